This design comes from an exercise in tuning for small area and a short achievable clock period on the open sky130 flow, not from production work.
RTL that was checked went through simulation tests only; none was proved equivalent to the original.
The runs stand in the order in which they began. Some may have run side by side, so a run need not build on the results above it, and the first need not be the original design.
Some runs may be left out. An edit can pass the tests and still lose a function that they never use.
The RTL of runs 2 and 3 was laid out without a check of its function.
Power figures rest on the tool's default switching activity, not on a simulated workload.

### config.mk
export PLATFORM = sky130hd
export DESIGN_NAME = mips_core_slice
export DESIGN_NICKNAME = mips_core_slice
export VERILOG_FILES = /design/flow/design.v
export SDC_FILE = /design/flow/constraint.sdc
export NUM_CORES = 4
export LEC_CHECK = 0
export CAP_MARGIN = 20
export CORE_MARGIN = 2
export CORE_UTILIZATION = 40
export SLEW_MARGIN = 20
### constraint.sdc
create_clock -name core_clock -period 6.0 [get_ports {clk}]
set_input_delay 1.2000 -clock core_clock [delete_from_list [all_inputs] [get_ports {clk}]]
set_output_delay 1.2000 -clock core_clock [all_outputs]
set_load 0.01 [all_outputs]
### design.v
`default_nettype none
package mips_isa_pkg;
	localparam int OPCODE_W    = 6;
	localparam int REG_FIELD_W = 5;
	localparam int SHAMT_W     = 5;
	localparam int FUNCT_W     = 6;
	localparam int IMM16_W     = 16;
	localparam int IMM26_W     = 26;
	localparam int RS_LSB    = 21;
	localparam int RT_LSB    = 16;
	localparam int RD_LSB    = 11;
	localparam int SHAMT_LSB = 6;
	localparam logic [OPCODE_W-1:0] OP_SPECIAL = 6'h00;
	localparam logic [OPCODE_W-1:0] OP_J       = 6'h02;
	localparam logic [OPCODE_W-1:0] OP_BEQ     = 6'h04;
	localparam logic [OPCODE_W-1:0] OP_BNE     = 6'h05;
	localparam logic [OPCODE_W-1:0] OP_ADDIU   = 6'h09;
	localparam logic [OPCODE_W-1:0] OP_SLTI    = 6'h0a;
	localparam logic [OPCODE_W-1:0] OP_SLTIU   = 6'h0b;
	localparam logic [OPCODE_W-1:0] OP_ANDI    = 6'h0c;
	localparam logic [OPCODE_W-1:0] OP_ORI     = 6'h0d;
	localparam logic [OPCODE_W-1:0] OP_XORI    = 6'h0e;
	localparam logic [OPCODE_W-1:0] OP_LUI     = 6'h0f;
	localparam logic [FUNCT_W-1:0] F_SLL  = 6'h00;
	localparam logic [FUNCT_W-1:0] F_SRL  = 6'h02;
	localparam logic [FUNCT_W-1:0] F_SRA  = 6'h03;
	localparam logic [FUNCT_W-1:0] F_ADDU = 6'h21;
	localparam logic [FUNCT_W-1:0] F_SUBU = 6'h23;
	localparam logic [FUNCT_W-1:0] F_AND  = 6'h24;
	localparam logic [FUNCT_W-1:0] F_OR   = 6'h25;
	localparam logic [FUNCT_W-1:0] F_XOR  = 6'h26;
	localparam logic [FUNCT_W-1:0] F_NOR  = 6'h27;
	localparam logic [FUNCT_W-1:0] F_SLT  = 6'h2a;
	localparam logic [FUNCT_W-1:0] F_SLTU = 6'h2b;
endpackage
`default_nettype wire
`default_nettype none
package core_pkg;
	localparam int XLEN       = 32;
	localparam int REG_ADDR_W = 5;
	localparam int NUM_REGS   = 32;
	localparam logic [REG_ADDR_W-1:0] LINK_REG_ZERO = '0;
	localparam logic [XLEN-1:0]       RESET_PC      = '0;
	localparam logic [3:0] ALU_NOP  = 4'd0;
	localparam logic [3:0] ALU_ADD  = 4'd1;
	localparam logic [3:0] ALU_SUB  = 4'd2;
	localparam logic [3:0] ALU_AND  = 4'd3;
	localparam logic [3:0] ALU_OR   = 4'd4;
	localparam logic [3:0] ALU_XOR  = 4'd5;
	localparam logic [3:0] ALU_NOR  = 4'd6;
	localparam logic [3:0] ALU_SLT  = 4'd7;
	localparam logic [3:0] ALU_SLTU = 4'd8;
	localparam logic [3:0] ALU_SLL  = 4'd9;
	localparam logic [3:0] ALU_SRL  = 4'd10;
	localparam logic [3:0] ALU_SRA  = 4'd11;
	localparam logic [3:0] ALU_LUI  = 4'd12;
endpackage
`default_nettype wire
`default_nettype none
`timescale 1ns/1ps
module decode_stage (
	input  wire                              clk,
	input  wire                              reset_i,
	input  wire                              inst_valid_i,
	input  wire  [core_pkg::XLEN-1:0]        inst_i,
	input  wire  [core_pkg::XLEN-1:0]        pc_i,
	output logic [core_pkg::REG_ADDR_W-1:0]  rf_rs_addr_o,
	output logic [core_pkg::REG_ADDR_W-1:0]  rf_rt_addr_o,
	input  wire  [core_pkg::XLEN-1:0]        rf_rs_data_i,
	input  wire  [core_pkg::XLEN-1:0]        rf_rt_data_i,
	input  wire                              alu_fwd_valid_i,
	input  wire                              alu_fwd_write_en_i,
	input  wire  [core_pkg::REG_ADDR_W-1:0]  alu_fwd_dest_i,
	input  wire  [core_pkg::XLEN-1:0]        alu_fwd_data_i,
	input  wire                              ex_valid_i,
	input  wire                              ex_write_en_i,
	input  wire  [core_pkg::REG_ADDR_W-1:0]  ex_dest_i,
	input  wire  [core_pkg::XLEN-1:0]        ex_data_i,
	output logic                             issue_valid_o,
	output logic [3:0]                       issue_alu_op_o,
	output logic [core_pkg::XLEN-1:0]        issue_operand_a_o,
	output logic [core_pkg::XLEN-1:0]        issue_operand_b_o,
	output logic [core_pkg::REG_ADDR_W-1:0]  issue_dest_o,
	output logic                             issue_write_en_o,
	output logic                             branch_valid_o,
	output logic                             branch_taken_o,
	output logic [core_pkg::XLEN-1:0]        branch_target_o
);
	localparam int XLEN    = core_pkg::XLEN;
	localparam int AW      = core_pkg::REG_ADDR_W;
	localparam int IMM16_W = mips_isa_pkg::IMM16_W;
	localparam int IMM26_W = mips_isa_pkg::IMM26_W;
	localparam int SHAMT_W = mips_isa_pkg::SHAMT_W;
	logic [mips_isa_pkg::OPCODE_W-1:0] opcode;
	logic [mips_isa_pkg::FUNCT_W-1:0]  funct;
	logic [AW-1:0]                     rs;
	logic [AW-1:0]                     rt;
	logic [AW-1:0]                     rd;
	logic [SHAMT_W-1:0]                shamt;
	logic [IMM16_W-1:0]                imm16;
	logic [IMM26_W-1:0]                imm26;
	logic [XLEN-1:0]                   imm_sext;
	logic [XLEN-1:0]                   imm_zext;
	logic [XLEN-1:0]                   rs_val;
	logic [XLEN-1:0]                   rt_val;
	logic [3:0]                        alu_op_d;
	logic [XLEN-1:0]                   opa_d;
	logic [XLEN-1:0]                   opb_d;
	logic [AW-1:0]                     dest_d;
	logic                              wr_d;
	logic                              br_d;
	logic                              br_taken_d;
	logic [XLEN-1:0]                   br_target_d;
	assign opcode   = inst_i[mips_isa_pkg::RS_LSB+mips_isa_pkg::REG_FIELD_W +: mips_isa_pkg::OPCODE_W];
	assign funct    = inst_i[0 +: mips_isa_pkg::FUNCT_W];
	assign rs       = inst_i[mips_isa_pkg::RS_LSB +: AW];
	assign rt       = inst_i[mips_isa_pkg::RT_LSB +: AW];
	assign rd       = inst_i[mips_isa_pkg::RD_LSB +: AW];
	assign shamt    = inst_i[mips_isa_pkg::SHAMT_LSB +: SHAMT_W];
	assign imm16    = inst_i[0 +: IMM16_W];
	assign imm26    = inst_i[0 +: IMM26_W];
	assign imm_sext = {{(XLEN-IMM16_W){imm16[IMM16_W-1]}}, imm16};
	assign imm_zext = {{(XLEN-IMM16_W){1'b0}}, imm16};
	assign rf_rs_addr_o = rs;
	assign rf_rt_addr_o = rt;
	always_comb begin
		if (rs == core_pkg::LINK_REG_ZERO)
			rs_val = rf_rs_data_i;
		else if (alu_fwd_valid_i && alu_fwd_write_en_i && alu_fwd_dest_i == rs)
			rs_val = alu_fwd_data_i;
		else if (ex_valid_i && ex_write_en_i && ex_dest_i == rs)
			rs_val = ex_data_i;
		else
			rs_val = rf_rs_data_i;
	end
	always_comb begin
		if (rt == core_pkg::LINK_REG_ZERO)
			rt_val = rf_rt_data_i;
		else if (alu_fwd_valid_i && alu_fwd_write_en_i && alu_fwd_dest_i == rt)
			rt_val = alu_fwd_data_i;
		else if (ex_valid_i && ex_write_en_i && ex_dest_i == rt)
			rt_val = ex_data_i;
		else
			rt_val = rf_rt_data_i;
	end
	always_comb begin
		alu_op_d = core_pkg::ALU_NOP;
		opa_d = rs_val;
		opb_d = rt_val;
		dest_d = rt;
		wr_d = 1'b1;
		case (opcode)
			mips_isa_pkg::OP_ADDIU: alu_op_d = core_pkg::ALU_ADD;
			mips_isa_pkg::OP_SLTI:  alu_op_d = core_pkg::ALU_SLT;
			mips_isa_pkg::OP_SLTIU: alu_op_d = core_pkg::ALU_SLTU;
			mips_isa_pkg::OP_ANDI:  alu_op_d = core_pkg::ALU_AND;
			mips_isa_pkg::OP_ORI:   alu_op_d = core_pkg::ALU_OR;
			mips_isa_pkg::OP_XORI:  alu_op_d = core_pkg::ALU_XOR;
			mips_isa_pkg::OP_LUI:   alu_op_d = core_pkg::ALU_LUI;
			mips_isa_pkg::OP_SPECIAL: begin
				dest_d = rd;
				case (funct)
					mips_isa_pkg::F_SLL:  alu_op_d = core_pkg::ALU_SLL;
					mips_isa_pkg::F_SRL:  alu_op_d = core_pkg::ALU_SRL;
					mips_isa_pkg::F_SRA:  alu_op_d = core_pkg::ALU_SRA;
					mips_isa_pkg::F_ADDU: alu_op_d = core_pkg::ALU_ADD;
					mips_isa_pkg::F_SUBU: alu_op_d = core_pkg::ALU_SUB;
					mips_isa_pkg::F_AND:  alu_op_d = core_pkg::ALU_AND;
					mips_isa_pkg::F_OR:   alu_op_d = core_pkg::ALU_OR;
					mips_isa_pkg::F_XOR:  alu_op_d = core_pkg::ALU_XOR;
					mips_isa_pkg::F_NOR:  alu_op_d = core_pkg::ALU_NOR;
					mips_isa_pkg::F_SLT:  alu_op_d = core_pkg::ALU_SLT;
					mips_isa_pkg::F_SLTU: alu_op_d = core_pkg::ALU_SLTU;
					default: wr_d = 1'b0;
				endcase
			end
			default: wr_d = 1'b0;
		endcase
		if (opcode == mips_isa_pkg::OP_ADDIU || opcode == mips_isa_pkg::OP_SLTI ||
				opcode == mips_isa_pkg::OP_SLTIU)
			opb_d = imm_sext;
		else if (opcode == mips_isa_pkg::OP_ANDI || opcode == mips_isa_pkg::OP_ORI ||
				opcode == mips_isa_pkg::OP_XORI || opcode == mips_isa_pkg::OP_LUI)
			opb_d = imm_zext;
		if (opcode == mips_isa_pkg::OP_SPECIAL && (alu_op_d == core_pkg::ALU_SLL ||
				alu_op_d == core_pkg::ALU_SRL || alu_op_d == core_pkg::ALU_SRA)) begin
			opa_d = rt_val;
			opb_d = {{(XLEN-SHAMT_W){1'b0}}, shamt};
		end
		if (dest_d == core_pkg::LINK_REG_ZERO)
			wr_d = 1'b0;
	end
	always_comb begin
		br_d = opcode == mips_isa_pkg::OP_J || opcode == mips_isa_pkg::OP_BEQ ||
			opcode == mips_isa_pkg::OP_BNE;
		br_taken_d = 1'b0;
		br_target_d = pc_i + {imm_sext[XLEN-3:0], 2'b00};
		case (opcode)
			mips_isa_pkg::OP_J: begin
				br_taken_d = 1'b1;
				br_target_d = {pc_i[XLEN-1 -: XLEN-IMM26_W-2], imm26, 2'b00};
			end
			mips_isa_pkg::OP_BEQ: br_taken_d = (rs_val == rt_val);
			mips_isa_pkg::OP_BNE: br_taken_d = (rs_val != rt_val);
			default: br_taken_d = 1'b0;
		endcase
	end
	always_ff @(posedge clk) begin
		if (reset_i) begin
			issue_valid_o <= 1'b0;
			issue_write_en_o <= 1'b0;
			issue_alu_op_o <= core_pkg::ALU_NOP;
			branch_valid_o <= 1'b0;
			branch_taken_o <= 1'b0;
			branch_target_o <= core_pkg::RESET_PC;
		end else begin
			issue_valid_o <= inst_valid_i;
			issue_write_en_o <= inst_valid_i & wr_d;
			issue_alu_op_o <= alu_op_d;
			branch_valid_o <= inst_valid_i & br_d;
			branch_taken_o <= inst_valid_i & br_taken_d;
			if (inst_valid_i && br_d)
				branch_target_o <= br_target_d;
		end
	end
	always_ff @(posedge clk) begin
		issue_operand_a_o <= opa_d;
		issue_operand_b_o <= opb_d;
		issue_dest_o <= dest_d;
	end
endmodule
`default_nettype wire
`default_nettype none
`timescale 1ns/1ps
module execute_stage (
	input  wire                              clk,
	input  wire                              reset_i,
	input  wire                              issue_valid_i,
	input  wire  [3:0]                       issue_alu_op_i,
	input  wire  [core_pkg::XLEN-1:0]        issue_operand_a_i,
	input  wire  [core_pkg::XLEN-1:0]        issue_operand_b_i,
	input  wire  [core_pkg::REG_ADDR_W-1:0]  issue_dest_i,
	input  wire                              issue_write_en_i,
	output logic                             alu_fwd_valid_o,
	output logic                             alu_fwd_write_en_o,
	output logic [core_pkg::REG_ADDR_W-1:0]  alu_fwd_dest_o,
	output logic [core_pkg::XLEN-1:0]        alu_fwd_data_o,
	output logic                             ex_valid_o,
	output logic                             ex_write_en_o,
	output logic [core_pkg::REG_ADDR_W-1:0]  ex_dest_o,
	output logic [core_pkg::XLEN-1:0]        ex_data_o
);
	localparam int XLEN    = core_pkg::XLEN;
	localparam int IMM16_W = mips_isa_pkg::IMM16_W;
	localparam int SHAMT_W = mips_isa_pkg::SHAMT_W;
	logic [XLEN-1:0]    alu_res;
	logic [SHAMT_W-1:0] sh;
	assign sh = issue_operand_b_i[SHAMT_W-1:0];
	always_comb begin
		case (issue_alu_op_i)
			core_pkg::ALU_ADD:  alu_res = issue_operand_a_i + issue_operand_b_i;
			core_pkg::ALU_SUB:  alu_res = issue_operand_a_i - issue_operand_b_i;
			core_pkg::ALU_AND:  alu_res = issue_operand_a_i & issue_operand_b_i;
			core_pkg::ALU_OR:   alu_res = issue_operand_a_i | issue_operand_b_i;
			core_pkg::ALU_XOR:  alu_res = issue_operand_a_i ^ issue_operand_b_i;
			core_pkg::ALU_NOR:  alu_res = ~(issue_operand_a_i | issue_operand_b_i);
			core_pkg::ALU_SLT:  alu_res = {{(XLEN-1){1'b0}},
				$signed(issue_operand_a_i) < $signed(issue_operand_b_i)};
			core_pkg::ALU_SLTU: alu_res = {{(XLEN-1){1'b0}}, issue_operand_a_i < issue_operand_b_i};
			core_pkg::ALU_SLL:  alu_res = issue_operand_a_i << sh;
			core_pkg::ALU_SRL:  alu_res = issue_operand_a_i >> sh;
			core_pkg::ALU_SRA:  alu_res = $unsigned($signed(issue_operand_a_i) >>> sh);
			core_pkg::ALU_LUI:  alu_res = {issue_operand_b_i[IMM16_W-1:0], {(XLEN-IMM16_W){1'b0}}};
			default:            alu_res = '0;
		endcase
	end
	assign alu_fwd_valid_o = issue_valid_i;
	assign alu_fwd_write_en_o = issue_write_en_i;
	assign alu_fwd_dest_o = issue_dest_i;
	assign alu_fwd_data_o = alu_res;
	always_ff @(posedge clk) begin
		if (reset_i) begin
			ex_valid_o <= 1'b0;
			ex_write_en_o <= 1'b0;
		end else begin
			ex_valid_o <= issue_valid_i;
			ex_write_en_o <= issue_write_en_i;
		end
	end
	always_ff @(posedge clk) begin
		ex_dest_o <= issue_dest_i;
		ex_data_o <= alu_res;
	end
endmodule
`default_nettype wire
`default_nettype none
`timescale 1ns/1ps
module result_stage (
	input  wire                              clk,
	input  wire                              reset_i,
	input  wire                              ex_valid_i,
	input  wire                              ex_write_en_i,
	input  wire  [core_pkg::REG_ADDR_W-1:0]  ex_dest_i,
	input  wire  [core_pkg::XLEN-1:0]        ex_data_i,
	input  wire  [core_pkg::REG_ADDR_W-1:0]  rf_rs_addr_i,
	input  wire  [core_pkg::REG_ADDR_W-1:0]  rf_rt_addr_i,
	output logic [core_pkg::XLEN-1:0]        rf_rs_data_o,
	output logic [core_pkg::XLEN-1:0]        rf_rt_data_o,
	output logic                             wb_valid_o,
	output logic [core_pkg::REG_ADDR_W-1:0]  wb_addr_o,
	output logic [core_pkg::XLEN-1:0]        wb_data_o
);
	logic [core_pkg::XLEN-1:0] regs [core_pkg::NUM_REGS];
	logic                      wr_en;
	assign wr_en = ex_valid_i & ex_write_en_i;
	always_ff @(posedge clk) begin
		if (reset_i) begin
			for (int i = 0; i < core_pkg::NUM_REGS; i++)
				regs[i] <= '0;
		end else if (wr_en) begin
			regs[ex_dest_i] <= ex_data_i;
		end
	end
	assign rf_rs_data_o = (rf_rs_addr_i == core_pkg::LINK_REG_ZERO) ? '0 : regs[rf_rs_addr_i];
	assign rf_rt_data_o = (rf_rt_addr_i == core_pkg::LINK_REG_ZERO) ? '0 : regs[rf_rt_addr_i];
	always_ff @(posedge clk) begin
		if (reset_i)
			wb_valid_o <= 1'b0;
		else
			wb_valid_o <= wr_en;
	end
	always_ff @(posedge clk) begin
		wb_addr_o <= ex_dest_i;
		wb_data_o <= ex_data_i;
	end
endmodule
`default_nettype wire
`default_nettype none
`timescale 1ns/1ps
module mips_core_slice (
	input  wire             clk,
	input  wire             reset_i,
	input  wire             inst_valid_i,
	input  wire [31:0]      inst_i,
	input  wire [31:0]      pc_i,
	output logic            branch_valid_o,
	output logic            branch_taken_o,
	output logic [31:0]     branch_target_o,
	output logic            wb_valid_o,
	output logic [4:0]      wb_addr_o,
	output logic [31:0]     wb_data_o
);
	logic      alu_fwd_valid;
	logic      alu_fwd_write_en;
	logic [core_pkg::REG_ADDR_W-1:0] alu_fwd_dest;
	logic [core_pkg::XLEN-1:0] alu_fwd_data;
	logic      ex_valid;
	logic      ex_write_en;
	logic [core_pkg::REG_ADDR_W-1:0] ex_dest;
	logic [core_pkg::XLEN-1:0] ex_data;
	logic      issue_valid;
	logic [3:0] issue_alu_op;
	logic [core_pkg::XLEN-1:0] issue_operand_a;
	logic [core_pkg::XLEN-1:0] issue_operand_b;
	logic [core_pkg::REG_ADDR_W-1:0] issue_dest;
	logic      issue_write_en;
	logic [core_pkg::REG_ADDR_W-1:0] rf_rs_addr;
	logic [core_pkg::REG_ADDR_W-1:0] rf_rt_addr;
	logic [core_pkg::XLEN-1:0] rf_rs_data;
	logic [core_pkg::XLEN-1:0] rf_rt_data;
	decode_stage decode_stage_inst (
		.clk                (clk),
		.reset_i            (reset_i),
		.inst_valid_i       (inst_valid_i),
		.inst_i             (inst_i),
		.pc_i               (pc_i),
		.rf_rs_addr_o       (rf_rs_addr),
		.rf_rt_addr_o       (rf_rt_addr),
		.rf_rs_data_i       (rf_rs_data),
		.rf_rt_data_i       (rf_rt_data),
		.alu_fwd_valid_i    (alu_fwd_valid),
		.alu_fwd_write_en_i (alu_fwd_write_en),
		.alu_fwd_dest_i     (alu_fwd_dest),
		.alu_fwd_data_i     (alu_fwd_data),
		.ex_valid_i         (ex_valid),
		.ex_write_en_i      (ex_write_en),
		.ex_dest_i          (ex_dest),
		.ex_data_i          (ex_data),
		.issue_valid_o      (issue_valid),
		.issue_alu_op_o     (issue_alu_op),
		.issue_operand_a_o  (issue_operand_a),
		.issue_operand_b_o  (issue_operand_b),
		.issue_dest_o       (issue_dest),
		.issue_write_en_o   (issue_write_en),
		.branch_valid_o     (branch_valid_o),
		.branch_taken_o     (branch_taken_o),
		.branch_target_o    (branch_target_o)
	);
	execute_stage execute_stage_inst (
		.clk                (clk),
		.reset_i            (reset_i),
		.issue_valid_i      (issue_valid),
		.issue_alu_op_i     (issue_alu_op),
		.issue_operand_a_i  (issue_operand_a),
		.issue_operand_b_i  (issue_operand_b),
		.issue_dest_i       (issue_dest),
		.issue_write_en_i   (issue_write_en),
		.alu_fwd_valid_o    (alu_fwd_valid),
		.alu_fwd_write_en_o (alu_fwd_write_en),
		.alu_fwd_dest_o     (alu_fwd_dest),
		.alu_fwd_data_o     (alu_fwd_data),
		.ex_valid_o         (ex_valid),
		.ex_write_en_o      (ex_write_en),
		.ex_dest_o          (ex_dest),
		.ex_data_o          (ex_data)
	);
	result_stage result_stage_inst (
		.clk           (clk),
		.reset_i       (reset_i),
		.ex_valid_i    (ex_valid),
		.ex_write_en_i (ex_write_en),
		.ex_dest_i     (ex_dest),
		.ex_data_i     (ex_data),
		.rf_rs_addr_i  (rf_rs_addr),
		.rf_rt_addr_i  (rf_rt_addr),
		.rf_rs_data_o  (rf_rs_data),
		.rf_rt_data_o  (rf_rt_data),
		.wb_valid_o    (wb_valid_o),
		.wb_addr_o     (wb_addr_o),
		.wb_data_o     (wb_data_o)
	);
endmodule
`default_nettype wire
### run.sh
#!/bin/bash
# synth_recipe.tcl (not shown) runs the flow's synth.tcl, then flattens the netlist and writes it again
# the make line also repeats each setting of config.mk as NAME=value (left out here)
make -C /OpenROAD-flow-scripts/flow DESIGN_CONFIG=/design/flow/config.mk WORK_HOME=/design/flow/orfs CLKGATE_MAP_FILE= SYNTH_SCRIPT=/design/flow/synth_recipe.tcl finish
==> impl_metrics.json, run 1 <==
{
  "syn_inst": 6222,
  "grt_busiest_layer": "met2",
  "holdCritPathClass": "reg -> reg",
  "dp_hpwl_um": 218000,
  "skew_ns": 0.0361,
  "synth-edff-count": 1024,
  "crit_path_start_kind": "flop",
  "wl_um": 316000,
  "drv_slew": 0,
  "coreArea_um2": 185000,
  "synth_xor_area_share_pct": 0.953,
  "cts_resized": 0,
  "grt_use_met1_pct": 41.6,
  "ys_seq_area_share_pct": 46.3,
  "htree_levels": 4,
  "pin_count": 139,
  "period_share_pct": 94.2,
  "synth_nets": 6421,
  "startpoint": "decode_stage_inst.issue_operand_a_o[14]$_DFF_P_",
  "syn_avg_cell_area_um2": 12.0,
  "setup_viol": 0,
  "final_cells": 8947,
  "finalCriticalPeriod_ns": 5.65,
  "synth.top_cells.by_area": "edfxtp_1 (41%), mux4_2 (17%), and2_1 (8.8%), dfxtp_1 (5.0%), ha_1 (2.2%)",
  "finalSetupTns_ns": 0,
  "worstMarginPinSlew_ns": 1.24,
  "clk_latency_ns": 0.82,
  "dr_total_vias": 58400,
  "yosysTopAreaCell": "edfxtp_1",
  "cts_buffers": 139,
  "rows": 158,
  "drtAntennaViolNets": 0,
  "cts_tree": "done",
  "port_buffers": 138,
  "nNetsFinal": 6541,
  "grt_use_met3_pct": 7.54,
  "drive_above_1_share_pct": 21.1,
  "synthAdderAreaFrac_pct": 2.25,
  "cts_hold_buf": 0,
  "critPathKind": "reg -> reg",
  "max-cap-violations": 0,
  "final-hold-violation-count": 0,
  "synthMuxAreaShare_pct": 19.8,
  "cp-end-kind": "flop",
  "area_growth_pct": 14.1,
  "cts.sinks": 1210,
  "grt_overflow": 0,
  "power_density_nw_per_um2": 289,
  "dieArea_um2": 190000,
  "die_h_um": 435,
  "ir_drop_uv": 339,
  "die_w_um": 435,
  "antenna_found_initial": 24,
  "synth_top_cell_area_share_pct": 41.3,
  "crit_required_ns": 6.70,
  "cts.path.max_buffers": 3,
  "synth_flop_cell": "edfxtp_1",
  "gp_congestion": 1.01,
  "arrival_ns": 6.35,
  "rsz0062_at_grt": "no",
  "grt_pass1_wl_um": 441000,
  "initial_core_util_pct": 40.2,
  "yosys.area_share.simple_pct": 16.5,
  "ys_seq_elements": 1210,
  "drt-initial-drc-count": 8775,
  "async_reset_ff_share_pct": 0,
  "grt_pass1_vias": 56500,
  "grt_max_degree": 83,
  "status": "finished clean",
  "min_from": "decode_stage_inst.branch_target_o[1]$_SDFFE_PP0P_",
  "max_freq_mhz": 177,
  "grt_usage_pct": 32.6,
  "synth_warnings": 3,
  "root_buffer": "clkbuf_16",
  "cp_max_fo": 10,
  "gr-usage-met2_pct": 50.7,
  "clkSlewWorstSetupHoldPaths_ns": 0.06,
  "r2r_start": "decode_stage_inst.issue_operand_a_o[14]$_DFF_P_",
  "routed_via_density": 6.53,
  "p_leak_nw": 31.1,
  "avgRoutedWirePerCell_um": 35.3,
  "dr.pass1.iters": 8,
  "drc_errors": 0,
  "postCtsSetupBuffers": 0,
  "max_slew_margin_pct": 17.0,
  "synth_cell_types": 100,
  "synth_comb_area_leader": "multiplexers",
  "dp_cells": 8680,
  "synth-compound-area-share_pct": 10.1,
  "synthesis.area_um2": 74400
}
cell usage in the layout (no fill, tap or decap), types with 36 or more instances in the layout:
master	count
nand2_1	338
nor3_1	83
dfxtp_1	176
a211oi_1	61
nor2_1	300
a21oi_1	260
o22ai_1	80
inv_1	135
ha_1	129
or2_2	47
edfxtp_1	1024
nor2b_1	52
clkdlybuf4s50_1	127
mux2i_1	134
o21ai_0	185
a22oi_1	98
mux4_2	571
buf_4	376
and2_1	1045
nand4_1	36
nand3_1	91
xnor2_1	52
clkbuf_16	146
o211ai_1	40
through the flow:
stage	hold slack [ns]	instance area (µm²)	util, %	worst slack (ns)	power, mW
after global placement	0.432	80200	43.3	0.281	15.7
after global routing	0.467	84900	45.8	0.130	25.1
after CTS	0.459	84900	45.8	0.526	24.4
after floorplan	0.329	74400	-	0.734	13.2
final	0.463	84900	45.8	0.346	24.5
after detailed placement	0.432	80200	43.3	0.395	15.7
cell type report:
cell class,instances,area [µm²]
Multi-Input combinational cell,4304,37300
Clock inverter,70,785
Timing Repair Buffer,545,4850
Clock buffer,183,3850
Inverter,142,534
Fill cell,16700,100000
Sequential cell,1210,34500
Tap cell,2480,3100
Antenna cell,13,32.5
critical path: stages, from the launching register on:
cell and delay [ns]:
dfxtp_1 0.82, inv_1 0.37, ha_1 0.52, a221oi_1 0.71, o311a_1 0.27, o22a_1 0.23
o21ai_0 0.26, o221a_2 0.35, o221ai_1 0.70, nand2_1 0.16, a21oi_1 0.22, o2111ai_1 0.16
nor4_1 0.32, nand2_1 0.12, xnor2_1 0.14, a22o_1 0.19
sequential cells by signal, indices dropped and copies added, names as in the netlist:
register / count
execute_stage_inst.ex_valid_o: 1
execute_stage_inst.ex_dest_o: 5
execute_stage_inst.ex_write_en_o: 1
decode_stage_inst.issue_write_en_o: 1
decode_stage_inst.issue_dest_o: 5
result_stage_inst.regs: 1024
decode_stage_inst.issue_operand_b_o: 32
result_stage_inst.wb_data_o: 32
decode_stage_inst.branch_valid_o: 1
decode_stage_inst.branch_target_o: 32
decode_stage_inst.issue_valid_o: 1
decode_stage_inst.issue_operand_a_o: 32
result_stage_inst.wb_addr_o: 5
decode_stage_inst.issue_alu_op_o: 4
result_stage_inst.wb_valid_o: 1
execute_stage_inst.ex_data_o: 32
decode_stage_inst.branch_taken_o: 1
Yosys cell counts (85+ instances only):
cell type  number
and2_1       1044
edfxtp_1     1024
mux4_2        571
clkbuf_1      401
nand2_1       338
nor2_1        335
a21oi_1       260
dfxtp_1       186
o21ai_0       185
inv_1         136
mux2i_1       134
ha_1          129
a22oi_1        98
nand3_1        91
nor3_1         85
layer usage:
| layer | vias up | routed length, µm |
|---|---|---|
| li1 | 23900 | - |
| met1 | 29600 | 118000 |
| met2 | 3986 | 143000 |
| met3 | 1003 | 33100 |
| met4 | 10 | 22100 |
| met5 | - | 77 |
kinds of logic after synthesis:
family,Yosys count
xor+xnor,81
buf+inv,708
fa+ha+maj,132
mux,745
flops,1210
simple gates,2237
compound gates,1109
power by group:
part	internal [mW]	total, mW	switching [mW]
Combinational	2.05	5.77	3.72
Clock	5.08	8.79	3.71
Sequential	9.51	9.98	0.475
worst paths after layout:
| path | end | slack (ns) | cells after the start |
|---|---|---|---|
| setup / recovery | decode_stage_inst.branch_taken_o$_SDFF_PP0_ | 0.35 | 15 |
| hold / removal | decode_stage_inst.branch_target_o[1]$_SDFFE_PP0P_ | 0.46 | 2 |
| setup reg to reg | decode_stage_inst.branch_taken_o$_SDFF_PP0_ | 0.35 | 15 |
| hold reg to reg | decode_stage_inst.branch_target_o[1]$_SDFFE_PP0P_ | 0.46 | 2 |
==> run 2, diff against run 1 <==
==> design.v (replaced) <==
`default_nettype none
package mips_isa_pkg;
	localparam int OPCODE_W    = 6;
	localparam int REG_FIELD_W = 5;
	localparam int SHAMT_W     = 5;
	localparam int FUNCT_W     = 6;
	localparam int IMM16_W     = 16;
	localparam int IMM26_W     = 26;
	localparam int RS_LSB    = 21;
	localparam int RT_LSB    = 16;
	localparam int RD_LSB    = 11;
	localparam int SHAMT_LSB = 6;
	localparam logic [OPCODE_W-1:0] OP_SPECIAL = 6'h00;
	localparam logic [OPCODE_W-1:0] OP_J       = 6'h02;
	localparam logic [OPCODE_W-1:0] OP_BEQ     = 6'h04;
	localparam logic [OPCODE_W-1:0] OP_BNE     = 6'h05;
	localparam logic [OPCODE_W-1:0] OP_ADDIU   = 6'h09;
	localparam logic [OPCODE_W-1:0] OP_SLTI    = 6'h0a;
	localparam logic [OPCODE_W-1:0] OP_SLTIU   = 6'h0b;
	localparam logic [OPCODE_W-1:0] OP_ANDI    = 6'h0c;
	localparam logic [OPCODE_W-1:0] OP_ORI     = 6'h0d;
	localparam logic [OPCODE_W-1:0] OP_XORI    = 6'h0e;
	localparam logic [OPCODE_W-1:0] OP_LUI     = 6'h0f;
	localparam logic [FUNCT_W-1:0] F_SLL  = 6'h00;
	localparam logic [FUNCT_W-1:0] F_SRL  = 6'h02;
	localparam logic [FUNCT_W-1:0] F_SRA  = 6'h03;
	localparam logic [FUNCT_W-1:0] F_ADDU = 6'h21;
	localparam logic [FUNCT_W-1:0] F_SUBU = 6'h23;
	localparam logic [FUNCT_W-1:0] F_AND  = 6'h24;
	localparam logic [FUNCT_W-1:0] F_OR   = 6'h25;
	localparam logic [FUNCT_W-1:0] F_XOR  = 6'h26;
	localparam logic [FUNCT_W-1:0] F_NOR  = 6'h27;
	localparam logic [FUNCT_W-1:0] F_SLT  = 6'h2a;
	localparam logic [FUNCT_W-1:0] F_SLTU = 6'h2b;
endpackage
`default_nettype wire
`default_nettype none
package core_pkg;
	localparam int XLEN       = 32;
	localparam int REG_ADDR_W = 5;
	localparam int NUM_REGS   = 32;
	localparam logic [REG_ADDR_W-1:0] LINK_REG_ZERO = '0;
	localparam logic [XLEN-1:0]       RESET_PC      = '0;
	localparam logic [3:0] ALU_NOP  = 4'd0;
	localparam logic [3:0] ALU_ADD  = 4'd1;
	localparam logic [3:0] ALU_SUB  = 4'd2;
	localparam logic [3:0] ALU_AND  = 4'd3;
	localparam logic [3:0] ALU_OR   = 4'd4;
	localparam logic [3:0] ALU_XOR  = 4'd5;
	localparam logic [3:0] ALU_NOR  = 4'd6;
	localparam logic [3:0] ALU_SLT  = 4'd7;
	localparam logic [3:0] ALU_SLTU = 4'd8;
	localparam logic [3:0] ALU_SLL  = 4'd9;
	localparam logic [3:0] ALU_SRL  = 4'd10;
	localparam logic [3:0] ALU_SRA  = 4'd11;
	localparam logic [3:0] ALU_LUI  = 4'd12;
endpackage
`default_nettype wire
`default_nettype none
`timescale 1ns/1ps
module mips_core_slice (
	input  wire             clk,
	input  wire             reset_i,
	input  wire             inst_valid_i,
	input  wire [31:0]      inst_i,
	input  wire [31:0]      pc_i,
	output logic            branch_valid_o,
	output logic            branch_taken_o,
	output logic [31:0]     branch_target_o,
	output logic            wb_valid_o,
	output logic [4:0]      wb_addr_o,
	output logic [31:0]     wb_data_o
);
	logic [5:0]  opcode, funct;
	logic [4:0]  rs, rt, rd, shamt;
	logic [15:0] imm16;
	assign opcode = inst_i[31:26];
	assign rs     = inst_i[25:21];
	assign rt     = inst_i[20:16];
	assign rd     = inst_i[15:11];
	assign shamt  = inst_i[10:6];
	assign funct  = inst_i[5:0];
	assign imm16  = inst_i[15:0];
	logic        x_we;           
	logic [4:0]  x_dest;
	logic [31:0] x_a, x_b;
	logic [4:0]  x_sh;
	logic [3:0]  x_lut;          
	logic        x_arith;        
	logic        x_sub;          
	logic        x_slt;          
	logic        x_signed;       
	logic        x_shift;        
	logic        x_left;         
	logic        x_sra;          
	logic        x_br_j;         
	logic        x_br_eq;        
	logic        e_we;
	logic [4:0]  e_dest;
	logic [31:0] e_data;
	logic [31:1][31:0] regs;
	logic [31:0] bx;
	logic [32:0] sum;
	logic [31:0] carry;
	logic [31:0] lut_res;
	logic [31:0] sh_in, sh_out, sh_res;
	logic [63:0] sh_wide;
	logic        lt;
	logic [31:0] alu_res;
	assign bx    = x_b ^ {32{x_sub}};
	assign sum   = {1'b0, x_a} + {1'b0, bx} + {32'd0, x_sub};
	assign carry = sum[31:0] ^ x_a ^ bx;
	always_comb begin
		for (int i = 0; i < 32; i++)
			lut_res[i] = x_lut[{x_a[i], x_b[i]}];
	end
	assign lt = x_signed ? ((x_a[31] ^ x_b[31]) ? x_a[31] : sum[31]) : ~sum[32];
	always_comb begin
		for (int i = 0; i < 32; i++)
			sh_in[i] = x_left ? x_b[31-i] : x_b[i];
	end
	assign sh_wide = {{32{x_sra & x_b[31]}}, sh_in} >> x_sh;
	always_comb begin
		for (int i = 0; i < 32; i++)
			sh_out[i] = x_left ? sh_wide[31-i] : sh_wide[i];
	end
	assign sh_res = sh_out & {32{x_shift}};
	assign alu_res = (lut_res ^ (carry & {32{x_arith}})) | sh_res |
		{31'd0, x_slt & lt};
	logic [31:0] rs_oh, rt_oh;
	logic [31:0] rf_rs, rf_rt;
	assign rs_oh = 32'd1 << rs;
	assign rt_oh = 32'd1 << rt;
	always_comb begin
		rf_rs = '0;
		rf_rt = '0;
		for (int i = 1; i < 32; i++) begin
			rf_rs = rf_rs | (regs[i] & {32{rs_oh[i]}});
			rf_rt = rf_rt | (regs[i] & {32{rt_oh[i]}});
		end
	end
	logic fwd_rs, fwd_rt;
	assign fwd_rs = x_we && x_dest == rs;
	assign fwd_rt = x_we && x_dest == rt;
	logic        is_special, is_imm_sext, is_imm_zext;
	logic        d_we, d_br, d_arith, d_sub, d_slt, d_signed, d_shift, d_left, d_sra;
	logic [3:0]  d_lut;
	logic [4:0]  d_dest;
	logic [31:0] d_a, d_b, d_tgt;
	localparam logic [3:0] LUT_AND  = 4'b1000;
	localparam logic [3:0] LUT_OR   = 4'b1110;
	localparam logic [3:0] LUT_XOR  = 4'b0110;
	localparam logic [3:0] LUT_XNOR = 4'b1001;
	localparam logic [3:0] LUT_NOR  = 4'b0001;
	localparam logic [3:0] LUT_B    = 4'b1010;
	assign is_special = opcode == 6'h00;
	always_comb begin
		d_we = 1'b0;
		d_lut = 4'b0000;
		d_arith = 1'b0;
		d_sub = 1'b0;
		d_slt = 1'b0;
		d_signed = 1'b0;
		d_shift = 1'b0;
		d_left = 1'b0;
		d_sra = 1'b0;
		is_imm_sext = 1'b0;
		is_imm_zext = 1'b0;
		case (opcode)
			6'h00: begin
				d_we = 1'b1;
				case (funct)
					6'h00: begin d_shift = 1'b1; d_left = 1'b1; end
					6'h02: d_shift = 1'b1;
					6'h03: begin d_shift = 1'b1; d_sra = 1'b1; end
					6'h21: begin d_arith = 1'b1; d_lut = LUT_XOR; end
					6'h23: begin d_arith = 1'b1; d_lut = LUT_XNOR; d_sub = 1'b1; end
					6'h24: d_lut = LUT_AND;
					6'h25: d_lut = LUT_OR;
					6'h26: d_lut = LUT_XOR;
					6'h27: d_lut = LUT_NOR;
					6'h2a: begin d_slt = 1'b1; d_sub = 1'b1; d_signed = 1'b1; end
					6'h2b: begin d_slt = 1'b1; d_sub = 1'b1; end
					default: d_we = 1'b0;
				endcase
			end
			6'h09: begin d_we = 1'b1; is_imm_sext = 1'b1; d_arith = 1'b1; d_lut = LUT_XOR; end
			6'h0a: begin d_we = 1'b1; is_imm_sext = 1'b1; d_slt = 1'b1; d_sub = 1'b1; d_signed = 1'b1; end
			6'h0b: begin d_we = 1'b1; is_imm_sext = 1'b1; d_slt = 1'b1; d_sub = 1'b1; end
			6'h0c: begin d_we = 1'b1; is_imm_zext = 1'b1; d_lut = LUT_AND; end
			6'h0d: begin d_we = 1'b1; is_imm_zext = 1'b1; d_lut = LUT_OR; end
			6'h0e: begin d_we = 1'b1; is_imm_zext = 1'b1; d_lut = LUT_XOR; end
			6'h0f: begin d_we = 1'b1; d_lut = LUT_B; end
			default: ;
		endcase
	end
	assign d_dest = is_special ? rd : rt;
	assign d_br = opcode == 6'h02 || opcode == 6'h04 || opcode == 6'h05;
	assign d_a = fwd_rs ? alu_res : rf_rs;
	always_comb begin
		if (is_imm_sext)
			d_b = {{16{imm16[15]}}, imm16};
		else if (is_imm_zext)
			d_b = {16'd0, imm16};
		else if (opcode == 6'h0f)
			d_b = {imm16, 16'd0};
		else if (fwd_rt)
			d_b = alu_res;
		else
			d_b = rf_rt;
	end
	assign d_tgt = (opcode == 6'h02) ? {pc_i[31:28], inst_i[25:0], 2'b00} :
		pc_i + {{14{imm16[15]}}, imm16, 2'b00};
	always_ff @(posedge clk) begin
		if (reset_i) begin
			x_we <= 1'b0;
			branch_valid_o <= 1'b0;
			e_we <= 1'b0;
			wb_valid_o <= 1'b0;
		end else begin
			x_we <= inst_valid_i & d_we & (d_dest != 5'd0);
			branch_valid_o <= inst_valid_i & d_br;
			e_we <= x_we;
			wb_valid_o <= e_we;
		end
	end
	always_ff @(posedge clk) begin
		x_dest <= d_dest;
		x_a <= d_a;
		x_b <= d_b;
		x_sh <= shamt;
		x_lut <= d_lut;
		x_arith <= d_arith;
		x_sub <= d_sub;
		x_slt <= d_slt;
		x_signed <= d_signed;
		x_shift <= d_shift;
		x_left <= d_left;
		x_sra <= d_sra;
		x_br_j <= opcode == 6'h02;
		x_br_eq <= opcode == 6'h04;
		branch_target_o <= d_tgt;
		e_dest <= x_dest;
		e_data <= alu_res;
		wb_addr_o <= e_dest;
		wb_data_o <= e_data;
	end
	logic [31:0] w_data;
	assign w_data = alu_res & {32{~reset_i}};
	always_ff @(posedge clk) begin
		for (int i = 1; i < 32; i++)
			if (reset_i || (x_we && x_dest == i[4:0]))
				regs[i] <= w_data;
	end
	assign branch_taken_o = x_br_j | (x_br_eq ~^ (x_a == x_b));
endmodule
`default_nettype wire
==> impl_metrics.json, run 2 <==
{
  "setup_ws_ns": 0.787,
  "max_freq_mhz": 192,
  "synthAdderAreaFrac_pct": 1.41,
  "root_buffer": "clkbuf_16",
  "ir_drop_uv": 273,
  "finalCriticalPeriod_ns": 5.21,
  "synth-edff-count": 992,
  "cts.path.max_buffers": 3,
  "max_slew_margin_pct": 15.5,
  "p_seq_share_pct": 46.3,
  "holdPathStages": 0,
  "place_area_um2": 61400,
  "crit_slowest_cell": "dfxtp_1",
  "critical_path_buf_inv_count": 1,
  "crit_required_ns": 4.80,
  "cp-end-kind": "output pin",
  "gp_congestion": 1.01,
  "synth_xor_area_share_pct": 3.09,
  "clkSlewWorstSetupHoldPaths_ns": 0.06,
  "final_cells": 6522,
  "synth_top_cell_area_share_pct": 53.1,
  "preCtsSetupSlack_ns": 0.911,
  "critPathKind": "reg -> out",
  "skew_ns": 0.0623,
  "clk_latency_ns": 0.82,
  "wl_um": 277000,
  "syn_avg_cell_area_um2": 12.9,
  "critical_path.top_delay_family": "simple AND/OR/NAND/NOR gates",
  "finalSetupTns_ns": 0,
  "cts_hold_buf": 0,
  "cts_resized": 0,
  "internal_power_mw": 15.6,
  "grt_pass1_wl_um": 372000,
  "die_h_um": 379,
  "final_common_cell": "edfxtp_1",
  "grt_pass1_vias": 45400,
  "drc_errors": 0,
  "rsz0062_at_grt": "no",
  "postCtsSetupBuffers": 0,
  "grt_overflow": 0,
  "synth_cell_types": 84,
  "synthMuxAreaShare_pct": 4.93,
  "dp_cells": 6267,
  "antenna_found_initial": 17,
  "comb_power_share_pct": 14.4,
  "drt-initial-drc-count": 12000,
  "port_buffers": 138,
  "pin_count": 139,
  "holdCritPathClass": "reg -> reg",
  "worstMarginPinSlew_ns": 1.26,
  "largest_register_ffs": 992,
  "synth_flop_cell": "edfxtp_1",
  "dieArea_um2": 143000,
  "dp_hpwl_um": 171000,
  "ys_seq_elements": 1189,
  "swShare_pct": 28.2,
  "initial_core_util_pct": 40.3,
  "drv_slew": 0,
  "rows": 137,
  "nNetsFinal": 4655,
  "cp_max_fo": 10,
  "dr_total_vias": 49200,
  "p_leak_nw": 23.5,
  "synthesis.area_um2": 56100,
  "yosys.area_share.simple_pct": 7.68,
  "htree_levels": 4,
  "status": "finished clean",
  "synth_nets": 4477,
  "power_density_nw_per_um2": 329,
  "async_reset_ff_share_pct": 0,
  "cts_tree": "done",
  "grt_usage_pct": 37.6,
  "final_cell_mix": "edfxtp_1 (992), a22oi_1 (325), a22o_1 (294), a221oi_1 (293), buf_4 (222)",
  "regMostFlops": "regs",
  "yosysTopAreaCell": "edfxtp_1",
  "rr_worst_depth": 11,
  "syn_inst": 4348,
  "synth_warnings": 1,
  "cts_buffers": 130,
  "drive_above_1_share_pct": 15.7,
  "ys_seq_area_share_pct": 60.1,
  "synth.top_cells.by_area": "edfxtp_1 (53%), dfxtp_1 (7.0%), a22o_1 (4.6%), a221oi_1 (4.6%), a22oi_1 (4.3%)",
  "crit_path_start_kind": "flop",
  "max-cap-violations": 0,
  "die_w_um": 379,
  "routed_via_density": 7.54,
  "switching_power_mw": 6.12,
  "final-hold-violation-count": 0,
  "final_area_um2": 66100,
  "path_cells": "xor2_1, nor4_1, nand4_1, and4b_1, xor2_1, nand2b_1, clkdlybuf4s50_1",
  "grt_max_degree": 61,
  "clkPwrFrac_pct": 39.2,
  "crit_cells": 7,
  "power_mw": 21.7,
  "synthTopCellsByCount": "edfxtp_1 (992), a22oi_1 (325), a22o_1 (294)",
  "arrival_ns": 4.01,
  "synth-compound-area-share_pct": 20.0,
  "synthMostInstantiatedCell": "edfxtp_1",
  "synth_comb_area_leader": "compound AO/OA/AOI/OAI gates",
  "coreArea_um2": 139000,
  "dr.pass1.iters": 14,
  "avgRoutedWirePerCell_um": 42.5,
  "area_growth_pct": 17.7,
  "drtAntennaViolNets": 0,
  "setup_viol": 0,
  "cts.sinks": 1189,
  "cpPeakStageDelay_ns": 0.89,
  "period_share_pct": 86.9,
  "path_common_cell": "xor2_1"
}
[run 2: cells by family (layout without fill, tap and decap cells)]
logic type,after synthesis,count (layout)
mux,162,162
compound gates,1453,1453
simple gates,890,890
flops,1189,1189
xor+xnor,198,198
buf+inv,394,677
other cells,0,15
fa+ha+maj,62,62
[run 2: power by group through the flow]
stage	clock [mW]	sequential, mW	combinational, mW
after global placement	0	10.2	2.96
final	8.52	10.1	3.14
after CTS	8.51	10.0	2.99
after global routing	8.85	10.1	3.24
after detailed placement	0	10.2	2.97
after floorplan	0	9.88	1.87
[run 2: worst register-to-register path, cell delays in order (launching register included)]
cell      delay, ns
dfxtp_2        0.95
mux4_2         0.66
nor2_1         0.12
nor2_1         0.05
o21ai_0        0.40
mux2i_1        0.17
mux2i_1        0.41
nand2_1        0.11
o211ai_1       0.35
nand2_1        0.54
o21ai_0        0.88
nand2_1        0.11
[run 2: metrics by stage]
stage,utilization [%],hold WS (ns)
2_1_floorplan,-,0.310
3_3_place_gp,44.1,0.312
3_5_place_dp,44.1,0.312
4_1_cts,47.3,0.325
5_1_grt,47.4,0.328
6_report,47.4,0.322
[run 2: final timing paths]
| check | slack, ns | start | to |
|---|---|---|---|
| min reg2reg | 0.32 | e_data[17]$_DFF_P_ | wb_data_o[17]$_DFF_P_ |
| max | 0.79 | x_b[9]$_DFF_P_ | branch_taken_o |
| min | 0.32 | e_data[17]$_DFF_P_ | wb_data_o[17]$_DFF_P_ |
| max reg2reg | 1.14 | x_left$_SDFF_PN0_ | x_b[4]$_DFF_P_ |
[run 2: layout make-up]
type / count / area (µm²)
Sequential cell: 1189 / 33700
Tap cell: 1876 / 2350
Fill cell: 12100 / 73300
Timing Repair Buffer: 389 / 3630
Inverter: 51 / 191
Antenna cell: 15 / 37.5
Clock inverter: 76 / 988
Clock buffer: 161 / 3500
Multi-Input combinational cell: 2765 / 21600
[run 2: metal layers]
layer	vias up	routed length [µm]	GRT usage, %
li1	18200	-	-
met1	23700	91000	44.6
met2	5511	111000	52.9
met3	1778	48100	18.2
met4	22	27200	27.2
met5	-	135	0
==> run 3, diff against run 2 <==
--- a/design.v
+++ b/design.v
@@ -96,4 +96,5 @@
 	logic        x_br_j;         
 	logic        x_br_eq;        
+	logic [7:0]  x_ne;           
 	logic        e_we;
 	logic [4:0]  e_dest;
@@ -240,4 +241,6 @@
 		x_br_j <= opcode == 6'h02;
 		x_br_eq <= opcode == 6'h04;
+		for (int j = 0; j < 8; j++)
+			x_ne[j] <= d_a[4*j +: 4] != d_b[4*j +: 4];
 		branch_target_o <= d_tgt;
 		e_dest <= x_dest;
@@ -253,5 +256,5 @@
 				regs[i] <= w_data;
 	end
-	assign branch_taken_o = x_br_j | (x_br_eq ~^ (x_a == x_b));
+	assign branch_taken_o = x_br_j | (x_br_eq ^ (|x_ne));
 endmodule
 `default_nettype wire
--- a/config.mk
+++ b/config.mk
@@ -8,4 +8,6 @@
 export CAP_MARGIN = 20
 export CORE_MARGIN = 2
-export CORE_UTILIZATION = 40
+export CORE_UTILIZATION = 30
+export SETUP_SLACK_MARGIN = 2.5
 export SLEW_MARGIN = 20
+export TNS_END_PERCENT = 5
==> impl_metrics.json, run 3 <==
{
  "synth_nets": 4757,
  "regMostFlops": "regs",
  "synth-edff-count": 992,
  "drc_errors": 0,
  "final_common_cell": "edfxtp_1",
  "critPathKind": "reg -> out",
  "max_slew_margin_pct": 14.9,
  "skew_ns": 0.0489,
  "grt_max_degree": 53,
  "async_reset_ff_share_pct": 0,
  "top_layer": "met5",
  "synthMostInstantiatedCell": "edfxtp_1",
  "max-cap-violations": 0,
  "grt_pass1_wl_um": 395000,
  "nNetsFinal": 5186,
  "cts_tree": "done",
  "postLayoutCoreUtil_pct": 37.7,
  "rrSetupSlack_ns": 1.70,
  "grt_pass1_vias": 46700,
  "die_w_um": 440,
  "ir_drop_uv": 332,
  "worstMarginPinSlew_ns": 1.27,
  "place_area_um2": 63700,
  "grt_overflow": 0,
  "multi_input_area_um2": 23600,
  "wl_met2_um": 123000,
  "drv_slew": 0,
  "routed_via_density": 6.72,
  "avgRoutedWirePerCell_um": 39.1,
  "die_h_um": 440,
  "port_buffers": 138,
  "wl_um": 301000,
  "root_buffer": "clkbuf_16",
  "final_cell_mix": "edfxtp_1 (992), a22oi_1 (830), nand2_1 (430), buf_4 (395), dfxtp_1 (190)",
  "drt-initial-drc-count": 11500,
  "area_growth_pct": 25.4,
  "final-hold-violation-count": 0,
  "syn_inst": 4628,
  "wl_met1_um": 101000,
  "synthTopCellsByCount": "edfxtp_1 (992), a22oi_1 (832), nand2_1 (444)",
  "htree_levels": 4,
  "drive_above_1_share_pct": 21.5,
  "ys_seq_elements": 1197,
  "final_area_um2": 71500,
  "synth.top_cells.by_area": "edfxtp_1 (52%), a22oi_1 (11%), dfxtp_1 (7.2%), mux4_2 (3.6%), nand2_1 (2.9%)",
  "cts.path.max_buffers": 3,
  "dp_hpwl_um": 181000,
  "largest_register_ffs": 992,
  "dr.pass1.iters": 10,
  "num-fill-cells": 17900,
  "gp_congestion": 0.987,
  "clk_latency_ns": 0.81,
  "crit_path_start_kind": "flop",
  "finalCriticalPeriod_ns": 4.35,
  "clkSlewWorstSetupHoldPaths_ns": 0.07,
  "dieArea_um2": 194000,
  "dr_total_vias": 51600,
  "pin_count": 139,
  "initial_core_util_pct": 30.1,
  "grt_usage_pct": 29.5,
  "cp_max_fo": 1,
  "coreArea_um2": 190000,
  "cp-end-kind": "output pin",
  "arrival_ns": 3.15,
  "finalSetupTns_ns": 0,
  "synth_cell_types": 96,
  "ys_seq_area_share_pct": 59.4,
  "yosysTopAreaCell": "edfxtp_1",
  "holdCritPathClass": "reg -> reg",
  "setup_viol": 0,
  "ff_latch_area_um2": 33900,
  "met3WireLength_um": 49400,
  "rows": 160,
  "p_leak_nw": 26.2,
  "status": "finished clean",
  "synth_top_cell_area_share_pct": 52.2,
  "period_share_pct": 72.5,
  "power_density_nw_per_um2": 314,
  "cts_buffers": 131,
  "synth_warnings": 1,
  "syn_avg_cell_area_um2": 12.3,
  "max_freq_mhz": 230,
  "synthesis.area_um2": 57000,
  "crit_required_ns": 4.80,
  "dp_cells": 7208,
  "synth_flop_cell": "edfxtp_1",
  "rsz0062_at_grt": "yes",
  "final_cells": 7685,
  "cts.sinks": 1197,
  "drtAntennaViolNets": 0,
  "antenna_found_initial": 13
}
[run 3: path summary, 6_finish.rpt]
path | end | start | depth (start not counted)
worst min-delay path | wb_data_o[7]$_DFF_P_ | e_data[7]$_DFF_P_ | 0
worst min register to register | wb_data_o[7]$_DFF_P_ | e_data[7]$_DFF_P_ | 0
worst max-delay path | branch_taken_o | x_ne[1]$_DFF_P_ | 5
worst max register to register | x_ne[7]$_DFF_P_ | x_sub$_DFF_P_ | 15
[run 3: metrics by stage]
step,worst slack (ns),hold WS (ns),total power [mW]
floorplan,1.33,0.310,12.2
global placement,0.650,0.311,13.8
detailed placement,0.591,0.312,13.8
CTS,1.67,0.326,22.0
global route,1.57,0.332,22.9
finish,1.65,0.324,22.4
[run 3: layout make-up]
| class | count | share of cell area [%] |
|---|---|---|
| clock buffer | 164 | 4.85 |
| timing repair buffer | 634 | 8.75 |
| multi-input combinational | 3043 | 33.0 |
| antenna | 11 | 0.0385 |
| clock inverter | 75 | 1.24 |
| sequential | 1197 | 47.4 |
| tap | 2511 | 4.39 |
| inverter | 50 | 0.276 |
[run 3: critical path, stage by stage, from the launching register on]
cell and delay [ns]:
dfxtp_1 0.33, nor4_1 0.89, nand2_1 0.30, xnor2_1 0.20, nand2b_1 0.07, clkdlybuf4s50_1 0.57
[run 3: cell families (layout without fill, tap and decap cells)]
logic type / count (synthesis) / in the layout / synth area share [%]
compound gates: 1476 / 1478 / 19.2
xor+xnor: 191 / 191 / 2.93
fa+ha+maj: 62 / 62 / 1.39
buf+inv: 392 / 923 / 2.76
flops: 1197 / 1197 / 59.4
mux: 160 / 160 / 4.88
other cells: 0 / 11 / 0
simple gates: 1150 / 1152 / 9.42
[run 3: repair_timing]
item                       4_1_cts  5_1_grt
pin swaps                       14       82
hold buffers                     0        0
gates resized for setup         71      191
setup buffers                   41      179
setup endpoints to repair     1107     1070
cloned                           0        6
[run 3: layer usage]
layer,track usage [%],vias up
met4,20.3,12
li1,-,19500
met5,0.248,-
met1,35.8,25100
met2,42.4,5544
met3,12.1,1544
[run 3: power by group]
group,internal [mW],leakage (nW),switching [mW],total (mW)
Sequential,9.70,11.9,0.547,10.2
Clock,4.65,2.10,3.60,8.25
Combinational,1.51,12.2,2.43,3.93
Total,15.9,26.2,6.57,22.4
==> run 4, diff against run 3 <==
--- a/design.v
+++ b/design.v
@@ -84,6 +84,8 @@
 	logic        x_we;           
 	logic [4:0]  x_dest;
-	logic [31:0] x_a, x_b;
-	logic [4:0]  x_sh;
+	logic [31:0] x_a;            
+	logic [31:0] x_bx;           
+	logic [4:0]  x_sh;           
+	logic [4:0]  x_rot;          
 	logic [3:0]  x_lut;          
 	logic        x_arith;        
@@ -101,32 +103,52 @@
 	logic [31:0] e_data;
 	logic [31:1][31:0] regs;
-	logic [31:0] bx;
-	logic [32:0] sum;
-	logic [31:0] carry;
+	logic [31:0] p, g;
+	logic [31:0] carry;          
+	logic        cout;
 	logic [31:0] lut_res;
-	logic [31:0] sh_in, sh_out, sh_res;
-	logic [63:0] sh_wide;
+	logic [31:0] sh_res;
 	logic        lt;
 	logic [31:0] alu_res;
-	assign bx    = x_b ^ {32{x_sub}};
-	assign sum   = {1'b0, x_a} + {1'b0, bx} + {32'd0, x_sub};
-	assign carry = sum[31:0] ^ x_a ^ bx;
+	assign p = x_a ^ x_bx;
+	assign g = x_a & x_bx;
+	logic [31:0] pg_g [6];
+	logic [31:0] pg_p [6];
+	always_comb begin
+		pg_g[0] = g;
+		pg_p[0] = p;
+		pg_g[0][0] = g[0] | (p[0] & x_sub);
+		for (int l = 0; l < 5; l++) begin
+			for (int i = 0; i < 32; i++) begin
+				if (i >= (1 << l)) begin
+					pg_g[l+1][i] = pg_g[l][i] | (pg_p[l][i] & pg_g[l][i - (1 << l)]);
+					pg_p[l+1][i] = pg_p[l][i] & pg_p[l][i - (1 << l)];
+				end else begin
+					pg_g[l+1][i] = pg_g[l][i];
+					pg_p[l+1][i] = pg_p[l][i];
+				end
+			end
+		end
+	end
+	assign carry = {pg_g[5][30:0], x_sub};
+	assign cout  = pg_g[5][31];
 	always_comb begin
 		for (int i = 0; i < 32; i++)
-			lut_res[i] = x_lut[{x_a[i], x_b[i]}];
-	end
-	assign lt = x_signed ? ((x_a[31] ^ x_b[31]) ? x_a[31] : sum[31]) : ~sum[32];
+			lut_res[i] = x_lut[{x_a[i], x_bx[i]}];
+	end
+	assign lt = x_signed ? ((x_a[31] ^ x_bx[31]) ? p[31] ^ carry[31] : x_a[31]) : ~cout;
+	logic [63:0] rot_wide;
+	logic [31:0] rot, sh_mask;
+	logic        sh_fill;
+	assign rot_wide = {x_bx, x_bx} >> x_rot;
+	assign rot = rot_wide[31:0];
 	always_comb begin
 		for (int i = 0; i < 32; i++)
-			sh_in[i] = x_left ? x_b[31-i] : x_b[i];
-	end
-	assign sh_wide = {{32{x_sra & x_b[31]}}, sh_in} >> x_sh;
-	always_comb begin
-		for (int i = 0; i < 32; i++)
-			sh_out[i] = x_left ? sh_wide[31-i] : sh_wide[i];
-	end
-	assign sh_res = sh_out & {32{x_shift}};
-	assign alu_res = (lut_res ^ (carry & {32{x_arith}})) | sh_res |
-		{31'd0, x_slt & lt};
+			sh_mask[i] = x_left ? (5'(i) >= x_sh) : ({1'b0, 5'(i)} + {1'b0, x_sh} < 6'd32);
+	end
+	assign sh_fill = x_sra & x_bx[31];
+	assign sh_res = ((rot & sh_mask) | ({32{sh_fill}} & ~sh_mask)) & {32{x_shift}};
+	logic [31:0] res_n;
+	assign res_n = lut_res | sh_res;
+	assign alu_res = (res_n ^ (carry & {32{x_arith}})) | {31'd0, x_slt & lt};
 	logic [31:0] rs_oh, rt_oh;
 	logic [31:0] rf_rs, rf_rt;
@@ -144,5 +166,5 @@
 	assign fwd_rs = x_we && x_dest == rs;
 	assign fwd_rt = x_we && x_dest == rt;
-	logic        is_special, is_imm_sext, is_imm_zext;
+	logic        is_special, is_imm_sext, is_imm_zext, is_lui;
 	logic        d_we, d_br, d_arith, d_sub, d_slt, d_signed, d_shift, d_left, d_sra;
 	logic [3:0]  d_lut;
@@ -152,5 +174,4 @@
 	localparam logic [3:0] LUT_OR   = 4'b1110;
 	localparam logic [3:0] LUT_XOR  = 4'b0110;
-	localparam logic [3:0] LUT_XNOR = 4'b1001;
 	localparam logic [3:0] LUT_NOR  = 4'b0001;
 	localparam logic [3:0] LUT_B    = 4'b1010;
@@ -168,4 +189,5 @@
 		is_imm_sext = 1'b0;
 		is_imm_zext = 1'b0;
+		is_lui = 1'b0;
 		case (opcode)
 			6'h00: begin
@@ -176,5 +198,5 @@
 					6'h03: begin d_shift = 1'b1; d_sra = 1'b1; end
 					6'h21: begin d_arith = 1'b1; d_lut = LUT_XOR; end
-					6'h23: begin d_arith = 1'b1; d_lut = LUT_XNOR; d_sub = 1'b1; end
+					6'h23: begin d_arith = 1'b1; d_lut = LUT_XOR; d_sub = 1'b1; end
 					6'h24: d_lut = LUT_AND;
 					6'h25: d_lut = LUT_OR;
@@ -192,5 +214,5 @@
 			6'h0d: begin d_we = 1'b1; is_imm_zext = 1'b1; d_lut = LUT_OR; end
 			6'h0e: begin d_we = 1'b1; is_imm_zext = 1'b1; d_lut = LUT_XOR; end
-			6'h0f: begin d_we = 1'b1; d_lut = LUT_B; end
+			6'h0f: begin d_we = 1'b1; is_lui = 1'b1; d_lut = LUT_B; end
 			default: ;
 		endcase
@@ -204,5 +226,5 @@
 		else if (is_imm_zext)
 			d_b = {16'd0, imm16};
-		else if (opcode == 6'h0f)
+		else if (is_lui)
 			d_b = {imm16, 16'd0};
 		else if (fwd_rt)
@@ -213,4 +235,28 @@
 	assign d_tgt = (opcode == 6'h02) ? {pc_i[31:28], inst_i[25:0], 2'b00} :
 		pc_i + {{14{imm16[15]}}, imm16, 2'b00};
+	logic [31:0] cmp_v, z1, z0, chk;
+	logic [7:0]  ne_alu, ne_rf, d_ne;
+	assign cmp_v = fwd_rs ? rf_rt : rf_rs;
+	always_comb begin
+		for (int i = 1; i < 32; i++) begin
+			z1[i] = x_arith ? p[i] ^ g[i-1] : res_n[i];
+			z0[i] = x_arith ? p[i] ^ (g[i-1] | p[i-1]) : res_n[i];
+		end
+		z1[0] = x_arith ? p[0] ^ x_sub : res_n[0] | (x_slt & lt);
+		z0[0] = z1[0];
+		chk[0] = ~(cmp_v[0] ^ z1[0]);
+		for (int i = 1; i < 32; i++)
+			chk[i] = ~(cmp_v[i] ^ (cmp_v[i-1] ? z1[i] : z0[i]));
+		for (int j = 0; j < 8; j++) begin
+			ne_alu[j] = ~&chk[4*j +: 4];
+			ne_rf[j] = rf_rs[4*j +: 4] != rf_rt[4*j +: 4];
+		end
+		if (fwd_rs && fwd_rt)
+			d_ne = 8'd0;
+		else if (fwd_rs || fwd_rt)
+			d_ne = ne_alu;
+		else
+			d_ne = ne_rf;
+	end
 	always_ff @(posedge clk) begin
 		if (reset_i) begin
@@ -229,6 +275,7 @@
 		x_dest <= d_dest;
 		x_a <= d_a;
-		x_b <= d_b;
+		x_bx <= d_b ^ {32{d_sub}};
 		x_sh <= shamt;
+		x_rot <= d_left ? 5'd0 - shamt : shamt;
 		x_lut <= d_lut;
 		x_arith <= d_arith;
@@ -241,6 +288,5 @@
 		x_br_j <= opcode == 6'h02;
 		x_br_eq <= opcode == 6'h04;
-		for (int j = 0; j < 8; j++)
-			x_ne[j] <= d_a[4*j +: 4] != d_b[4*j +: 4];
+		x_ne <= d_ne;
 		branch_target_o <= d_tgt;
 		e_dest <= x_dest;
==> impl_metrics.json, run 4 <==
{
  "status": "finished clean",
  "clkSlewWorstSetupHoldPaths_ns": 0.06,
  "area_growth_pct": 29.2,
  "power_density_nw_per_um2": 292,
  "holdCritPathClass": "reg -> reg",
  "critPathKind": "in -> reg",
  "cp_max_fo": 23,
  "final_cells": 8603,
  "max_slew_margin_pct": 15.3,
  "ys_seq_elements": 1201,
  "pin_count": 139,
  "dr_total_vias": 60700,
  "drt-initial-drc-count": 14200,
  "final-hold-violation-count": 0,
  "final_cell_mix": "edfxtp_1 (992), a22oi_1 (532), buf_4 (529), and3_1 (414), nand3_1 (285)",
  "gp_congestion": 1.05,
  "avgRoutedWirePerCell_um": 41.3,
  "cp-end-kind": "flop",
  "synth_top_cell_area_share_pct": 48.3,
  "max_freq_mhz": 263,
  "die_h_um": 457,
  "rows": 166,
  "dr.pass1.iters": 14,
  "async_reset_ff_share_pct": 0,
  "synth-edff-count": 992,
  "ff_latch_area_um2": 34100,
  "grt_pass1_vias": 53900,
  "grt_max_degree": 50,
  "cts.sinks": 1201,
  "setup_viol": 0,
  "finalSetupTns_ns": 0,
  "skew_ns": 0.0528,
  "htree_levels": 4,
  "synthesis.area_um2": 61600,
  "drv_slew": 0,
  "coreArea_um2": 204000,
  "p_leak_nw": 30.2,
  "drive_above_1_share_pct": 26.3,
  "nNetsFinal": 5964,
  "regMostFlops": "regs",
  "wl_um": 355000,
  "synth_cell_types": 105,
  "power_mw": 23.2,
  "multi_input_area_um2": 28600,
  "grt_pass1_wl_um": 460000,
  "antenna_found_initial": 26,
  "ir_drop_uv": 268,
  "cts.path.max_buffers": 3,
  "synth.top_cells.by_area": "edfxtp_1 (48%), dfxtp_1 (6.8%), a22oi_1 (6.5%), and3_1 (4.3%), mux4_2 (3.2%)",
  "cts_tree": "done",
  "period_share_pct": 63.3,
  "drtAntennaViolNets": 0,
  "holdWs_ns": 0.317,
  "die_w_um": 457,
  "dieArea_um2": 209000,
  "final_common_cell": "edfxtp_1",
  "routed_via_density": 7.06,
  "port_buffers": 138,
  "synth_nets": 5384,
  "grt_usage_pct": 31.7,
  "rsz0062_at_grt": "yes",
  "synth_warnings": 3,
  "initial_core_util_pct": 30.1,
  "synth_flop_cell": "edfxtp_1",
  "clk_latency_ns": 0.84,
  "arrival_ns": 4.49,
  "syn_avg_cell_area_um2": 11.9,
  "crit_path_start_kind": "input port",
  "synthTopCellsByCount": "edfxtp_1 (992), a22oi_1 (535), and3_1 (423)",
  "worstMarginPinSlew_ns": 1.27,
  "syn_inst": 5192,
  "ys_seq_area_share_pct": 55.1,
  "finalCriticalPeriod_ns": 3.80,
  "largest_register_ffs": 992,
  "dp_hpwl_um": 218000,
  "root_buffer": "clkbuf_16",
  "synthMostInstantiatedCell": "edfxtp_1",
  "dp_cells": 7994,
  "cts_buffers": 136,
  "num-fill-cells": 19200,
  "drc_errors": 0,
  "crit_required_ns": 6.69,
  "yosysTopAreaCell": "edfxtp_1",
  "max-cap-violations": 0,
  "grt_overflow": 0
}
[run 4: changes by cell type after synthesis, sizes merged, moves of 45 or more]
| cell | before | now |
|---|---|---|
| mux2i | 44 | 94 |
| nor3 | 89 | 43 |
| and3 | 22 | 423 |
| a22oi | 832 | 535 |
| a21oi | 111 | 159 |
| nand2 | 444 | 223 |
| nand3 | 131 | 291 |
| nor4 | 84 | 39 |
| a2111oi | 9 | 131 |
| inv | 45 | 128 |
| a222oi | 65 | 16 |
| nand4 | 54 | 134 |
| buf | 102 | 155 |
| nor2 | 210 | 276 |
[run 4: cells by family after synthesis]
kind of cell	synth area share, %
AO/OA/AOI/OAI	15.3
flip-flops	55.1
XOR/XNOR	2.64
AND/OR/NAND/NOR	14.7
adder cells (fa/ha/maj)	2.93
buffers and inverters	3.62
multiplexers	5.75
[run 4: metal layers]
layer  vias to the layer above  GRT usage [%]  routed length [µm]
met5                         -           1.68                 676
met4                        24           22.9               37900
met3                      2399           16.6               63900
met2                      7306           43.0              135000
met1                     29100           37.9              118000
li1                      21900              -                   -
[run 4: path summary, 6_finish.rpt]
kind	slack [ns]	endpoint	startpoint	cells after the start
hold / removal	0.32	wb_data_o[19]$_DFF_P_	e_data[19]$_DFF_P_	0
hold reg to reg	0.32	wb_data_o[19]$_DFF_P_	e_data[19]$_DFF_P_	0
setup reg to reg	2.26	regs[661]$_DFFE_PP_	x_rot[1]$_DFF_P_	11
setup / recovery	2.20	x_ne[7]$_SDFF_PP0_	inst_i[18]	13
[run 4: per-stage QoR]
stage	setup slack, ns	cell area, µm²	utilization, %
after floorplan	1.34	61600	-
after global placement	0.460	68700	33.6
after detailed placement	0.469	68700	33.6
after CTS	2.28	76100	37.2
after global routing	2.25	79500	38.9
final	2.20	79600	38.9
[run 4: area by class of cell]
cell class                      instances  area share, %
Clock buffer                          164           4.50
Tap cell                             2688           4.23
Clock inverter                         82           1.28
Multi-Input combinational cell       3469           35.9
Timing Repair Buffer                  832           10.5
Antenna cell                           35          0.110
Sequential cell                      1201           42.9
Inverter                              132          0.637
[run 4: repair_timing]
item,4_1_cts,5_1_grt
endpoints found under the setup margin,1120,1113
pin swaps,75,125
hold buffers,0,0
cloned,5,19
resized for setup,307,380
setup buffers,139,164
[run 4: worst max-delay path, stage by stage]
cell and delay, ns:
buf_8 0.17, buf_4 0.19, nor3b_2 0.17, buf_6 0.24, and3_1 0.25, a2111oi_1 0.43, nand3_1 0.12, or4_4 0.69
mux2i_4 0.21, mux2i_1 0.28, xor2_1 0.12, a211oi_1 0.26, a31oi_1 0.11
[run 4: where the power goes]
group	internal, mW	switching, mW	leakage [nW]
logic	1.65	2.75	16.0
clock network	4.97	3.80	2.21
registers	9.55	0.500	12.0
==> run 5, diff against run 4 <==
--- a/config.mk
+++ b/config.mk
@@ -9,4 +9,7 @@
 export CORE_MARGIN = 2
 export CORE_UTILIZATION = 30
+export CTS_BUF_LIST = sky130_fd_sc_hd__clkbuf_8
+export CTS_CLUSTER_DIAMETER = 60
+export CTS_CLUSTER_SIZE = 16
 export SETUP_SLACK_MARGIN = 2.5
 export SLEW_MARGIN = 20
==> impl_metrics.json, run 5 <==
{
  "nNetsFinal": 5816,
  "grt_overflow": 0,
  "clkSlewWorstSetupHoldPaths_ns": 0.10,
  "syn_avg_cell_area_um2": 11.9,
  "grt_max_degree": 50,
  "clk_latency_ns": 1.02,
  "path_cells": "buf_2, bufbuf_16, and3b_1, buf_4, and3_1, a2111oi_0, nand3_1, nor4_4, mux2i_1, buf_4, mux2i_1, and3_1, nor3_1, a31oi_1",
  "crit_required_ns": 6.86,
  "avgRoutedWirePerCell_um": 41.2,
  "skew_ns": 0.127,
  "largest_register_ffs": 992,
  "initial_core_util_pct": 30.1,
  "yosysTopAreaCell": "edfxtp_1",
  "rrSetupSlack_ns": 2.32,
  "clkPwrFrac_pct": 28.5,
  "final_area_um2": 74900,
  "htree_levels": 3,
  "synth-edff-count": 992,
  "comb_power_share_pct": 20.7,
  "antenna_found_initial": 32,
  "async_reset_ff_share_pct": 0,
  "final_cells": 8431,
  "finalCriticalPeriod_ns": 3.93,
  "synth_nets": 5384,
  "finalSetupTns_ns": 0,
  "arrival_ns": 4.79,
  "p_leak_nw": 28.3,
  "synth_flop_cell": "edfxtp_1",
  "grt_pass1_wl_um": 457000,
  "swShare_pct": 33.5,
  "drc_errors": 0,
  "power_mw": 19.8,
  "holdWs_ns": 0.312,
  "crit_path_start_kind": "input port",
  "internal_power_mw": 13.2,
  "critical_path.top_delay_family": "simple AND/OR/NAND/NOR gates",
  "final_common_cell": "edfxtp_1",
  "dp_cells": 7994,
  "switching_power_mw": 6.63,
  "place_area_um2": 68700,
  "max_slew_margin_pct": 18.1,
  "max_freq_mhz": 255,
  "synthMostInstantiatedCell": "edfxtp_1",
  "gp_congestion": 1.05,
  "synth.top_cells.by_area": "edfxtp_1 (48%), dfxtp_1 (6.8%), a22oi_1 (6.5%), and3_1 (4.3%), mux4_2 (3.2%)",
  "port_buffers": 138,
  "synthesis.area_um2": 61600,
  "final_cell_mix": "edfxtp_1 (992), a22oi_1 (533), buf_4 (471), and3_1 (418), nand3_1 (287)",
  "pin_count": 139,
  "synth_top_cell_area_share_pct": 48.3,
  "grt_pass1_vias": 53400,
  "holdPathStages": 0,
  "rsz0062_at_grt": "yes",
  "dp_hpwl_um": 218000,
  "status": "finished clean",
  "die_h_um": 457,
  "area_growth_pct": 21.6,
  "cts_tree": "done",
  "max-cap-violations": 0,
  "setup_viol": 0,
  "cts_hold_buf": 0,
  "r2r_start": "x_rot[1]$_DFF_P_",
  "critPathKind": "in -> reg",
  "dieArea_um2": 209000,
  "holdCritPathClass": "reg -> reg",
  "preCtsSetupSlack_ns": 0.469,
  "final-hold-violation-count": 0,
  "drt-initial-drc-count": 14000,
  "ys_seq_elements": 1201,
  "crit_slowest_cell": "a2111oi_0",
  "syn_inst": 5192,
  "drv_slew": 0,
  "rows": 166,
  "dr_total_vias": 59200,
  "ys_seq_area_share_pct": 55.1,
  "coreArea_um2": 204000,
  "ir_drop_uv": 223,
  "hold_path_end": "wb_data_o[8]$_DFF_P_",
  "routed_via_density": 7.02,
  "synthTopCellsByCount": "edfxtp_1 (992), a22oi_1 (535), and3_1 (423)",
  "setup_ws_ns": 2.07,
  "cts.path.max_buffers": 3,
  "cts.sinks": 1201,
  "period_share_pct": 65.4,
  "critical_path_buf_inv_count": 4,
  "postLayoutCoreUtil_pct": 36.7,
  "drtAntennaViolNets": 0,
  "rr_worst_depth": 9,
  "wl_um": 347000,
  "root_buffer": "clkbuf_8",
  "r2r-end": "regs[677]$_DFFE_PP_",
  "drive_above_1_share_pct": 23.0,
  "dr.pass1.iters": 15,
  "num-fill-cells": 19700,
  "cts_buffers": 116,
  "cp_max_fo": 19,
  "cpPeakStageDelay_ns": 0.63,
  "min_from": "e_data[8]$_DFF_P_",
  "cp-end-kind": "flop",
  "p_seq_share_pct": 50.8,
  "die_w_um": 457,
  "power_density_nw_per_um2": 264,
  "worstMarginPinSlew_ns": 1.23,
  "synth_cell_types": 105,
  "synth_warnings": 3,
  "regMostFlops": "regs",
  "grt_usage_pct": 31.5
}
run 5: cell counts after synthesis:
No cell type changed its count.
run 5: worst max path at each step:
stage	start	to	cells past startpoint	slack [ns]
2_1_floorplan	x_dest[0]$_DFF_P_	regs[512]$_DFFE_PP_	3	1.34
3_3_place_gp	inst_i[22]	x_ne[7]$_SDFF_PP0_	12	0.46
3_5_place_dp	inst_i[3]	branch_target_o[31]$_DFF_P_	12	0.47
4_1_cts	x_dest[1]$_DFF_P_	x_ne[5]$_SDFF_PP0_	11	2.25
5_1_grt	inst_i[16]	x_ne[1]$_SDFF_PP0_	13	2.21
6_report	inst_i[20]	x_ne[4]$_SDFF_PP0_	14	2.07
run 5: what timing repair did:
item,CTS,global route
endpoints found under the setup margin,1133,1114
pin swaps,52,70
resized for setup,224,205
setup buffers,108,80
cloned,7,5
run 5: power by group through the flow:
stage	clock (mW)	combinational, mW	sequential [mW]
CTS	5.64	3.64	10.0
detailed placement	0	3.45	10.2
global placement	0	3.45	10.2
floorplan	0	1.85	9.98
global route	5.95	4.13	10.1
finish	5.64	4.09	10.1
run 5: cell families (layout without fill, tap and decap cells):
| group | Yosys count | count (layout) | share of synthesized area [%] |
|---|---|---|---|
| muxes | 221 | 221 | 5.75 |
| other | 0 | 36 | 0 |
| DFF | 1201 | 1201 | 55.1 |
| xor gates and xnor gates | 185 | 185 | 2.64 |
| and+or+nand+nor | 1655 | 1664 | 14.7 |
| adders and majority gates | 125 | 125 | 2.93 |
| buffers and inverters | 533 | 1039 | 3.62 |
| AOI/OAI and AO/OA | 1272 | 1272 | 15.3 |
run 5: cell type report:
class | count | area [µm²] | share of cell area (%)
diodes | 36 | 90.1 | 0.120
clock buffers | 118 | 1620 | 2.17
clock inverters | 83 | 833 | 1.11
inverters | 132 | 507 | 0.676
multi-input cells | 3467 | 27800 | 37.0
flip-flops and latches | 1201 | 34100 | 45.5
well taps | 2688 | 3360 | 4.49
repair buffers | 706 | 6690 | 8.93
run 5: per-layer routing:
layer	global-route usage (%)	share of wire [%]	vias to the layer above
met4	22.5	10	36
met1	38.0	34	28700
met2	43.0	39	6713
met5	0.781	0.20	-
li1	-	-	21500
met3	15.8	17	2194
==> run 6, diff against run 5 <==
--- a/config.mk
+++ b/config.mk
@@ -8,5 +8,5 @@
 export CAP_MARGIN = 20
 export CORE_MARGIN = 2
-export CORE_UTILIZATION = 30
+export CORE_UTILIZATION = 40
 export CTS_BUF_LIST = sky130_fd_sc_hd__clkbuf_8
 export CTS_CLUSTER_DIAMETER = 60
==> impl_metrics.json, run 6 <==
{
  "synth-edff-count": 992,
  "critical_path.top_delay_family": "simple AND/OR/NAND/NOR gates",
  "pin_count": 139,
  "hold_path_end": "wb_data_o[31]$_DFF_P_",
  "drive_above_1_share_pct": 24.5,
  "dieArea_um2": 157000,
  "synth_flop_cell": "edfxtp_1",
  "drtAntennaViolNets": 0,
  "path_cells": "buf_6, nand2b_1, buf_6, nor2_2, buf_4, a2111oi_1, nand3_1, or4_4, mux2i_2, mux2i_1, mux2i_1, xor2_1, a31oi_1",
  "htree_levels": 4,
  "final_cell_mix": "edfxtp_1 (992), buf_4 (539), a22oi_1 (534), and3_1 (417), nand3_1 (286)",
  "synth_cell_types": 105,
  "cts.path.max_buffers": 3,
  "dr.pass1.iters": 14,
  "ys_seq_area_share_pct": 55.1,
  "p_leak_nw": 28.8,
  "setup_viol": 0,
  "nNetsFinal": 5913,
  "yosysTopAreaCell": "edfxtp_1",
  "final_cells": 7891,
  "syn_avg_cell_area_um2": 11.9,
  "coreArea_um2": 154000,
  "rr_worst_depth": 11,
  "r2r_start": "x_rot[3]$_DFF_P_",
  "min_from": "e_data[31]$_DFF_P_",
  "syn_inst": 5192,
  "skew_ns": 0.0825,
  "power_density_nw_per_um2": 274,
  "cts_tree": "done",
  "cts.sinks": 1201,
  "grt_max_degree": 45,
  "clk_latency_ns": 0.99,
  "dr_total_vias": 58900,
  "setup_ws_ns": 2.15,
  "synth_top_cell_area_share_pct": 48.3,
  "max-cap-violations": 0,
  "crit_required_ns": 6.83,
  "wl_um": 356000,
  "port_buffers": 138,
  "preCtsSetupSlack_ns": 0.0840,
  "async_reset_ff_share_pct": 0,
  "avgRoutedWirePerCell_um": 45.1,
  "drt-initial-drc-count": 12300,
  "synthMostInstantiatedCell": "edfxtp_1",
  "cpPeakStageDelay_ns": 0.69,
  "rsz0062_at_grt": "yes",
  "routed_via_density": 7.46,
  "holdPathStages": 0,
  "arrival_ns": 4.68,
  "holdCritPathClass": "reg -> reg",
  "grt_overflow": 0,
  "cts_buffers": 130,
  "dp_cells": 7418,
  "synth.top_cells.by_area": "edfxtp_1 (48%), dfxtp_1 (6.8%), a22oi_1 (6.5%), and3_1 (4.3%), mux4_2 (3.2%)",
  "synth_warnings": 3,
  "power_mw": 20.6,
  "initial_core_util_pct": 40.1,
  "grt_usage_pct": 44.1,
  "max_slew_margin_pct": 16.7,
  "ys_seq_elements": 1201,
  "rrSetupSlack_ns": 2.25,
  "synthTopCellsByCount": "edfxtp_1 (992), a22oi_1 (535), and3_1 (423)",
  "ir_drop_uv": 242,
  "gp_congestion": 1.05,
  "rows": 144,
  "grt_pass1_vias": 54100,
  "clkSlewWorstSetupHoldPaths_ns": 0.10,
  "period_share_pct": 64.1,
  "cts_hold_buf": 0,
  "critical_path_buf_inv_count": 3,
  "final-hold-violation-count": 0,
  "r2r-end": "regs[655]$_DFFE_PP_",
  "worstMarginPinSlew_ns": 1.24,
  "die_w_um": 396,
  "largest_register_ffs": 992,
  "final_common_cell": "edfxtp_1",
  "grt_pass1_wl_um": 472000,
  "crit_slowest_cell": "a2111oi_1",
  "synth_nets": 5384,
  "die_h_um": 396,
  "antenna_found_initial": 28,
  "regMostFlops": "regs",
  "drv_slew": 0,
  "cp_max_fo": 16,
  "drc_errors": 0,
  "max_freq_mhz": 260,
  "dp_hpwl_um": 233000,
  "root_buffer": "clkbuf_8",
  "crit_path_start_kind": "input port",
  "status": "finished clean",
  "area_growth_pct": 22.1,
  "finalCriticalPeriod_ns": 3.85,
  "synthesis.area_um2": 61600,
  "critPathKind": "in -> reg",
  "cp-end-kind": "flop"
}
-- run 6: cell counts after synthesis --
No cell type changed its count.
-- run 6: worst max path at each step --
stage                     slack, ns         startpoint                           to  cells past startpoint
after floorplan                1.34  x_dest[0]$_DFF_P_          regs[512]$_DFFE_PP_                      3
after global placement        -0.07         inst_i[20]           x_ne[1]$_SDFF_PP0_                     13
after detailed placement       0.08         inst_i[20]           x_ne[0]$_SDFF_PP0_                     13
after CTS                      2.33          inst_i[1]  branch_target_o[30]$_DFF_P_                     14
after global routing           2.19         inst_i[21]           x_ne[1]$_SDFF_PP0_                     15
final                          2.15         inst_i[24]           x_ne[3]$_SDFF_PP0_                     13
-- run 6: timing repair --
item                       in CTS  in global routing
gates cloned                   10                  0
pin swaps                      85                 35
setup endpoints to repair    1110               1000
setup buffers                 175                 30
resized for setup             364                 95
-- run 6: cell type report --
type                            count  area (µm²)
Antenna cell                       27        67.6
Clock buffer                      134        1840
Clock inverter                     97        1050
Fill cell                       13700       78300
Inverter                          132         514
Multi-Input combinational cell   3466       27700
Sequential cell                  1201       34100
Tap cell                         2044        2560
Timing Repair Buffer              790        7360
-- run 6: cells by family (layout without fill, tap and decap cells) --
group | after synthesis | in the layout | synth area share, %
xor gates and xnor gates | 185 | 185 | 2.64
AOI/OAI and AO/OA | 1272 | 1272 | 15.3
buffers and inverters | 533 | 1153 | 3.62
adders and majority gates | 125 | 125 | 2.93
and+or+nand+nor | 1655 | 1663 | 14.7
other | 0 | 27 | 0
muxes | 221 | 221 | 5.75
DFF | 1201 | 1201 | 55.1
-- run 6: report_power, final --
part | total [mW] | internal, mW | switching, mW | leakage, nW
logic | 4.28 | 1.57 | 2.71 | 15.4
registers | 10.0 | 9.53 | 0.500 | 12.0
clock network | 6.31 | 2.73 | 3.57 | 1.45
total | 20.6 | 13.8 | 6.79 | 28.8
-- run 6: routing by layer --
layer / part of all wire (%) / track usage, %
met1: 33 / 52.5
met2: 40 / 61.6
met3: 16 / 19.4
met4: 10 / 34.6
met5: 0.13 / 1.75
-- run 6: metrics by stage --
step / hold WS (ns) / setup TNS, ns / instance area (µm²) / util (%)
finish: 0.322 / 0 / 75200 / 49.0
global route: 0.328 / 0 / 75200 / 49.0
CTS: 0.321 / 0 / 74400 / 48.5
detailed placement: 0.312 / 0 / 68500 / 44.6
global placement: 0.310 / -0.0660 / 68400 / 44.6
floorplan: 0.310 / 0 / 61600 / -
==> run 7, diff against run 6 <==
--- a/config.mk
+++ b/config.mk
@@ -8,9 +8,9 @@
 export CAP_MARGIN = 20
 export CORE_MARGIN = 2
-export CORE_UTILIZATION = 40
+export CORE_UTILIZATION = 30
 export CTS_BUF_LIST = sky130_fd_sc_hd__clkbuf_8
-export CTS_CLUSTER_DIAMETER = 60
-export CTS_CLUSTER_SIZE = 16
-export SETUP_SLACK_MARGIN = 2.5
+export CTS_CLUSTER_DIAMETER = 50
+export CTS_CLUSTER_SIZE = 12
+export SETUP_SLACK_MARGIN = 2.0
 export SLEW_MARGIN = 20
 export TNS_END_PERCENT = 5
==> impl_metrics.json, run 7 <==
{
  "status": "finished clean",
  "drv_slew": 0,
  "grt_pass1_vias": 53100,
  "syn_inst": 5192,
  "synth_flop_cell": "edfxtp_1",
  "ir_drop_uv": 265,
  "yosysTopAreaCell": "edfxtp_1",
  "place_area_um2": 69000,
  "final_common_cell": "edfxtp_1",
  "max-cap-violations": 0,
  "finalSetupTns_ns": 0,
  "cts_tree": "done",
  "skew_ns": 0.0887,
  "p_leak_nw": 28.1,
  "postLayoutCoreUtil_pct": 36.2,
  "die_h_um": 457,
  "synthMostInstantiatedCell": "edfxtp_1",
  "synth_nets": 5384,
  "wl_um": 361000,
  "cts_buffers": 154,
  "routed_via_density": 6.85,
  "dieArea_um2": 209000,
  "setup_ws_ns": 1.74,
  "worstMarginPinSlew_ns": 1.28,
  "drive_above_1_share_pct": 21.1,
  "synth_warnings": 3,
  "dr_total_vias": 57800,
  "power_density_nw_per_um2": 281,
  "arrival_ns": 5.09,
  "die_w_um": 457,
  "max_slew_margin_pct": 14.1,
  "cp_max_fo": 18,
  "largest_register_ffs": 992,
  "area_growth_pct": 20.0,
  "cts.path.max_buffers": 3,
  "holdCritPathClass": "reg -> reg",
  "drc_errors": 0,
  "grt_max_degree": 54,
  "setup_viol": 0,
  "dr.pass1.iters": 10,
  "dp_hpwl_um": 239000,
  "htree_levels": 4,
  "ys_seq_elements": 1201,
  "grt_pass1_wl_um": 474000,
  "syn_avg_cell_area_um2": 11.9,
  "synth_top_cell_area_share_pct": 48.3,
  "initial_core_util_pct": 30.1,
  "synth.top_cells.by_area": "edfxtp_1 (48%), dfxtp_1 (6.8%), a22oi_1 (6.5%), and3_1 (4.3%), mux4_2 (3.2%)",
  "cp-end-kind": "flop",
  "max_freq_mhz": 235,
  "synthesis.area_um2": 61600,
  "final_area_um2": 74000,
  "final_cell_mix": "edfxtp_1 (992), a22oi_1 (535), buf_4 (468), and3_1 (419), nand3_1 (288)",
  "antenna_found_initial": 30,
  "drtAntennaViolNets": 0,
  "port_buffers": 138,
  "synth_cell_types": 105,
  "period_share_pct": 71.0,
  "nNetsFinal": 5803,
  "pin_count": 139,
  "clkSlewWorstSetupHoldPaths_ns": 0.07,
  "rows": 166,
  "avgRoutedWirePerCell_um": 42.9,
  "crit_required_ns": 6.83,
  "synthTopCellsByCount": "edfxtp_1 (992), a22oi_1 (535), and3_1 (423)",
  "coreArea_um2": 204000,
  "final-hold-violation-count": 0,
  "critPathKind": "in -> reg",
  "root_buffer": "clkbuf_8",
  "drt-initial-drc-count": 11500,
  "synth-edff-count": 992,
  "ys_seq_area_share_pct": 55.1,
  "clk_latency_ns": 1.01,
  "regMostFlops": "regs",
  "async_reset_ff_share_pct": 0,
  "num-fill-cells": 20000,
  "cts.sinks": 1201,
  "rsz0062_at_grt": "yes",
  "crit_path_start_kind": "input port",
  "finalCriticalPeriod_ns": 4.26,
  "preCtsSetupSlack_ns": 0.217,
  "gp_congestion": 1.04,
  "power_mw": 20.8,
  "grt_overflow": 0,
  "grt_usage_pct": 33.0
}
run 7: cell counts after synthesis:
Identical to the previous run, type by type.
run 7: worst paths after layout:
kind	startpoint	to	slack (ns)	cells past startpoint
max reg2reg	x_rot[1]$_DFF_P_	regs[961]$_DFFE_PP_	1.85	10
min	e_data[4]$_DFF_P_	wb_data_o[4]$_DFF_P_	0.32	0
max	inst_i[22]	x_ne[7]$_SDFF_PP0_	1.74	16
min reg2reg	e_data[4]$_DFF_P_	wb_data_o[4]$_DFF_P_	0.32	0
run 7: repair_timing:
| item | in CTS | in global routing |
|---|---|---|
| setup buffers | 67 | 36 |
| cloned | 4 | 3 |
| gates resized for setup | 76 | 116 |
| endpoints found under the setup margin | 831 | 731 |
| hold buffers | 0 | 0 |
| pin swaps | 18 | 26 |
run 7: logic make-up (layout without fill, tap and decap cells):
family	Yosys count	count (layout)	synth area share (%)
xor gates and xnor gates	185	185	2.64
other	0	29	0
DFF	1201	1201	55.1
buffers and inverters	533	1048	3.62
adders and majority gates	125	125	2.93
AOI/OAI and AO/OA	1272	1272	15.3
muxes	221	221	5.75
and+or+nand+nor	1655	1661	14.7
run 7: critical path, cell delays in order:
cell and delay, ns:
buf_4 0.30, buf_4 0.25, nand3_1 0.27, nor2_2 0.80, buf_4 0.36, buf_4 0.20
a22oi_1 0.10, nand4_1 0.17, nor4_1 0.08, buf_2 0.18, buf_4 0.17, mux2_2 0.30
o221ai_1 0.22, xor2_1 0.11, a211oi_1 0.22, a31oi_1 0.11
run 7: layout make-up:
| cell class | instances | area (µm²) | share of cell area [%] |
|---|---|---|---|
| Inverter | 132 | 495 | 0.670 |
| Multi-Input combinational cell | 3464 | 26900 | 36.4 |
| Clock buffer | 159 | 2190 | 2.96 |
| Timing Repair Buffer | 658 | 5850 | 7.91 |
| Tap cell | 2688 | 3360 | 4.55 |
| Sequential cell | 1201 | 34000 | 46.0 |
| Clock inverter | 99 | 1040 | 1.41 |
| Antenna cell | 29 | 72.6 | 0.0981 |
run 7: report_power, final:
part           switching [mW]  total (mW)  leakage (nW)  internal (mW)
logic                    2.52        3.88          14.5           1.36
registers               0.564        10.1          12.0           9.53
clock network            3.62        6.80          1.68           3.18
run 7: metal layers:
metal	up-vias	global-route usage, %	wire length (µm)
met2	5978	46.6	146000
met3	1771	13.6	55000
met4	22	23.6	33500
li1	21500	-	-
met5	-	0	616
met1	28500	40.5	127000
run 7: metrics by stage:
step / hold slack (ns) / std cells
3_3_place_gp: 0.310 / 8030
2_1_floorplan: 0.310 / 5192
5_1_grt: 0.323 / 8406
3_5_place_dp: 0.312 / 8033
6_report: 0.321 / 8430
4_1_cts: 0.315 / 8362

static timing again, ports no longer ideal:
How much do the figures lean on ideal ports? The routed layouts below were timed once more, with nothing changed but the port constraints.
Step 1, drivers: a clkbuf_16 drives clk and a buf_2 each remaining input, both assumed.
Step 2, shift: input delay + t, output delay - t, t = (earliest + latest rising clock arrival at the registers) / 2. This alone moves slack from input paths to output paths.
Three values: ideal, step 1, step 2; two values: the first two.
run	t, ns	setup WS [ns]	clock arrival spread, ns	worst register clock-pin slew, ns	worst data-port slew with drivers (ns)
run 1	0.887	0.346 / 0.346 / 0.271	0.041 / 0.041	0.07 / 0.07	0.09
run 2	0.869	0.787 / 0.709 / 0.534	0.063 / 0.063	0.07 / 0.07	0.08
run 3	0.865	1.650 / 1.564 / 1.106	0.055 / 0.055	0.07 / 0.07	0.12
run 4	0.889	2.204 / 2.195 / 1.305	0.056 / 0.057	0.07 / 0.07	0.09
run 5	1.052	2.075 / 2.144 / 1.092	0.126 / 0.126	0.12 / 0.12	0.08
run 6	1.028	2.155 / 2.194 / 1.166	0.082 / 0.083	0.11 / 0.11	0.06
run 7	1.042	1.739 / 1.791 / 0.749	0.094 / 0.093	0.10 / 0.10	0.07
After both steps every run listed still meets setup and hold. For run 7, which loses most, drivers alone change the setup slack by +0.052 ns; drivers and shift together by -0.990 ns.
